Source: an optimization exercise on an open RTL-to-GDS flow (aim: small area, a short achievable clock period and few clock cycles). Production flows keep margins and buffers that such runs may drop.
RTL that was checked went through simulation tests only; none was proved equivalent to the original.
Order is by start time. A run may have started before the one above it ended, and the first run may already hold edits.
Not every run is shown, and edits may drop behaviour that the tests do not exercise.
For runs 1 and 2, only the layout was checked, not whether the RTL still works.
No activity file was given, so power comes from the tool's default toggle rates.

===== flow/run.sh =====
#!/bin/bash
# synth_recipe.tcl (not shown) runs the flow's synth.tcl, then flattens the netlist and writes it again
# the make line also repeats each setting of config.mk as NAME=value (left out here)
make -C /OpenROAD-flow-scripts/flow DESIGN_CONFIG=/design/flow/config.mk WORK_HOME=/design/flow/orfs CLKGATE_MAP_FILE= SYNTH_SCRIPT=/design/flow/synth_recipe.tcl finish

===== flow/config.mk =====
export PLATFORM = sky130hd
export DESIGN_NAME = snn_core_top
export DESIGN_NICKNAME = snn_core_top
export VERILOG_FILES = /design/flow/design.v
export SDC_FILE = /design/flow/constraint.sdc
export NUM_CORES = 4
export LEC_CHECK = 0
export CAP_MARGIN = 20
export CORE_MARGIN = 2
export CORE_UTILIZATION = 40
export SLEW_MARGIN = 20

===== flow/design.v =====
package snn_pkg;
    typedef logic [4-1:0] neuron_id_t;
    typedef logic [4-1:0]   axon_id_t;
    typedef logic signed [8-1:0] weight_t;
    typedef logic [16-1:0] membrane_t;
    typedef logic [8-1:0]     leak_t;
    typedef logic [4-1:0]   refrac_t;
    typedef logic [31:0] spike_count_t;
    typedef enum logic {
        scan_idle,
        scan_run
    } scan_state_t;
endpackage
`timescale 1ns/1ps
module synapse_array (
    input  logic                sys_clk,
    input  logic                sys_rst_n,
    input  logic                weight_we,
    input  snn_pkg::axon_id_t   weight_axon,
    input  snn_pkg::neuron_id_t weight_neuron,
    input  snn_pkg::weight_t    weight_data,
    input  logic [16-1:0] row_sel,
    output logic [16*8-1:0] row_data
);
    localparam int NA = 16;
    localparam int NN = 16;
    localparam int WW = 8;
    logic [NN*WW-1:0] weight_mem [NA];
    logic [WW-1:0] wr_data;
    logic [NA-1:0] row_en;
    logic [NN-1:0] col_en;
    assign wr_data = weight_data & {WW{sys_rst_n}};
    always_comb begin
        for (int a = 0; a < NA; a++) begin
            row_en[a] = !sys_rst_n || (weight_we && (weight_axon == a[3:0]));
        end
        for (int n = 0; n < NN; n++) begin
            col_en[n] = !sys_rst_n || (weight_we && (weight_neuron == n[3:0]));
        end
    end
    always_ff @(posedge sys_clk) begin
        for (int a = 0; a < NA; a++) begin
            for (int n = 0; n < NN; n++) begin
                if (row_en[a] && col_en[n]) begin
                    weight_mem[a][n*WW +: WW] <= wr_data;
                end
            end
        end
    end
    always_comb begin
        row_data = '0;
        for (int a = 0; a < NA; a++) begin
            row_data = row_data | (weight_mem[a] & {(NN*WW){row_sel[a]}});
        end
    end
endmodule
`timescale 1ns/1ps
module lif_neuron_array (
    input  logic                  sys_clk,
    input  logic                  sys_rst_n,
    input  logic                  snn_soft_reset,
    input  logic                  leak_step,
    input  snn_pkg::membrane_t    threshold,
    input  snn_pkg::leak_t        leak_rate,
    input  snn_pkg::refrac_t      refrac_period,
    input  logic [16*8-1:0] row_data,
    output logic [16-1:0] fire_mask
);
    localparam int NN    = 16;
    localparam int WW    = 8;
    localparam int MEM_W = 16;
    snn_pkg::membrane_t membrane [NN];
    snn_pkg::refrac_t   refrac   [NN];
    snn_pkg::membrane_t next_mem [NN];
    logic [NN-1:0]      live;
    always_comb begin
        for (int n = 0; n < NN; n++) begin
            logic signed [MEM_W+1:0] sum;
            logic signed [WW+1:0]    addend;
            logic signed [WW-1:0]    w;
            w = row_data[n*WW +: WW];
            addend = leak_step ? -$signed({2'b00, leak_rate}) : $signed({{2{w[WW-1]}}, w});
            sum = $signed({2'b00, membrane[n]}) + addend;
            if (sum < 0) begin
                next_mem[n] = '0;
            end else if (sum[MEM_W]) begin
                next_mem[n] = '1;
            end else begin
                next_mem[n] = sum[MEM_W-1:0];
            end
            live[n]      = (w != '0) && (refrac[n] == '0) && !leak_step;
            fire_mask[n] = live[n] && (next_mem[n] >= threshold);
        end
    end
    always_ff @(posedge sys_clk) begin
        for (int n = 0; n < NN; n++) begin
            if (!sys_rst_n || snn_soft_reset) begin
                membrane[n] <= '0;
            end else if (leak_step || live[n]) begin
                membrane[n] <= fire_mask[n] ? '0 : next_mem[n];
            end
            if (!sys_rst_n || snn_soft_reset) begin
                refrac[n] <= '0;
            end else if (leak_step) begin
                if (refrac[n] != '0) begin
                    refrac[n] <= refrac[n] - 1'b1;
                end
            end else if (fire_mask[n]) begin
                refrac[n] <= refrac_period;
            end
        end
    end
endmodule
`timescale 1ns/1ps
module spike_out_fifo #(
    parameter int DEPTH = 4
) (
    input  logic                sys_clk,
    input  logic                sys_rst_n,
    input  logic                snn_soft_reset,
    input  logic [16-1:0] fire_mask,
    output logic                room1,
    output logic                room2,
    output logic                spike_out_valid,
    output snn_pkg::neuron_id_t spike_out_neuron,
    input  logic                spike_out_ready
);
    localparam int NN = 16;
    logic [NN-1:0] q [DEPTH];
    logic [NN-1:0] head;
    logic [NN-1:0] l [DEPTH];
    assign spike_out_valid = (q[0] != '0);
    assign room1 = (q[DEPTH-1] == '0);
    assign room2 = (q[DEPTH-2] == '0);
    always_comb begin
        spike_out_neuron = '0;
        for (int n = NN-1; n >= 0; n--) begin
            if (q[0][n]) spike_out_neuron = snn_pkg::neuron_id_t'(n);
        end
    end
    always_comb begin
        head = (spike_out_ready) ? (q[0] & (q[0] - 1'b1)) : q[0];
        if (head == '0) begin
            for (int i = 0; i < DEPTH-1; i++) l[i] = q[i+1];
            l[DEPTH-1] = '0;
        end else begin
            l[0] = head;
            for (int i = 1; i < DEPTH; i++) l[i] = q[i];
        end
    end
    always_ff @(posedge sys_clk) begin
        for (int i = 0; i < DEPTH; i++) begin
            if (!sys_rst_n || snn_soft_reset) begin
                q[i] <= '0;
            end else if ((l[i] == '0) && (i == 0 || l[i-1] != '0)) begin
                q[i] <= fire_mask;
            end else begin
                q[i] <= l[i];
            end
        end
    end
endmodule
`timescale 1ns/1ps
module status_leds (
    input  logic                  sys_clk,
    input  logic                  sys_rst_n,
    input  logic                  snn_enable,
    input  logic                  busy,
    input  snn_pkg::spike_count_t spike_count,
    output logic [3:0]            led
);
    logic [10:0] heartbeat_cnt;
    always_ff @(posedge sys_clk) begin
        if (!sys_rst_n) begin
            heartbeat_cnt <= '0;
        end else begin
            heartbeat_cnt <= heartbeat_cnt + 1'b1;
        end
    end
    assign led[0] = heartbeat_cnt[10];
    assign led[1] = snn_enable;
    assign led[2] = busy;
    assign led[3] = (heartbeat_cnt[7:0] < spike_count[7:0]);
endmodule
`timescale 1ns/1ps
module snn_core_top (
    input  logic                  sys_clk,
    input  logic                  sys_rst_n,
    input  logic                  snn_enable,
    input  logic                  snn_soft_reset,
    input  snn_pkg::membrane_t    threshold,
    input  snn_pkg::leak_t        leak_rate,
    input  snn_pkg::refrac_t      refrac_period,
    input  logic                  timestep,
    input  logic                  weight_we,
    input  snn_pkg::axon_id_t     weight_axon,
    input  snn_pkg::neuron_id_t   weight_neuron,
    input  snn_pkg::weight_t      weight_data,
    input  logic                  spike_in_valid,
    input  snn_pkg::axon_id_t     spike_in_axon,
    output logic                  spike_in_ready,
    output logic                  spike_out_valid,
    output snn_pkg::neuron_id_t   spike_out_neuron,
    input  logic                  spike_out_ready,
    output snn_pkg::spike_count_t spike_count,
    output logic                  busy,
    output logic [3:0]            led
);
    localparam int NA = 16;
    localparam int NN = 16;
    localparam int WW = 8;
    logic [NA-1:0]    pend_sel;
    logic             pend;
    logic [NN*WW-1:0] row_data;
    logic [NN-1:0]    fire_mask;
    logic             room1;
    logic             room2;
    logic             spike_accept;
    logic             leak_step;
    snn_pkg::membrane_t threshold_q;
    logic               leak_q;
    snn_pkg::leak_t     leak_rate_q;
    assign pend = (pend_sel != '0);
    assign busy = pend | spike_out_valid;
    assign spike_in_ready = snn_enable && (pend ? room2 : room1);
    assign spike_accept   = spike_in_valid && spike_in_ready;
    assign leak_step      = timestep && snn_enable;
    always_ff @(posedge sys_clk) begin
        if (!sys_rst_n || snn_soft_reset) begin
            pend_sel <= '0;
        end else begin
            for (int a = 0; a < NA; a++) begin
                pend_sel[a] <= spike_accept && (spike_in_axon == a[3:0]);
            end
        end
    end
    always_ff @(posedge sys_clk) begin
        threshold_q <= threshold;
        leak_rate_q <= leak_rate;
    end
    always_ff @(posedge sys_clk) begin
        if (!sys_rst_n || snn_soft_reset) begin
            leak_q <= 1'b0;
        end else begin
            leak_q <= leak_step;
        end
    end
    synapse_array u_synapse_array (
        .sys_clk       (sys_clk),
        .sys_rst_n     (sys_rst_n),
        .weight_we     (weight_we),
        .weight_axon   (weight_axon),
        .weight_neuron (weight_neuron),
        .weight_data   (weight_data),
        .row_sel       (pend_sel),
        .row_data      (row_data)
    );
    lif_neuron_array u_lif_neuron_array (
        .sys_clk        (sys_clk),
        .sys_rst_n      (sys_rst_n),
        .snn_soft_reset (snn_soft_reset),
        .leak_step      (leak_q),
        .threshold      (threshold_q),
        .leak_rate      (leak_rate_q),
        .refrac_period  (refrac_period),
        .row_data       (row_data),
        .fire_mask      (fire_mask)
    );
    spike_out_fifo u_spike_out_fifo (
        .sys_clk          (sys_clk),
        .sys_rst_n        (sys_rst_n),
        .snn_soft_reset   (snn_soft_reset),
        .fire_mask        (fire_mask),
        .room1            (room1),
        .room2            (room2),
        .spike_out_valid  (spike_out_valid),
        .spike_out_neuron (spike_out_neuron),
        .spike_out_ready  (spike_out_ready)
    );
    always_ff @(posedge sys_clk) begin
        if (!sys_rst_n || snn_soft_reset) begin
            spike_count <= '0;
        end else if (spike_out_valid && spike_out_ready) begin
            spike_count <= spike_count + 1'b1;
        end
    end
    status_leds u_status_leds (
        .sys_clk     (sys_clk),
        .sys_rst_n   (sys_rst_n),
        .snn_enable  (snn_enable),
        .busy        (busy),
        .spike_count (spike_count),
        .led         (led)
    );
endmodule

===== flow/constraint.sdc =====
create_clock -name core_clock -period 12.0 [get_ports {sys_clk}]
set_input_delay 2.4000 -clock core_clock [delete_from_list [all_inputs] [get_ports {sys_clk}]]
set_output_delay 2.4000 -clock core_clock [all_outputs]
set_load 0.01 [all_outputs]

==> results of run 1 <==
## cell usage after synthesis, types with 17 or more instances
cell type	number	area share, %
a211o_1	21	0.16
a211oi_1	83	0.55
a21boi_0	18	0.12
a21o_1	115	0.76
a21oi_1	505	2.2
a221oi_1	522	4.0
a22o_1	543	4.2
a31oi_1	60	0.33
and2_1	62	0.34
and3_1	37	0.20
and4_1	133	1.0
buf_1	35	0.12
buf_2	146	0.64
buf_4	53	0.35
clkbuf_1	220	0.72
dfxtp_1	468	8.2
edfxtp_1	2048	54
ha_1	570	6.3
inv_1	236	0.78
mux2i_1	45	0.40
nand2_1	425	1.4
nand2b_1	65	0.36
nand3_1	80	0.35
nand4_1	63	0.35
nor2_1	880	2.9
nor2b_1	48	0.26
nor3_1	161	0.71
nor4_1	33	0.18
o211ai_1	45	0.30
o21a_1	102	0.67
o21ai_0	393	1.7
o21ai_1	63	0.28
o21bai_1	41	0.27
o22ai_1	37	0.20
o31a_1	17	0.13
o31ai_1	35	0.23
or2_2	24	0.13
or3_1	65	0.36
xnor2_1	158	1.2
xor2_1	56	0.43
## layout by cell type (no fill, tap or decap), types with 45 or more instances in the layout
| master | instances |
|---|---|
| nand3_1 | 80 |
| nor3_1 | 161 |
| o211ai_1 | 45 |
| and2_1 | 54 |
| nand4_1 | 63 |
| or3_1 | 65 |
| and4_1 | 133 |
| ha_1 | 570 |
| dfxtp_1 | 451 |
| edfxtp_1 | 2048 |
| xor2_1 | 56 |
| nor2_1 | 843 |
| o21ai_0 | 393 |
| a221oi_1 | 522 |
| a21oi_1 | 500 |
| a22o_1 | 543 |
| a211oi_1 | 80 |
| clkbuf_1 | 45 |
| xnor2_1 | 158 |
| o21a_1 | 102 |
| clkinv_2 | 50 |
| nor2b_1 | 46 |
| mux2i_1 | 45 |
| buf_4 | 124 |
| o21ai_1 | 59 |
| nand2_1 | 425 |
| a31oi_1 | 56 |
| inv_1 | 236 |
| clkdlybuf4s50_1 | 98 |
| a21o_1 | 115 |
| clkbuf_16 | 283 |
| nand2b_1 | 64 |
## worst max-delay path, cell delays in order, from the launching register on
cell and delay [ns]:
dfxtp_4 0.88, buf_4 0.76, a22o_1 0.27, a221oi_1 0.07
and4_1 0.44, a21o_1 0.35, inv_1 0.25, ha_1 0.33
or3_1 0.36, o21ai_0 0.18, nor4_1 0.14, o31ai_1 0.34
a21oi_1 0.19, nor2_1 0.84, nor2_1 0.14, ha_1 0.35
nand2_1 0.05, o21ai_0 0.16, a21oi_1 0.09, o21ai_0 0.41
a31oi_1 0.20, o31ai_1 0.83, o21ai_0 0.24, a32o_1 0.32
## path summary, 6_finish.rpt
kind                            depth (start not counted)  slack [ns]                                             end
worst max-delay path                                   23        3.58   u_lif_neuron_array.refrac[15][3]$_SDFFE_PP0P_
worst min-delay path                                    2        0.45  u_lif_neuron_array.membrane[6][5]$_SDFFE_PP0P_
worst max register to register                         23        3.58   u_lif_neuron_array.refrac[15][3]$_SDFFE_PP0P_
worst min register to register                          2        0.45  u_lif_neuron_array.membrane[6][5]$_SDFFE_PP0P_
## where the power goes
group,internal [µW],total (µW),switching [µW]
clock,4710,8150,3440
sequential,10100,10300,181
combinational,521,1770,1250
total,15300,20200,4870
## routing by layer
| layer | GRT usage, % | wire [µm] |
|---|---|---|
| met3 | 4.93 | 33600 |
| met5 | 0 | 27 |
| met4 | 8.53 | 12700 |
| met1 | 33.7 | 153000 |
| met2 | 38.5 | 164000 |
## kinds of logic (layout without fill, tap and decap cells)
kind of cell	after synthesis	count (layout)	synth area share, %
compound gates	2755	2755	17.4
xor+xnor	216	216	1.67
fa+ha+maj	588	588	6.56
buf+inv	702	947	2.70
flops	2516	2516	62.2
mux	50	50	0.445
other cells	0	4	0
simple gates	2136	2136	9.03
## registers in the layout, summed over array words and instances (netlist names)
signal and cells:
u_lif_neuron_array.refrac 64, u_lif_neuron_array.membrane 256, u_status_leds.heartbeat_cnt 11, leak_q 1
u_synapse_array.weight_mem 2048, u_spike_out_fifo.q 64, pend_sel 16, spike_count 32
threshold_q 16, leak_rate_q 8
## area by class of cell
type | count | area (µm²) | area share (%)
Clock buffer | 337 | 7360 | 5.76
Tap cell | 3743 | 4680 | 3.67
Multi-Input combinational cell | 5745 | 40400 | 31.6
Clock inverter | 129 | 1100 | 0.862
Antenna cell | 4 | 10.0 | 0.00784
Sequential cell | 2516 | 70900 | 55.6
Timing Repair Buffer | 243 | 2300 | 1.80
Inverter | 238 | 902 | 0.707
## per-stage QoR
step	utilization (%)	cells	total power, µW	hold slack (ns)	instance area [µm²]
2_1_floorplan	-	8963	11500	0.425	114000
6_report	45.1	13000	20200	0.451	128000
5_1_grt	45.1	13000	20800	0.472	128000
3_5_place_dp	42.1	12500	12200	0.448	119000
4_1_cts	45.1	12900	20200	0.456	128000
3_3_place_gp	42.1	12500	12100	0.442	119000
==> results by group, run 1 <==
Clock network
  • Cts bufs inserted: 280
  • # hold bufs at CTS: 0
  • CTS tree: built
  • H-tree levels: 5
  • Skew-Pair Late Insertion Delay: 0.94 ns
  • Post-CTS setup buffer count: 0
  • Post_cts resized: 0
  • Clk sinks: 2516
  • CTS root buf: clkbuf_16
  • Clock transition at path regs: 0.06 ns
  • Clock Tree Buf Depth: 4

Worst setup path
  • Critical path peak fanout: 42
  • Critical Path End Type: flip-flop
  • CP Launch Point: pend_sel[8]$_SDFF_PP0_
  • CP required: 12.77 ns
  • Reg2reg start: pend_sel[8]$_SDFF_PP0_
  • CP Data Arrival Time: 9.19 ns
  • Startpoint class of the critical path: flip-flop
  • CP Class: flip-flop to flip-flop

Routing
  • DRC Markers: 0
  • Initial DRC count: 8885
  • Total Wirelength: 363 mm
  • Drt pass-1 iters: 6
  • Mean routed wirelength per cell: 28.0 µm
  • Vias: 80100
  • ANT nets after route: 0
  • Vias/cell: 6.18

Timing
  • Actual slew at the worst max-slew pin: 1.20 ns
  • Hold Vio Cnt, Final: 0
  • Skew final: 0.0695 ns
  • Slew HR: 20.2%
  • RSZ-0062 raised after global routing: no
  • Final min period: 8.42 ns
  • Worst setup margin: 3.58 ns
  • Final Max Tran Viols: 0
  • Final setup violation count: 0
  • Maximum clock frequency: 0.119 GHz
  • Final period utilization: 70.2%
  • Post-route setup TNS: 0 ns

Yosys
  • Synth Flop Type: edfxtp_1
  • Synth cell types: 99
  • Syn Inst Count: 8963
  • Mapped cell area: 114000 µm²
  • Post-synthesis sequential area ratio: 62.2%
  • Synth warn: 11
  • EDFF count, synth: 2048
  • Synth Area per Inst: 12.7 µm²
  • Flops & latches, synth: 2516
  • Post-synth ARST share: 0%
  • Net Count, Synth: 9605

Floorplan
  • I/O pin count: 99
  • Initial core utilization: 40.3%
  • Site Rows: 195
  • Die Y: 538 µm
  • Core box area: 283000 µm²
  • Die Wd: 538 µm
  • Die area: 289000 µm²

Global routing
  • Initial antenna violation count: 12
  • Total Routing Usage GR: 24.5%
  • Total grt overflow: 0
  • Global-route wire length before repair: 526 mm
  • Vias in the first global route: 77500
  • Pin count of the biggest net entering global routing: 190

Power
  • P_leak: 0.0440 µW
  • Worst vdd rail ir drop: 103 µV
  • P per Cell Area: 158 nW/µm²

Outcome
  • Status: complete, no violations

Place
  • Place WS: 3.80 ns
  • Placer congestion estimate: 0.885
  • Hpwl dp: 222 mm
  • Buffers on Ports: 98

Final layout
  • P&R area growth vs syn: 12.0%
  • Fraction of layout cells with a size suffix above 1: 7.36%
  • Fill count: 25000
  • Final net count: 9666

Job
  • Max-capacitance violation count: 0

Hold path
  • HP Class: flip-flop to flip-flop
  • Worst Hold Launch: u_lif_neuron_array.membrane[6][5]$_SDFFE_PP0P_
==> inputs of run 2 (changes only) <==
--- a/flow/design.v
+++ b/flow/design.v
@@ -59,37 +59,82 @@
     input  logic                  sys_clk,
     input  logic                  sys_rst_n,
     input  logic                  snn_soft_reset,
+    input  logic                  spike_step,
     input  logic                  leak_step,
     input  snn_pkg::membrane_t    threshold,
-    input  snn_pkg::leak_t        leak_rate,
+    input  logic                  threshold_zero,
     input  snn_pkg::refrac_t      refrac_period,
-    input  logic [16*8-1:0] row_data,
+    input  logic [16*(8+1)-1:0] row_data,
     output logic [16-1:0] fire_mask
 );
-    localparam int NN    = 16;
-    localparam int WW    = 8;
-    localparam int MEM_W = 16;
+    localparam int NN = 16;
+    localparam int AW = 8 + 1;
     snn_pkg::membrane_t membrane [NN];
     snn_pkg::refrac_t   refrac   [NN];
     snn_pkg::membrane_t next_mem [NN];
     logic [NN-1:0]      live;
     always_comb begin
         for (int n = 0; n < NN; n++) begin
-            logic signed [MEM_W+1:0] sum;
-            logic signed [WW+1:0]    addend;
-            logic signed [WW-1:0]    w;
-            w = row_data[n*WW +: WW];
-            addend = leak_step ? -$signed({2'b00, leak_rate}) : $signed({{2{w[WW-1]}}, w});
-            sum = $signed({2'b00, membrane[n]}) + addend;
-            if (sum < 0) begin
-                next_mem[n] = '0;
-            end else if (sum[MEM_W]) begin
-                next_mem[n] = '1;
-            end else begin
-                next_mem[n] = sum[MEM_W-1:0];
+            logic [8:0] a;
+            logic       sgn;
+            logic [7:0] p, g, G1, P1, G2, P2, G4, P4;
+            logic [8:0] c;
+            logic [7:0] lo, mh, th, tl, sh;
+            logic       c8, mh0, mhf, neg, ovf;
+            logic signed [8:0] d;
+            logic       gt1, eq1, eq0, eqm1, hi_gt, hi_eq, lo_ge, ge;
+            logic [15:0] s;
+            a   = row_data[n*AW +: AW];
+            sgn = a[8];
+            p = membrane[n][7:0] ^ a[7:0];
+            g = membrane[n][7:0] & a[7:0];
+            for (int i = 0; i < 8; i++) begin
+                G1[i] = (i >= 1) ? (g[i] | (p[i] & g[i-1])) : g[i];
+                P1[i] = (i >= 1) ? (p[i] & p[i-1]) : p[i];
+            end
+            for (int i = 0; i < 8; i++) begin
+                G2[i] = (i >= 2) ? (G1[i] | (P1[i] & G1[i-2])) : G1[i];
+                P2[i] = (i >= 2) ? (P1[i] & P1[i-2]) : P1[i];
+            end
+            for (int i = 0; i < 8; i++) begin
+                G4[i] = (i >= 4) ? (G2[i] | (P2[i] & G2[i-4])) : G2[i];
+                P4[i] = (i >= 4) ? (P2[i] & P2[i-4]) : P2[i];
             end
-            live[n]      = (w != '0) && (refrac[n] == '0) && !leak_step;
-            fire_mask[n] = live[n] && (next_mem[n] >= threshold);
+            c[0] = 1'b0;
+            for (int i = 1; i <= 8; i++) c[i] = G4[i-1];
+            lo = p ^ c[7:0];
+            c8 = c[8];
+            mh  = membrane[n][15:8];
+            mh0 = (mh == 8'd0);
+            mhf = (mh == 8'hFF);
+            case ({c8, sgn})
+                2'b10:   sh = mh + 8'd1;
+                2'b01:   sh = mh - 8'd1;
+                default: sh = mh;
+            endcase
+            neg = sgn && !c8 && mh0;
+            ovf = !sgn && c8 && mhf;
+            s   = neg ? 16'd0 : (ovf ? 16'hFFFF : {sh, lo});
+            th   = threshold[15:8];
+            d    = $signed({1'b0, mh}) - $signed({1'b0, th});
+            gt1  = (d >= 9'sd2);
+            eq1  = (d == 9'sd1);
+            eq0  = (d == 9'sd0);
+            eqm1 = (d == -9'sd1);
+            case ({c8, sgn})
+                2'b10:   begin hi_gt = gt1 | eq1 | eq0; hi_eq = eqm1; end
+                2'b01:   begin hi_gt = gt1;             hi_eq = eq1;  end
+                default: begin hi_gt = gt1 | eq1;       hi_eq = eq0;  end
+            endcase
+            tl    = threshold[7:0];
+            lo_ge = 1'b1;
+            for (int i = 0; i < 8; i++) begin
+                lo_ge = (lo[i] & ~tl[i]) | (~(~lo[i] & tl[i]) & lo_ge);
+            end
+            ge = hi_gt || (hi_eq && lo_ge) || (neg && threshold_zero);
+            next_mem[n]  = s;
+            live[n]      = spike_step && !leak_step && (a != '0) && (refrac[n] == '0);
+            fire_mask[n] = live[n] && ge;
         end
     end
     always_ff @(posedge sys_clk) begin
@@ -138,8 +183,13 @@
             if (q[0][n]) spike_out_neuron = snn_pkg::neuron_id_t'(n);
         end
     end
+    logic [NN-1:0] below;
     always_comb begin
-        head = (spike_out_ready) ? (q[0] & (q[0] - 1'b1)) : q[0];
+        below[0] = 1'b0;
+        for (int n = 1; n < NN; n++) begin
+            below[n] = below[n-1] | q[0][n-1];
+        end
+        head = (spike_out_ready) ? (q[0] & below) : q[0];
         if (head == '0) begin
             for (int i = 0; i < DEPTH-1; i++) l[i] = q[i+1];
             l[DEPTH-1] = '0;
@@ -209,34 +259,55 @@
     localparam int NA = 16;
     localparam int NN = 16;
     localparam int WW = 8;
-    logic [NA-1:0]    pend_sel;
-    logic             pend;
-    logic [NN*WW-1:0] row_data;
-    logic [NN-1:0]    fire_mask;
-    logic             room1;
-    logic             room2;
-    logic             spike_accept;
-    logic             leak_step;
+    logic [NA-1:0]      row_sel;
+    logic [NN*WW-1:0]   row_data;
+    logic [NN*(WW+1)-1:0] row_q;
+    logic               pend;
+    logic [NN-1:0]      fire_mask;
+    logic               room1;
+    logic               room2;
+    logic               spike_accept;
+    logic               leak_step;
     snn_pkg::membrane_t threshold_q;
+    logic               threshold_zero_q;
+    logic [WW:0]        neg_leak;
     logic               leak_q;
-    snn_pkg::leak_t     leak_rate_q;
-    assign pend = (pend_sel != '0);
     assign busy = pend | spike_out_valid;
     assign spike_in_ready = snn_enable && (pend ? room2 : room1);
     assign spike_accept   = spike_in_valid && spike_in_ready;
     assign leak_step      = timestep && snn_enable;
+    always_comb begin
+        for (int a = 0; a < NA; a++) begin
+            row_sel[a] = (spike_in_axon == a[3:0]) && !leak_step;
+        end
+    end
+    synapse_array u_synapse_array (
+        .sys_clk       (sys_clk),
+        .sys_rst_n     (sys_rst_n),
+        .weight_we     (weight_we),
+        .weight_axon   (weight_axon),
+        .weight_neuron (weight_neuron),
+        .weight_data   (weight_data),
+        .row_sel       (row_sel),
+        .row_data      (row_data)
+    );
+    assign neg_leak = '0 - {1'b0, leak_rate};
+    always_ff @(posedge sys_clk) begin
+        for (int n = 0; n < NN; n++) begin
+            row_q[n*(WW+1) +: WW+1] <= {row_data[n*WW+WW-1], row_data[n*WW +: WW]} |
+                                       (neg_leak & {(WW+1){leak_step}});
+        end
+    end
     always_ff @(posedge sys_clk) begin
         if (!sys_rst_n || snn_soft_reset) begin
-            pend_sel <= '0;
+            pend <= 1'b0;
         end else begin
-            for (int a = 0; a < NA; a++) begin
-                pend_sel[a] <= spike_accept && (spike_in_axon == a[3:0]);
-            end
+            pend <= spike_accept;
         end
     end
     always_ff @(posedge sys_clk) begin
-        threshold_q <= threshold;
-        leak_rate_q <= leak_rate;
+        threshold_q      <= threshold;
+        threshold_zero_q <= (threshold == '0);
     end
     always_ff @(posedge sys_clk) begin
         if (!sys_rst_n || snn_soft_reset) begin
@@ -245,25 +316,16 @@
             leak_q <= leak_step;
         end
     end
-    synapse_array u_synapse_array (
-        .sys_clk       (sys_clk),
-        .sys_rst_n     (sys_rst_n),
-        .weight_we     (weight_we),
-        .weight_axon   (weight_axon),
-        .weight_neuron (weight_neuron),
-        .weight_data   (weight_data),
-        .row_sel       (pend_sel),
-        .row_data      (row_data)
-    );
     lif_neuron_array u_lif_neuron_array (
         .sys_clk        (sys_clk),
         .sys_rst_n      (sys_rst_n),
         .snn_soft_reset (snn_soft_reset),
+        .spike_step     (pend),
         .leak_step      (leak_q),
         .threshold      (threshold_q),
-        .leak_rate      (leak_rate_q),
+        .threshold_zero (threshold_zero_q),
         .refrac_period  (refrac_period),
-        .row_data       (row_data),
+        .row_data       (row_q),
         .fire_mask      (fire_mask)
     );
     spike_out_fifo u_spike_out_fifo (
==> run 2 against run 1 <==
First-iteration DRC count grew 16%. Clock-buffer cell count up 45. Total power is 7.2% higher. Largest power group unchanged. Utilization increased by 0.23 points. Hold slack got worse by 0.0011 ns. Sequential share of layout area grew 0.51 points. Largest cell class unchanged. Still clean on timing, DRC and antenna. Clock skew about the same. Critical endpoint is now spike_in_ready. Design area rose by 2.4%. Register-to-register slack improved by 2.4 ns. Routed wire length rose by 4.6%.
==> results by group, run 2 <==
Outcome
  • Status: complete, no violations

Place
  • Place WS: 5.36 ns (+1.56 ns)
  • Placer congestion estimate: 0.862 (-2.6%)
  • Hpwl dp: 233 mm (+4.7%)
  • Buffers on Ports: 98 (unchanged)

Timing
  • Skew final: 0.0693 ns (-0.000249 ns)
  • Maximum clock frequency: 0.161 GHz (+35%)
  • Worst setup margin: 5.78 ns (+2.20 ns)
  • Final Max Tran Viols: 0 (unchanged)
  • Actual slew at the worst max-slew pin: 1.29 ns (+0.0927 ns)
  • RSZ-0062 raised after global routing: no
  • Final period utilization: 51.8% (-18 points)
  • Final setup violation count: 0 (unchanged)
  • Slew HR: 14.0% (-6.2 points)
  • Post-route setup TNS: 0 ns (unchanged)
  • Final min period: 6.22 ns (-2.20 ns)
  • Hold Vio Cnt, Final: 0 (unchanged)

Hold path
  • Hold Path End: row_q[31]$_DFF_P_
  • Hold path depth: 2 (unchanged)
  • HP Class: flip-flop to flip-flop
  • Worst Hold Launch: u_synapse_array.weight_mem[5][28]$_DFFE_PP_

Yosys
  • EDFF count, synth: 2048 (unchanged)
  • Synth Area per Inst: 12.6 µm² (-0.73%)
  • Yosys top cell area share: 53.0% (-0.92 points)
  • Flops & latches, synth: 2638 (+4.8%)
  • Net Count, Synth: 9716 (+1.2%)
  • Syn Inst Count: 9186 (+2.5%)
  • Synth Flop Type: edfxtp_1
  • Synth top area cells: edfxtp_1 53%, dfxtp_1 10%, ha_1 4.6%
  • Post-synthesis sequential area ratio: 63.2% (+1.0 points)
  • Synth warn: 11 (unchanged)
  • Synth area leader: edfxtp_1
  • Synth cell types: 98 (-1.0%)
  • Most instantiated cells after synthesis: 2048 x edfxtp_1, 799 x nor2_1, 590 x dfxtp_1, 561 x nand2_1, 506 x a22oi_1
  • Count leader, synth: edfxtp_1
  • Mapped cell area: 116000 µm² (+1.7%)
  • Post-synth ARST share: 0% (unchanged)

Worst setup path
  • CP Class: primary input to output port
  • Worst R2R Setup Slack: 5.98 ns (+2.40 ns)
  • Worst reg2reg path depth: 21 (-8.7%)
  • CP Data Arrival Time: 3.82 ns (-5.37 ns)
  • Critical R2R Capture: u_lif_neuron_array.refrac[5][1]$_SDFFE_PP0P_
  • Critical Path End Type: output port
  • Critical path peak fanout: 5 (-88%)
  • CP required: 9.60 ns (-3.17 ns)
  • Reg2reg start: row_q[45]$_DFF_P_
  • Startpoint class of the critical path: primary input

Floorplan
  • Site Rows: 197 (+1.0%)
  • Die area: 294000 µm² (+1.7%)
  • Core box area: 288000 µm² (+1.9%)
  • Die Y: 542 µm (+0.86%)
  • Initial core utilization: 40.2% (-0.061 points)
  • I/O pin count: 99 (unchanged)
  • Die Wd: 542 µm (+0.86%)

Clock network
  • Cts bufs inserted: 282 (+0.71%)
  • Skew-Pair Late Insertion Delay: 0.87 ns (-0.07 ns)
  • Clock transition at path regs: 0.06 ns (about the same)
  • # hold bufs at CTS: 0 (unchanged)
  • Clk sinks: 2638 (+4.8%)
  • Post-CTS setup buffer count: 0 (unchanged)
  • Post_cts resized: 0 (unchanged)
  • CTS tree: built
  • Clock Tree Buf Depth: 4 (unchanged)
  • CTS root buf: clkbuf_16
  • H-tree levels: 5 (unchanged)

Job
  • Max-capacitance violation count: 0 (unchanged)

Routing
  • Drt pass-1 iters: 6 (unchanged)
  • Mean routed wirelength per cell: 28.6 µm (+2.0%)
  • ANT nets after route: 0 (unchanged)
  • Vias/cell: 6.15 (-0.51%)
  • DRC Markers: 0 (unchanged)
  • Total Wirelength: 380 mm (+4.6%)
  • Vias: 81800 (+2.1%)
  • Initial DRC count: 10300 (+16%)

Final layout
  • Register with the most flip-flops: u_synapse_array.weight_mem
  • Most common cell after layout, fill and taps aside: edfxtp_1
  • Final net count: 9819 (+1.6%)
  • Register Area: 73300 µm² (+3.4%)
  • Footprint of the multi-input gates: 40300 µm² (-0.30%)
  • Commonest non-fill, non-tap cells in the layout: 2048 x edfxtp_1, 754 x nor2_1, 588 x dfxtp_1, 560 x nand2_1, 506 x a22oi_1
  • Largest register FFs: 2048 (unchanged)
  • Fraction of layout cells with a size suffix above 1: 7.92% (+0.56 points)
  • Regs by FF count: u_synapse_array.weight_mem x2048, u_lif_neuron_array.membrane x256, row_q x144
  • P&R area growth vs syn: 12.8%
  • Fill count: 25400 (+1.7%)

Global routing
  • Pin count of the biggest net entering global routing: 209 (+10%)
  • Vias in the first global route: 78100 (+0.71%)
  • Global-route wire length before repair: 544 mm (+3.4%)
  • Total grt overflow: 0 (unchanged)
  • Total Routing Usage GR: 25.1% (+0.60 points)
  • Initial antenna violation count: 12 (unchanged)

Power
  • P per Cell Area: 166 nW/µm² (+4.7%)
  • Worst vdd rail ir drop: 136 µV (+32%)
  • P_leak: 0.0443 µW (+0.64%)
## run 2: cell types whose count changed in the layout (fill, tap and decap cells not counted), moves of 74 or more
cell	delta
nand3_1	+133
a22oi_1	+502
and4_1	-97
a22o_1	-345
o21ai_0	-184
a221oi_1	-318
nand4_1	+84
ha_1	-144
nor2_1	-89
nand2_1	+135
a222oi_1	+76
dfxtp_1	+137
inv_1	+74
## run 2: through the flow
stage / cells / hold WS (ns) / area, µm² / utilization, % / total power, µW
3_5_place_dp: 12800 / 0.449 / 122000 / 42.2 / 13200
6_report: 13300 / 0.450 / 131000 / 45.4 / 21600
3_3_place_gp: 12800 / 0.438 / 121000 / 42.2 / 13100
4_1_cts: 13300 / 0.442 / 130000 / 45.3 / 21700
5_1_grt: 13300 / 0.462 / 131000 / 45.4 / 22300
2_1_floorplan: 9186 / 0.421 / 116000 / - / 12300
## run 2: area by class of cell
type | count | share of cell area, %
inverter | 313 | 0.899
sequential | 2638 | 56.1
multi-input combinational | 5805 | 30.8
tap | 3781 | 3.62
clock buffer | 382 | 6.04
clock inverter | 121 | 0.816
timing repair buffer | 249 | 1.76
antenna | 4 | 0.00766
## run 2: routing by layer
metal	track usage [%]	vias up	part of all wire, %
met2	39.6	4186	46
met3	4.98	745	10
met4	9.49	8	4.0
met5	0	-	0.013
li1	-	35900	-
met1	34.0	40900	40
## run 2: cells by family after synthesis
family / synth area share, %
XOR/XNOR: 2.00
buffers and inverters: 2.46
multiplexers: 0.762
adder cells (fa/ha/maj): 5.78
AND/OR/NAND/NOR: 10.1
flip-flops: 63.2
AO/OA/AOI/OAI: 15.7
## run 2: report_power, final
group	switching, µW	internal (µW)
sequential	394	10600
combinational	1430	666
clock	3620	4970
total	5440	16200
## run 2: worst max-delay path: stages
cell	delay (ns)
clkdlybuf4s50_1	0.45
buf_4	0.24
o21a_1	0.19
clkdlybuf4s50_1	0.54
## run 2: worst max path at each step
stage / start / to / cells past startpoint
global route: snn_enable / spike_in_ready / 4
detailed placement: snn_enable / row_q[70]$_DFF_P_ / 13
CTS: snn_enable / spike_in_ready / 4
global placement: snn_enable / row_q[96]$_DFF_P_ / 11
floorplan: sys_rst_n / u_synapse_array.weight_mem[0][0]$_DFFE_PP_ / 4
finish: snn_enable / spike_in_ready / 4
==> inputs of run 3 (changes only) <==
--- a/flow/design.v
+++ b/flow/design.v
@@ -79,7 +79,7 @@
             logic       sgn;
             logic [7:0] p, g, G1, P1, G2, P2, G4, P4;
             logic [8:0] c;
-            logic [7:0] lo, mh, th, tl, sh;
+            logic [7:0] lo, mh, th, tl, sh, ones, zeros;
             logic       c8, mh0, mhf, neg, ovf;
             logic signed [8:0] d;
             logic       gt1, eq1, eq0, eqm1, hi_gt, hi_eq, lo_ge, ge;
@@ -107,11 +107,13 @@
             mh  = membrane[n][15:8];
             mh0 = (mh == 8'd0);
             mhf = (mh == 8'hFF);
-            case ({c8, sgn})
-                2'b10:   sh = mh + 8'd1;
-                2'b01:   sh = mh - 8'd1;
-                default: sh = mh;
-            endcase
+            ones[0]  = 1'b1;
+            zeros[0] = 1'b1;
+            for (int i = 1; i < 8; i++) begin
+                ones[i]  = ones[i-1] & mh[i-1];
+                zeros[i] = zeros[i-1] & ~mh[i-1];
+            end
+            sh = mh ^ ((ones & {8{c8 & ~sgn}}) | (zeros & {8{~c8 & sgn}}));
             neg = sgn && !c8 && mh0;
             ovf = !sgn && c8 && mhf;
             s   = neg ? 16'd0 : (ovf ? 16'hFFFF : {sh, lo});
--- a/flow/config.mk
+++ b/flow/config.mk
@@ -8,4 +8,5 @@
 export CAP_MARGIN = 20
 export CORE_MARGIN = 2
 export CORE_UTILIZATION = 40
+export SETUP_SLACK_MARGIN = 5
 export SLEW_MARGIN = 20
==> run 3 against run 2 <==
Still clean on timing, DRC and antenna. Synthesized cell count down 0.70%. Clock skew increased by 0.0039 ns. Via count is 0.26% higher. Critical path type unchanged. Critical endpoint unchanged. Largest cell class unchanged.
==> results by group, run 3 <==
Clock network
  • H-tree levels: 5 (unchanged)
  • Clock transition at path regs: 0.06 ns (about the same)
  • Cts bufs inserted: 284 (+0.71%)
  • CTS root buf: clkbuf_16
  • Post-CTS setup buffer count: 0 (unchanged)
  • Post_cts resized: 0 (unchanged)
  • Skew-Pair Late Insertion Delay: 0.89 ns (+0.02 ns)
  • Clock Tree Buf Depth: 4 (unchanged)
  • # hold bufs at CTS: 0 (unchanged)
  • CTS tree: built
  • Clk sinks: 2638 (unchanged)

Global routing
  • Initial antenna violation count: 17 (+5)
  • Pin count of the biggest net entering global routing: 191 (-8.6%)
  • Total grt overflow: 0 (unchanged)
  • Total Routing Usage GR: 25.0% (-0.062 points)
  • Global-route wire length before repair: 542 mm (-0.46%)
  • Vias in the first global route: 77900 (-0.20%)

Floorplan
  • Die area: 291000 µm² (-1.1%)
  • Site Rows: 196 (-0.51%)
  • Core box area: 285000 µm² (-1.0%)
  • Die Y: 539 µm (-0.54%)
  • I/O pin count: 99 (unchanged)
  • Die Wd: 539 µm (-0.54%)
  • Initial core utilization: 40.2% (about the same)

Place
  • Placer congestion estimate: 0.867 (+0.51%)
  • Placed cell areas: 120000 µm² (-1.2%)
  • Place WS: 5.00 ns (-0.366 ns)
  • Buffers on Ports: 98 (unchanged)
  • Hpwl dp: 228 mm (-1.8%)

Worst setup path
  • Startpoint class of the critical path: primary input
  • CP required: 9.60 ns (about the same)
  • Critical R2R Capture: u_lif_neuron_array.refrac[8][1]$_SDFFE_PP0P_
  • Critical path peak fanout: 5 (unchanged)
  • Critical Path End Type: output port
  • Worst reg2reg path depth: 21 (unchanged)
  • CP Launch Point: snn_enable
  • Worst R2R Setup Slack: 6.36 ns (+0.38 ns)
  • CP Data Arrival Time: 3.96 ns (+0.14 ns)
  • CP Class: primary input to output port
  • Reg2reg start: row_q[72]$_DFF_P_

Yosys
  • Count leader, synth: edfxtp_1
  • Synth Flop Type: edfxtp_1
  • Post-synthesis mux area share: 1.02% (+0.26 points)
  • EDFF count, synth: 2048 (unchanged)
  • Synth warn: 11 (unchanged)
  • Yosys top cell area share: 53.6% (+0.58 points)
  • Largest family of logic cells by synthesized area: compound AO/OA/AOI/OAI gates
  • Adder-cell share of the synthesized area: 4.33% (-1.5 points)
  • Post-synth ARST share: 0% (unchanged)
  • Compound-Gate Fraction of Synth Area: 15.8% (+0.13 points)
  • Synth cell types: 119 (+21%)
  • Synth top area cells: edfxtp_1 54%, dfxtp_1 10%, ha_1 3.6%
  • Flops & latches, synth: 2638 (unchanged)
  • Most instantiated cells after synthesis: 2048 x edfxtp_1, 857 x nor2_1, 590 x dfxtp_1, 553 x nand2_1, 485 x a22oi_1
  • Xor/xnor share of the synthesized area: 1.41% (-0.60 points)
  • Mapped cell area: 115000 µm² (-1.1%)
  • Simple-Gate Fraction of Synth Area: 11.2% (+1.1 points)
  • Post-synthesis sequential area ratio: 63.9% (+0.69 points)
  • Net Count, Synth: 9540 (-1.8%)
  • Synth area leader: edfxtp_1
  • Synth Area per Inst: 12.6 µm² (-0.39%)
  • Syn Inst Count: 9122 (-0.70%)

Routing
  • Vias: 82000 (+0.26%)
  • Initial DRC count: 10300 (-0.54%)
  • Total Wirelength: 376 mm (-0.86%)
  • DRC Markers: 0 (unchanged)
  • ANT nets after route: 0 (unchanged)
  • Mean routed wirelength per cell: 28.5 µm (-0.11%)
  • Drt pass-1 iters: 6 (unchanged)
  • Vias/cell: 6.21 (+1.0%)

Final layout
  • Regs by FF count: u_synapse_array.weight_mem x2048, u_lif_neuron_array.membrane x256, row_q x144
  • Commonest non-fill, non-tap cells in the layout: 2048 x edfxtp_1, 809 x nor2_1, 588 x dfxtp_1, 552 x nand2_1, 485 x a22oi_1
  • Register Area: 73300 µm² (unchanged)
  • P&R area growth vs syn: 12.7% (about the same)
  • Final core area utilization: 45.3% (about the same)
  • Fin area: 129000 µm² (-1.1%)
  • Largest register FFs: 2048 (unchanged)
  • Footprint of the multi-input gates: 39000 µm² (-3.0%)
  • Final net count: 9630 (-1.9%)
  • Fill count: 25200 (-1.1%)
  • Most common cell after layout, fill and taps aside: edfxtp_1
  • Fraction of layout cells with a size suffix above 1: 8.00% (+0.081 points)
  • Register with the most flip-flops: u_synapse_array.weight_mem

Hold path
  • HP Class: flip-flop to flip-flop
  • Worst Hold Launch: u_synapse_array.weight_mem[15][3]$_DFFE_PP_
  • Hold path depth: 2 (unchanged)
  • Hold Path End: row_q[3]$_DFF_P_

Timing
  • Hold Vio Cnt, Final: 0 (unchanged)
  • Maximum clock frequency: 0.157 GHz (-2.2%)
  • RSZ-0062 raised after global routing: no
  • Skew final: 0.0732 ns (+0.00392 ns)
  • Worst setup margin: 5.64 ns (-0.143 ns)
  • Final setup violation count: 0 (unchanged)
  • Slew HR: 13.5% (-0.54 points)
  • Post-route setup TNS: 0 ns (unchanged)
  • Final Max Tran Viols: 0 (unchanged)
  • Final period utilization: 53.0% (+1.2 points)
  • Final min period: 6.36 ns (+0.143 ns)
  • Actual slew at the worst max-slew pin: 1.30 ns (+0.00810 ns)

Outcome
  • Status: complete, no violations

Power
  • Total power: 21700 µW (+0.26%)
  • P per Cell Area: 168 nW/µm² (+1.4%)
  • P_leak: 0.0433 µW (-2.2%)
  • Worst vdd rail ir drop: 124 µV (-8.6%)

Job
  • Max-capacitance violation count: 0 (unchanged)
## run 3: changes by cell type after synthesis, sizes merged, moves of 47 or more
cell and change:
o21ai +115, nor2 +56, inv -75, ha -96, and3 +47, a21oi -111
## run 3: cell type report
class	instances	area share (%)
Clock inverter	110	0.895
Tap cell	3762	3.64
Inverter	237	0.688
Multi-Input combinational cell	5800	30.2
Timing Repair Buffer	251	1.74
Clock buffer	388	6.12
Antenna cell	7	0.0135
Sequential cell	2638	56.7
## run 3: cell families (layout without fill, tap and decap cells)
logic type,Yosys count,in the layout
xor gates and xnor gates,184,184
adders and majority gates,381,381
and+or+nand+nor,2649,2649
muxes,103,103
buffers and inverters,684,986
AOI/OAI and AO/OA,2483,2483
other,0,7
DFF,2638,2638
## run 3: worst max path at each step
stage                                                      end  cells after the start  slack, ns
floorplan           u_synapse_array.weight_mem[0][0]$_DFFE_PP_                      4       6.62
global placement                             row_q[77]$_DFF_P_                     10       5.09
detailed placement                          row_q[141]$_DFF_P_                     10       5.00
CTS                                             spike_in_ready                      3       5.67
global route                                    spike_in_ready                      3       5.65
finish                                          spike_in_ready                      3       5.64
## run 3: critical path: stages
cell and delay, ns:
clkdlybuf4s50_1 0.80, o21a_1 0.23, clkdlybuf4s50_1 0.54
## run 3: stage by stage
stage / instances / hold WS [ns]
after floorplan: 9122 / 0.424
after global placement: 12700 / 0.438
after detailed placement: 12700 / 0.443
after CTS: 13200 / 0.420
after global routing: 13200 / 0.463
final: 13200 / 0.426
## run 3: power by group
part | leakage [µW] | switching [µW] | internal [µW]
Clock | 0.00443 | 3630 | 5090
Combinational | 0.0161 | 1380 | 628
Sequential | 0.0228 | 408 | 10600
## run 3: metal layers
metal / track usage, % / part of all wire [%] / up-vias
met3: 5.32 / 11 / 805
li1: - / - / 35900
met1: 33.7 / 40 / 40800
met4: 10.2 / 4.3 / 16
met5: 0 / 0.026 / -
met2: 39.2 / 45 / 4434
Testbench counts for the RTL of run 3, summed over its fixed seeds: cycles 4,745.
==> inputs of run 4 (changes only) <==
--- a/flow/design.v
+++ b/flow/design.v
@@ -218,21 +218,21 @@
     input  logic                  sys_rst_n,
     input  logic                  snn_enable,
     input  logic                  busy,
-    input  snn_pkg::spike_count_t spike_count,
+    input  logic [7:0]            spike_count_next,
     output logic [3:0]            led
 );
     logic [10:0] heartbeat_cnt;
+    logic [10:0] heartbeat_next;
+    logic                        pwm_q;
+    assign heartbeat_next = sys_rst_n ? heartbeat_cnt + 1'b1 : '0;
     always_ff @(posedge sys_clk) begin
-        if (!sys_rst_n) begin
-            heartbeat_cnt <= '0;
-        end else begin
-            heartbeat_cnt <= heartbeat_cnt + 1'b1;
-        end
+        heartbeat_cnt <= heartbeat_next;
+        pwm_q         <= (heartbeat_next[7:0] < spike_count_next);
     end
     assign led[0] = heartbeat_cnt[10];
     assign led[1] = snn_enable;
     assign led[2] = busy;
-    assign led[3] = (heartbeat_cnt[7:0] < spike_count[7:0]);
+    assign led[3] = pwm_q;
 endmodule
 `timescale 1ns/1ps
 module snn_core_top (
@@ -280,7 +280,7 @@
     assign leak_step      = timestep && snn_enable;
     always_comb begin
         for (int a = 0; a < NA; a++) begin
-            row_sel[a] = (spike_in_axon == a[3:0]) && !leak_step;
+            row_sel[a] = (spike_in_axon == a[3:0]) && !timestep;
         end
     end
     synapse_array u_synapse_array (
@@ -341,19 +341,25 @@
         .spike_out_neuron (spike_out_neuron),
         .spike_out_ready  (spike_out_ready)
     );
-    always_ff @(posedge sys_clk) begin
+    snn_pkg::spike_count_t spike_count_next;
+    always_comb begin
         if (!sys_rst_n || snn_soft_reset) begin
-            spike_count <= '0;
+            spike_count_next = '0;
         end else if (spike_out_valid && spike_out_ready) begin
-            spike_count <= spike_count + 1'b1;
+            spike_count_next = spike_count + 1'b1;
+        end else begin
+            spike_count_next = spike_count;
         end
     end
+    always_ff @(posedge sys_clk) begin
+        spike_count <= spike_count_next;
+    end
     status_leds u_status_leds (
-        .sys_clk     (sys_clk),
-        .sys_rst_n   (sys_rst_n),
-        .snn_enable  (snn_enable),
-        .busy        (busy),
-        .spike_count (spike_count),
-        .led         (led)
+        .sys_clk          (sys_clk),
+        .sys_rst_n        (sys_rst_n),
+        .snn_enable       (snn_enable),
+        .busy             (busy),
+        .spike_count_next (spike_count_next[7:0]),
+        .led              (led)
     );
 endmodule
==> flow/flow/run.sh (new file) <==
#!/bin/bash
# Own layout flow: the standard ORFS flow (standard.sh, unchanged
# synthesis) with two layout choices made through ORFS variables:
#  - port buffers are buf_4 cells instead of the default pick
set -o pipefail
export BUFFER_PORTS_ARGS="-buffer_cell sky130_fd_sc_hd__buf_4"
export SETUP_SLACK_MARGIN=7.0
bash standard.sh > standard.log 2>&1
status=$?
exit $status
==> flow/standard.sh (new file) <==
#!/bin/bash
# synth_recipe.tcl (not shown) runs the flow's synth.tcl, then flattens the netlist and writes it again
# the make line also repeats each setting of config.mk as NAME=value (left out here)
make -C /OpenROAD-flow-scripts/flow DESIGN_CONFIG=/design/flow/config.mk WORK_HOME=/design/flow/orfs CLKGATE_MAP_FILE= SYNTH_SCRIPT=/design/flow/synth_recipe.tcl "${@:-finish}"
--- a/flow/config.mk
+++ b/flow/config.mk
@@ -8,5 +8,4 @@
 export CAP_MARGIN = 20
 export CORE_MARGIN = 2
 export CORE_UTILIZATION = 40
-export SETUP_SLACK_MARGIN = 5
 export SLEW_MARGIN = 20
removed: flow/run.sh
==> run 4 against run 3 <==
Global-route usage decreased by 0.99 points. Synthesized cell count fell by 3.1%. Total power grew 0.31%. Combinational power shrank 12%. Via count down 3.2%. Cell count fell by 2.1%. Register-to-register slack improved by 0.75 ns. First-iteration DRC count decreased by 2.7%. Largest power group unchanged. Clock power grew 4.4%. Sequential cell count is 1 higher. Critical endpoint unchanged.
==> results by group, run 4 <==
Outcome
  • Status: complete, no violations

Routing
  • Drt pass-1 iters: 8 (+2)
  • DRC Markers: 0 (unchanged)
  • Vias/cell: 6.14 (-1.1%)
  • Initial DRC count: 9996 (-2.7%)
  • ANT nets after route: 0 (unchanged)
  • Total Wirelength: 357 mm (-5.1%)
  • Mean routed wirelength per cell: 27.6 µm (-3.1%)
  • Vias: 79400 (-3.2%)

Clock network
  • H-tree levels: 5 (unchanged)
  • CTS root buf: clkbuf_16
  • Cts bufs inserted: 295 (+3.9%)
  • CTS tree: built
  • Skew-Pair Late Insertion Delay: 0.96 ns (+0.07 ns)
  • Clock transition at path regs: 0.06 ns (about the same)
  • Clock Tree Buf Depth: 4 (unchanged)
  • Clk sinks: 2639 (+0.038%)

Yosys
  • EDFF count, synth: 2048 (unchanged)
  • Post-synthesis sequential area ratio: 64.7% (+0.78 points)
  • Synth Flop Type: edfxtp_1
  • Syn Inst Count: 8842 (-3.1%)
  • Synth area leader: edfxtp_1
  • Synth warn: 11 (unchanged)
  • Yosys top cell area share: 54.3% (+0.64 points)
  • Net Count, Synth: 9260 (-2.9%)
  • Post-synth ARST share: 0% (unchanged)
  • Synth Area per Inst: 12.8 µm² (+1.9%)
  • Flops & latches, synth: 2639 (+0.038%)
  • Synth cell types: 108 (-9.2%)
  • Mapped cell area: 113000 µm² (-1.2%)
  • Most instantiated cells after synthesis: 2048 x edfxtp_1, 811 x nor2_1, 591 x dfxtp_1, 429 x nand2_1, 403 x a21oi_1
  • Synth top area cells: edfxtp_1 54%, dfxtp_1 10%, ha_1 3.6%
  • Count leader, synth: edfxtp_1

Timing
  • Skew final: 0.0952 ns (+0.0220 ns)
  • Min Hold Slack: 0.455 ns (+0.0290 ns)
  • Maximum clock frequency: 0.194 GHz (+23%)
  • Post-route setup TNS: 0 ns (unchanged)
  • Actual slew at the worst max-slew pin: 1.23 ns (-0.0726 ns)
  • Final Max Tran Viols: 0 (unchanged)
  • RSZ-0062 raised after global routing: yes
  • Final min period: 5.15 ns (-1.21 ns)
  • Hold Vio Cnt, Final: 0 (unchanged)
  • Final period utilization: 43.0% (-10 points)
  • Slew HR: 18.3% (+4.8 points)
  • Final setup violation count: 0 (unchanged)

Final layout
  • Regs by FF count: u_synapse_array.weight_mem x2048, u_lif_neuron_array.membrane x256, row_q x144
  • Register with the most flip-flops: u_synapse_array.weight_mem
  • Fin cells: 12900 (-2.1%)
  • Commonest non-fill, non-tap cells in the layout: 2048 x edfxtp_1, 748 x nor2_1, 576 x dfxtp_1, 426 x nand2_1, 388 x a21oi_1
  • Largest register FFs: 2048 (unchanged)
  • Final net count: 9370 (-2.7%)
  • P&R area growth vs syn: 14.0%
  • Fin area: 129000 µm² (about the same)
  • Fill count: 24900 (-1.0%)
  • Fraction of layout cells with a size suffix above 1: 10.6% (+2.6 points)
  • Final core area utilization: 45.8% (+0.48 points)
  • Most common cell after layout, fill and taps aside: edfxtp_1

Worst setup path
  • CP required: 9.60 ns (about the same)
  • Critical Path End Type: output port
  • CP Data Arrival Time: 2.75 ns (-1.21 ns)
  • Worst R2R Setup Slack: 7.11 ns (+0.75 ns)
  • CP Class: primary input to output port
  • Worst reg2reg path depth: 22 (+4.8%)
  • Reg2reg start: row_q[99]$_DFF_P_
  • Slowest CP cell: buf_6
  • CP Cell Sequence: buf_16 > o21a_1 > buf_6
  • Crit path buf inv count: 2 (unchanged)
  • Critical path peak fanout: 3 (-2)
  • CP peak stage delay: 0.13 ns (-0.67 ns)
  • Critical R2R Capture: u_lif_neuron_array.membrane[11][2]$_SDFFE_PN0P_
  • Crit path max-delay family: buffers and inverters
  • Startpoint class of the critical path: primary input

Hold path
  • Hold Path End: u_lif_neuron_array.membrane[7][7]$_SDFFE_PN0P_
  • Hold path depth: 2 (unchanged)
  • Worst Hold Launch: u_lif_neuron_array.membrane[7][7]$_SDFFE_PN0P_
  • HP Class: flip-flop to flip-flop

Floorplan
  • Initial core utilization: 40.2% (about the same)
  • Die Y: 536 µm (-0.59%)
  • Core box area: 282000 µm² (-1.1%)
  • I/O pin count: 99 (unchanged)
  • Die area: 288000 µm² (-1.2%)
  • Die Wd: 536 µm (-0.59%)
  • Site Rows: 195 (-0.51%)

Global routing
  • Initial antenna violation count: 17 (unchanged)
  • Total Routing Usage GR: 24.0% (-0.99 points)
  • Global-route wire length before repair: 514 mm (-5.1%)
  • Pin count of the biggest net entering global routing: 203 (+6.3%)
  • Vias in the first global route: 75800 (-2.7%)
  • Total grt overflow: 0 (unchanged)

Power
  • Switching Fraction: 24.0% (-0.98 points)
  • P_leak: 0.0437 µW (+0.98%)
  • P per Cell Area: 168 nW/µm² (+0.37%)
  • Internal power: 16600 µW (+1.6%)
  • Seq pwr share: 50.1% (-0.5 points)
  • Comb pwr share: 8.1% (-1.1 points)
  • Worst vdd rail ir drop: 159 µV (+28%)
  • Clk pwr share: 41.8% (+1.6 points)
  • Reported net switching power: 5220 µW (-3.6%)

Place
  • Hpwl dp: 208 mm (-8.8%)
  • Placer congestion estimate: 0.869 (+0.32%)
  • Buffers on Ports: 98 (unchanged)
  • Inst Count DP: 12400 (-2.6%)
  • Placed cell areas: 118000 µm² (-1.4%)

Job
  • Max-capacitance violation count: 0 (unchanged)
## run 4: worst max-delay path by stage
stage,startpoint,to,slack [ns],depth (start not counted)
finish,snn_enable,spike_in_ready,6.85,3
CTS,snn_enable,spike_in_ready,6.84,3
floorplan,sys_rst_n,u_synapse_array.weight_mem[0][100]$_DFFE_PP_,6.62,4
detailed placement,spike_out_ready,u_spike_out_fifo.q[1][4]$_SDFF_PN0_,5.76,11
global route,snn_enable,spike_in_ready,6.84,3
global placement,spike_out_ready,u_spike_out_fifo.q[1][15]$_SDFF_PN0_,5.98,11
## run 4: metrics by stage
step	power (µW)	setup WS, ns
after global routing	22400	6.84
after CTS	21800	6.84
final	21800	6.85
after detailed placement	12800	5.76
after floorplan	12000	6.62
after global placement	12700	5.98
## run 4: cells by family after synthesis
| group | after synthesis | share of synthesized area (%) |
|---|---|---|
| flops | 2639 | 64.7 |
| compound gates | 2462 | 16.0 |
| simple gates | 2414 | 10.5 |
| buf+inv | 685 | 2.31 |
| fa+ha+maj | 390 | 4.47 |
| xor+xnor | 182 | 1.41 |
| mux | 70 | 0.630 |
## run 4: power groups by stage
| stage | clock (µW) | sequential [µW] | combinational (µW) |
|---|---|---|---|
| after detailed placement | 0 | 11100 | 1690 |
| after floorplan | 0 | 10900 | 1100 |
| after global routing | 9520 | 11000 | 1910 |
| final | 9100 | 10900 | 1760 |
| after CTS | 9160 | 10900 | 1710 |
| after global placement | 0 | 11100 | 1640 |
## run 4: repair_timing
item	in CTS	in global routing
hold buffers	0	0
pin swaps	5	50
cloned	0	4
resized for setup	44	130
setup buffers	18	22
setup endpoints to repair	311	533
## run 4: final cells by class
class                           instances  area (µm²)  share of cell area, %
Clock inverter                        118        1460                   1.13
Sequential cell                      2639       73400                   56.8
Clock buffer                          395        8150                   6.30
Multi-Input combinational cell       5520       38400                   29.7
Timing Repair Buffer                  262        2260                   1.75
Inverter                              234         882                  0.683
Antenna cell                            5        12.5                0.00968
Tap cell                             3743        4680                   3.62
## run 4: tightest hold or removal path: cells and delay by family (launching register included)
kind	cells	cell delay (ns)
DFF	1	0.31
and+or+nand+nor	1	0.05
AOI/OAI and AO/OA	1	0.05
## run 4: per-layer routing
metal  routed length (µm)  track usage (%)
met1               146000             33.1
met2               160000             37.2
met5                  104                0
met4                11800             7.94
met3                38300             5.82
Testbench counts for the RTL of run 4, summed over its fixed seeds: cycles 4,745.
==> inputs of run 5 (changes only) <==
--- a/flow/design.v
+++ b/flow/design.v
@@ -272,6 +272,7 @@
     logic               leak_step;
     snn_pkg::membrane_t threshold_q;
     logic               threshold_zero_q;
+    snn_pkg::refrac_t   refrac_period_q;
     logic [WW:0]        neg_leak;
     logic               leak_q;
     assign busy = pend | spike_out_valid;
@@ -310,6 +311,7 @@
     always_ff @(posedge sys_clk) begin
         threshold_q      <= threshold;
         threshold_zero_q <= (threshold == '0);
+        refrac_period_q  <= refrac_period;
     end
     always_ff @(posedge sys_clk) begin
         if (!sys_rst_n || snn_soft_reset) begin
@@ -326,7 +328,7 @@
         .leak_step      (leak_q),
         .threshold      (threshold_q),
         .threshold_zero (threshold_zero_q),
-        .refrac_period  (refrac_period),
+        .refrac_period  (refrac_period_q),
         .row_data       (row_q),
         .fire_mask      (fire_mask)
     );
--- a/flow/config.mk
+++ b/flow/config.mk
@@ -7,5 +7,7 @@
 export LEC_CHECK = 0
 export CAP_MARGIN = 20
 export CORE_MARGIN = 2
-export CORE_UTILIZATION = 40
+export CORE_UTILIZATION = 55
+export CTS_BUF_LIST = sky130_fd_sc_hd__clkbuf_8
+export CTS_CLUSTER_SIZE = 20
 export SLEW_MARGIN = 20
==> run 5 against run 4 <==
Still clean. Clock skew rose by 0.0076 ns. Global-route usage is 9.1 points higher. Hold slack got worse by 0.0029 ns. Routed wire length down 0.48%. Combinational power about the same. Clock-buffer cell count rose by 100. Clock power decreased by 16%. Sequential power barely moved. Maximum frequency is 0.36% lower. Highest routed layer unchanged.
==> results by group, run 5 <==
Timing
  • Final min period: 5.17 ns (+0.0186 ns)
  • Hold Vio Cnt, Final: 0 (unchanged)
  • Final period utilization: 43.1% (+0.15 points)
  • Final setup violation count: 0 (unchanged)
  • RSZ-0062 raised after global routing: yes
  • Slew HR: 16.3% (-2.0 points)
  • Final Max Tran Viols: 0 (unchanged)
  • Skew final: 0.103 ns (+0.00762 ns)
  • Maximum clock frequency: 0.193 GHz (-0.36%)
  • Post-route setup TNS: 0 ns (unchanged)
  • Actual slew at the worst max-slew pin: 1.26 ns (+0.0303 ns)

Clock network
  • H-tree levels: 5 (unchanged)
  • CTS root buf: clkbuf_8
  • Clk sinks: 2643 (+0.15%)
  • Skew-Pair Late Insertion Delay: 1.13 ns (+0.17 ns)
  • Cts bufs inserted: 441 (+49%)
  • CTS tree: built
  • Clock Tree Buf Depth: 4 (unchanged)
  • Clock transition at path regs: 0.05 ns (about the same)

Worst setup path
  • CP required: 9.60 ns (about the same)
  • Startpoint class of the critical path: primary input
  • CP Class: primary input to output port
  • CP Data Arrival Time: 2.77 ns (+0.02 ns)
  • Critical Path End Type: output port
  • Critical path peak fanout: 3 (unchanged)

Final layout
  • Fraction of layout cells with a size suffix above 1: 11.8% (+1.1 points)
  • Final core area utilization: 62.0% (+16 points)
  • P&R area growth vs syn: 11.9%
  • Regs by FF count: u_synapse_array.weight_mem x2048, u_lif_neuron_array.membrane x256, row_q x144
  • Commonest non-fill, non-tap cells in the layout: 2048 x edfxtp_1, 758 x nor2_1, 584 x dfxtp_1, 495 x clkbuf_8, 426 x nand2_1
  • Most common cell after layout, fill and taps aside: edfxtp_1
  • Fin cells: 12200 (-5.9%)
  • Final net count: 9536 (+1.8%)
  • Fin area: 127000 µm² (-1.8%)
  • Largest register FFs: 2048 (unchanged)
  • Register with the most flip-flops: u_synapse_array.weight_mem

Routing
  • Initial DRC count: 9747 (-2.5%)
  • ANT nets after route: 0 (unchanged)
  • Vias: 79900 (+0.73%)
  • Vias/cell: 6.58 (+7.0%)
  • Total Wirelength: 355 mm (-0.48%)
  • Drt pass-1 iters: 6 (-2)
  • Mean routed wirelength per cell: 29.2 µm (+5.7%)
  • DRC Markers: 0 (unchanged)

Place
  • Placer congestion estimate: 0.886 (+1.9%)
  • Hpwl dp: 211 mm (+1.2%)
  • Buffers on Ports: 98 (unchanged)
  • Placed cell areas: 117000 µm² (-1.0%)
  • Inst Count DP: 11300 (-8.5%)

Yosys
  • Simple-Gate Fraction of Synth Area: 10.4% (about the same)
  • Synth top area cells: edfxtp_1 54%, dfxtp_1 11%, ha_1 3.6%
  • Post-synth ARST share: 0% (unchanged)
  • Synth cell types: 108 (unchanged)
  • Post-synthesis mux area share: 0.630% (about the same)
  • Count leader, synth: edfxtp_1
  • Largest family of logic cells by synthesized area: compound AO/OA/AOI/OAI gates
  • Most instantiated cells after synthesis: 2048 x edfxtp_1, 811 x nor2_1, 595 x dfxtp_1, 429 x nand2_1, 403 x a21oi_1
  • EDFF count, synth: 2048 (unchanged)
  • Post-synthesis sequential area ratio: 64.7% (about the same)
  • Synth area leader: edfxtp_1
  • Syn Inst Count: 8846 (+0.045%)
  • Yosys top cell area share: 54.2% (about the same)
  • Synth Area per Inst: 12.8 µm² (about the same)
  • Compound-Gate Fraction of Synth Area: 16.0% (about the same)
  • Synth warn: 11 (unchanged)
  • Net Count, Synth: 9264 (+0.043%)
  • Flops & latches, synth: 2643 (+0.15%)
  • Mapped cell area: 113000 µm² (about the same)
  • Adder-cell share of the synthesized area: 4.46% (about the same)
  • Synth Flop Type: edfxtp_1
  • Xor/xnor share of the synthesized area: 1.41% (about the same)

Power
  • P per Cell Area: 160 nW/µm² (-5.0%)
  • Clk pwr share: 37.5% (-4.3 points)
  • P_leak: 0.0441 µW (+0.75%)
  • Switching Fraction: 25.5% (+1.5 points)
  • Internal power: 15100 µW (-8.6%)
  • Seq pwr share: 53.8% (+3.7 points)
  • Worst vdd rail ir drop: 138 µV (-13%)
  • Reported net switching power: 5170 µW (-0.95%)
  • Comb pwr share: 8.7% (+0.6 points)

Floorplan
  • I/O pin count: 99 (unchanged)
  • Die area: 210000 µm² (-27%)
  • Site Rows: 166 (-15%)
  • Die Wd: 458 µm (-15%)
  • Core box area: 205000 µm² (-27%)
  • Initial core utilization: 55.4% (+15 points)
  • Die Y: 458 µm (-15%)

Job
  • Max-capacitance violation count: 0 (unchanged)

Global routing
  • Initial antenna violation count: 15 (-2)
  • Global-route wire length before repair: 513 mm (-0.22%)
  • Vias in the first global route: 76300 (+0.65%)
  • Total grt overflow: 0 (unchanged)
  • Pin count of the biggest net entering global routing: 227 (+12%)
  • Total Routing Usage GR: 33.2% (+9.1 points)

Outcome
  • Status: complete, no violations

Hold path
  • HP Class: flip-flop to flip-flop
-- run 5: cell types whose count changed after synthesis, sizes merged --
cell | before | now
dfxtp | 591 | 595
-- run 5: final timing paths --
kind	start	endpoint	slack, ns	cells after the start
worst max-delay path	snn_enable	spike_in_ready	6.83	3
worst min-delay path	u_lif_neuron_array.membrane[7][7]$_SDFFE_PN0P_	u_lif_neuron_array.membrane[7][7]$_SDFFE_PN0P_	0.45	2
worst max register to register	row_q[99]$_DFF_P_	u_lif_neuron_array.membrane[11][11]$_SDFFE_PN0P_	7.10	22
worst min register to register	u_lif_neuron_array.membrane[7][7]$_SDFFE_PN0P_	u_lif_neuron_array.membrane[7][7]$_SDFFE_PN0P_	0.45	2
-- run 5: kinds of logic (layout without fill, tap and decap cells) --
group           Yosys count  after routing
compound gates         2462           2462
xor+xnor                182            182
fa+ha+maj               390            390
buf+inv                 685           1298
flops                  2643           2643
mux                      70             70
other cells               0             10
simple gates           2414           2415
-- run 5: per-layer routing --
layer | vias up | wire length [µm] | track usage (%)
li1 | 35400 | - | -
met5 | - | 80 | 0
met3 | 734 | 33300 | 6.48
met2 | 3934 | 164000 | 52.1
met1 | 39800 | 146000 | 46.4
met4 | 14 | 12100 | 11.3
-- run 5: per-stage QoR --
step | power [µW] | worst slack [ns] | hold slack, ns
floorplan | 12000 | 6.62 | 0.428
global placement | 12700 | 5.54 | 0.436
detailed placement | 12800 | 5.46 | 0.438
CTS | 20300 | 6.84 | 0.453
global route | 20900 | 6.82 | 0.469
finish | 20300 | 6.83 | 0.452
-- run 5: power groups by stage --
stage / registers (µW) / clock network [µW] / logic [µW]
floorplan: 10900 / 0 / 1100
global placement: 11100 / 0 / 1670
detailed placement: 11100 / 0 / 1710
CTS: 10900 / 7700 / 1730
global route: 11000 / 8070 / 1920
finish: 10900 / 7610 / 1770
-- run 5: final cells by class --
class	count	area, µm²
clock inverters	290	1510
multi-input cells	5519	38400
fillers	15900	77900
flip-flops and latches	2643	73400
well taps	2688	3360
clock buffers	495	6810
repair buffers	279	2460
diodes	10	25.0
inverters	234	882
-- run 5: worst max-delay path, cell delays in order --
cell	delay (ns)
buf_16	0.08
o21a_1	0.17
buf_6	0.12
-- run 5: repair_timing --
item,CTS,global route
resized for setup,64,102
gates cloned,2,0
setup buffers,22,26
hold buffers,0,0
pin swaps,18,38
setup endpoints to repair,207,269
Testbench counts for the RTL of run 5, summed over its fixed seeds: cycles 4,745.
==> inputs of run 6 (changes only) <==
--- a/flow/config.mk
+++ b/flow/config.mk
@@ -8,6 +8,5 @@
 export CAP_MARGIN = 20
 export CORE_MARGIN = 2
 export CORE_UTILIZATION = 55
-export CTS_BUF_LIST = sky130_fd_sc_hd__clkbuf_8
-export CTS_CLUSTER_SIZE = 20
+export CTS_BUF_LIST = sky130_fd_sc_hd__clkbuf_4
 export SLEW_MARGIN = 20
==> run 6 against run 5 <==
Still clean. Largest cell class unchanged. Design area rose by 0.29%. Non-clock buffer count rose by 10. First-iteration DRC count fell by 3.0%. Total power rose by 0.73%. Sequential share of layout area fell by 0.14 points. Largest power group unchanged. Maximum frequency barely moved. Via count rose by 1.8%.
==> results by group, run 6 <==
Final layout
  • Fin area: 127000 µm² (+0.29%)
  • Regs by FF count: u_synapse_array.weight_mem x2048, u_lif_neuron_array.membrane x256, row_q x144
  • Fraction of layout cells with a size suffix above 1: 16.9% (+5.2 points)
  • Fin cells: 12600 (+3.3%)
  • Fill count: 16100 (+1.2%)
  • Commonest non-fill, non-tap cells in the layout: 2048 x edfxtp_1, 1039 x clkbuf_4, 757 x nor2_1, 569 x dfxtp_1, 426 x nand2_1
  • P&R area growth vs syn: 12.2%
  • Largest register FFs: 2048 (unchanged)
  • Register with the most flip-flops: u_synapse_array.weight_mem
  • Final net count: 9797 (+2.7%)
  • Most common cell after layout, fill and taps aside: edfxtp_1

Yosys
  • Synth Flop Type: edfxtp_1
  • EDFF count, synth: 2048 (unchanged)
  • Post-synthesis sequential area ratio: 64.7% (unchanged)
  • Synth area leader: edfxtp_1
  • Flops & latches, synth: 2643 (unchanged)
  • Synth top area cells: edfxtp_1 54%, dfxtp_1 11%, ha_1 3.6%
  • Post-synth ARST share: 0% (unchanged)
  • Yosys top cell area share: 54.2% (unchanged)
  • Synth warn: 11 (unchanged)
  • Syn Inst Count: 8846 (unchanged)
  • Most instantiated cells after synthesis: 2048 x edfxtp_1, 811 x nor2_1, 595 x dfxtp_1, 429 x nand2_1, 403 x a21oi_1
  • Net Count, Synth: 9264 (unchanged)
  • Synth cell types: 108 (unchanged)
  • Mapped cell area: 113000 µm² (unchanged)
  • Count leader, synth: edfxtp_1
  • Synth Area per Inst: 12.8 µm² (unchanged)

Routing
  • Mean routed wirelength per cell: 28.5 µm (-2.6%)
  • Total Wirelength: 357 mm (+0.57%)
  • DRC Markers: 0 (unchanged)
  • ANT nets after route: 0 (unchanged)
  • Vias: 81400 (+1.8%)
  • Drt pass-1 iters: 7 (+1)
  • Initial DRC count: 9456 (-3.0%)
  • Vias/cell: 6.48 (-1.4%)

Timing
  • Final Max Tran Viols: 0 (unchanged)
  • Maximum clock frequency: 0.193 GHz (about the same)
  • RSZ-0062 raised after global routing: yes
  • Hold Vio Cnt, Final: 0 (unchanged)
  • Actual slew at the worst max-slew pin: 1.24 ns (-0.0112 ns)
  • Slew HR: 17.0% (+0.75 points)
  • Skew final: 0.167 ns (+0.0640 ns)
  • Final setup violation count: 0 (unchanged)
  • Final min period: 5.18 ns (+0.00381 ns)
  • Post-route setup TNS: 0 ns (unchanged)
  • Final period utilization: 43.1% (about the same)
  • Worst setup margin: 6.82 ns (-0.00381 ns)

Floorplan
  • Site Rows: 166 (unchanged)
  • Core box area: 205000 µm² (unchanged)
  • Die Wd: 458 µm (unchanged)
  • Die area: 210000 µm² (unchanged)
  • Initial core utilization: 55.4% (unchanged)
  • Die Y: 458 µm (unchanged)
  • I/O pin count: 99 (unchanged)

Global routing
  • Total Routing Usage GR: 33.4% (+0.24 points)
  • Pin count of the biggest net entering global routing: 227 (unchanged)
  • Global-route wire length before repair: 518 mm (+0.95%)
  • Total grt overflow: 0 (unchanged)
  • Initial antenna violation count: 14 (-1)
  • Vias in the first global route: 78600 (+3.1%)

Worst setup path
  • Critical R2R Capture: u_lif_neuron_array.membrane[12][13]$_SDFFE_PN0P_
  • Worst reg2reg path depth: 21 (-4.5%)
  • Reg2reg start: u_lif_neuron_array.membrane[12][0]$_SDFFE_PN0P_
  • CP Class: primary input to output port
  • Startpoint class of the critical path: primary input
  • CP required: 9.60 ns (about the same)
  • Critical path peak fanout: 3 (unchanged)
  • CP Data Arrival Time: 2.78 ns (about the same)
  • Critical Path End Type: output port
  • Worst R2R Setup Slack: 7.13 ns (+0.03 ns)

Place
  • Buffers on Ports: 98 (unchanged)
  • Placer congestion estimate: 0.886 (unchanged)
  • Inst Count DP: 11300 (unchanged)
  • Hpwl dp: 211 mm (unchanged)
  • Placed cell areas: 117000 µm² (unchanged)
  • Place WS: 5.46 ns (unchanged)

Clock network
  • Clk sinks: 2643 (unchanged)
  • CTS root buf: clkbuf_4
  • Clock transition at path regs: 0.06 ns (about the same)
  • Skew-Pair Late Insertion Delay: 1.41 ns (+0.28 ns)
  • Cts bufs inserted: 691 (+57%)
  • H-tree levels: 6 (+1)
  • Clock Tree Buf Depth: 4 (unchanged)
  • CTS tree: built

Hold path
  • Worst Hold Launch: u_synapse_array.weight_mem[15][64]$_DFFE_PP_
  • Hold path depth: 1 (-1)
  • HP Class: flip-flop to flip-flop
  • Hold Path End: row_q[72]$_DFF_P_

Job
  • Max-capacitance violation count: 0 (unchanged)

Power
  • P per Cell Area: 161 nW/µm² (+0.43%)
  • P_leak: 0.0444 µW (+0.73%)
  • Worst vdd rail ir drop: 120 µV (-13%)

Outcome
  • Status: complete, no violations
==> run 6: cell counts after synthesis <==
No cell type changed its count.
==> run 6: cell families after synthesis <==
kind of cell | after synthesis | synth area share [%]
XOR/XNOR | 182 | 1.41
buffers and inverters | 685 | 2.31
adder cells (fa/ha/maj) | 390 | 4.46
multiplexers | 70 | 0.630
AO/OA/AOI/OAI | 2462 | 16.0
AND/OR/NAND/NOR | 2414 | 10.4
flip-flops | 2643 | 64.7
==> run 6: what timing repair did <==
| item | CTS | global route |
|---|---|---|
| pin swaps | 25 | 40 |
| setup buffers | 32 | 28 |
| gates resized for setup | 86 | 104 |
| setup endpoints to repair | 178 | 289 |
| hold buffers | 0 | 0 |
| gates cloned | 2 | 2 |
==> run 6: through the flow <==
stage,util [%],power [µW],hold WS (ns)
after floorplan,-,12000,0.428
after global placement,57.2,12700,0.436
after detailed placement,57.2,12800,0.438
after CTS,61.7,20500,0.447
after global routing,62.1,21200,0.455
final,62.1,20400,0.443
==> run 6: cell type report <==
cell class	count	area [µm²]	share of cell area, %
timing repair buffer	289	2490	1.96
multi-input combinational	5520	38400	30.2
antenna	15	37.5	0.0295
clock buffer	1038	7790	6.12
inverter	234	882	0.693
clock inverter	129	781	0.614
tap	2688	3360	2.64
sequential	2643	73500	57.7
==> run 6: layer usage <==
| metal | up-vias | GRT usage [%] | part of all wire (%) |
|---|---|---|---|
| li1 | 36300 | - | - |
| met1 | 40300 | 45.6 | 40 |
| met2 | 4065 | 52.1 | 46 |
| met3 | 744 | 8.04 | 10 |
| met4 | 6 | 12.4 | 3.5 |
| met5 | - | 0 | 0.012 |
==> run 6: critical path, cell delays in order <==
cell    delay, ns
buf_16       0.08
o21a_1       0.17
buf_6        0.12
==> run 6: worst max-delay path by stage <==
| stage | from | end | slack (ns) | cells past startpoint |
|---|---|---|---|---|
| 2_1_floorplan | sys_rst_n | u_synapse_array.weight_mem[0][100]$_DFFE_PP_ | 6.62 | 4 |
| 3_3_place_gp | spike_out_ready | u_spike_out_fifo.q[2][15]$_SDFF_PN0_ | 5.54 | 13 |
| 3_5_place_dp | spike_out_ready | u_spike_out_fifo.q[2][7]$_SDFF_PN0_ | 5.46 | 13 |
| 4_1_cts | u_spike_out_fifo.q[0][13]$_SDFF_PN0_ | spike_out_neuron[1] | 6.68 | 8 |
| 5_1_grt | u_spike_out_fifo.q[0][14]$_SDFF_PN0_ | spike_out_neuron[0] | 6.55 | 12 |
| 6_report | snn_enable | spike_in_ready | 6.82 | 3 |
==> run 6: where the power goes <==
group / total, µW / internal [µW] / switching [µW] / leakage (µW)
sequential: 10900 / 10600 / 334 / 0.0228
combinational: 1770 / 540 / 1230 / 0.0164
clock: 7770 / 4110 / 3660 / 0.00514
==> inputs of run 7 (changes only) <==
--- a/flow/config.mk
+++ b/flow/config.mk
@@ -7,6 +7,8 @@
 export LEC_CHECK = 0
 export CAP_MARGIN = 20
 export CORE_MARGIN = 2
-export CORE_UTILIZATION = 55
-export CTS_BUF_LIST = sky130_fd_sc_hd__clkbuf_4
+export CORE_UTILIZATION = 70
+export CTS_BUF_LIST = sky130_fd_sc_hd__clkbuf_8
+export CTS_CLUSTER_SIZE = 20
+export PLACE_DENSITY = 0.78
 export SLEW_MARGIN = 20
==> run 7 against run 6 <==
Routed wire length down 4.3%. Register-to-register slack lost 0.07 ns. Total power fell by 2.7%. Non-clock buffer count fell by 30. Design area down 1.4%. Largest power group unchanged.
==> results by group, run 7 <==
Power
  • Reported net switching power: 5080 µW (-2.7%)
  • Total power: 19900 µW (-2.7%)
  • Internal power: 14800 µW (-2.6%)
  • Worst vdd rail ir drop: 155 µV (+30%)
  • Comb pwr share: 8.7% (about the same)
  • P per Cell Area: 159 nW/µm² (-1.2%)
  • Switching Fraction: 25.5% (about the same)
  • P_leak: 0.0437 µW (-1.6%)
  • Clk pwr share: 36.2% (-1.8 points)
  • Seq pwr share: 55.1% (+1.8 points)

Floorplan
  • Die Y: 407 µm (-11%)
  • Core box area: 161000 µm² (-22%)
  • Site Rows: 147 (-11%)
  • Die Wd: 407 µm (-11%)
  • Die area: 165000 µm² (-21%)
  • I/O pin count: 99 (unchanged)
  • Initial core utilization: 70.6% (+15 points)

Routing
  • Vias/cell: 7.16 (+10%)
  • Total Wirelength: 342 mm (-4.3%)
  • Mean routed wirelength per cell: 29.5 µm (+3.8%)
  • DRC Markers: 0 (unchanged)
  • Vias: 82900 (+1.9%)
  • ANT nets after route: 0 (unchanged)
  • Initial DRC count: 13000 (+37%)
  • Drt pass-1 iters: 7 (unchanged)

Place
  • Buffers on Ports: 98 (unchanged)
  • Place WS: 5.84 ns (+0.385 ns)
  • Hpwl dp: 201 mm (-4.8%)
  • Placer congestion estimate: 0.926 (+4.6%)
  • Placed cell areas: 116000 µm² (-0.76%)

Global routing
  • Total grt overflow: 0 (unchanged)
  • Initial antenna violation count: 10 (-4)
  • Total Routing Usage GR: 40.6% (+7.2 points)
  • Vias in the first global route: 78500 (-0.16%)
  • Pin count of the biggest net entering global routing: 130 (-43%)
  • Global-route wire length before repair: 492 mm (-5.0%)

Final layout
  • Regs by FF count: u_synapse_array.weight_mem x2048, u_lif_neuron_array.membrane x256, row_q x144
  • Commonest non-fill, non-tap cells in the layout: 2048 x edfxtp_1, 771 x nor2_1, 580 x dfxtp_1, 472 x clkbuf_8, 425 x nand2_1
  • P&R area growth vs syn: 10.6%
  • Register with the most flip-flops: u_synapse_array.weight_mem
  • Most common cell after layout, fill and taps aside: edfxtp_1
  • Final net count: 9491 (-3.1%)
  • Largest register FFs: 2048 (unchanged)
  • Fin area: 125000 µm² (-1.4%)
  • Fraction of layout cells with a size suffix above 1: 11.1% (-5.8 points)
  • Final core area utilization: 78.0% (+16 points)

Yosys
  • Synth top area cells: edfxtp_1 54%, dfxtp_1 11%, ha_1 3.6%
  • Yosys top cell area share: 54.2% (unchanged)
  • Net Count, Synth: 9264 (unchanged)
  • Synth warn: 11 (unchanged)
  • Post-synthesis sequential area ratio: 64.7% (unchanged)
  • Mapped cell area: 113000 µm² (unchanged)
  • Most instantiated cells after synthesis: 2048 x edfxtp_1, 811 x nor2_1, 595 x dfxtp_1, 429 x nand2_1, 403 x a21oi_1
  • Synth cell types: 108 (unchanged)
  • Count leader, synth: edfxtp_1
  • EDFF count, synth: 2048 (unchanged)
  • Flops & latches, synth: 2643 (unchanged)
  • Syn Inst Count: 8846 (unchanged)
  • Synth Flop Type: edfxtp_1
  • Post-synth ARST share: 0% (unchanged)
  • Synth Area per Inst: 12.8 µm² (unchanged)
  • Synth area leader: edfxtp_1

Timing
  • Maximum clock frequency: 0.194 GHz (+0.63%)
  • Actual slew at the worst max-slew pin: 1.27 ns (+0.0301 ns)
  • Post-route setup TNS: 0 ns (unchanged)
  • Slew HR: 14.7% (-2.3 points)
  • Worst setup margin: 6.86 ns (+0.0325 ns)
  • Skew final: 0.0969 ns (-0.0700 ns)
  • Final period utilization: 42.9% (-0.27 points)
  • Final min period: 5.14 ns (-0.0325 ns)
  • Final setup violation count: 0 (unchanged)
  • Final Max Tran Viols: 0 (unchanged)
  • Hold Vio Cnt, Final: 0 (unchanged)
  • RSZ-0062 raised after global routing: yes

Clock network
  • Clock transition at path regs: 0.07 ns (about the same)
  • Cts bufs inserted: 417 (-40%)
  • H-tree levels: 5 (-1)
  • Clock Tree Buf Depth: 4 (unchanged)
  • Skew-Pair Late Insertion Delay: 1.13 ns (-0.28 ns)
  • CTS tree: built
  • Clk sinks: 2643 (unchanged)
  • CTS root buf: clkbuf_8

Worst setup path
  • CP required: 9.60 ns (about the same)
  • Critical path peak fanout: 3 (unchanged)
  • Startpoint class of the critical path: primary input
  • CP Class: primary input to output port
  • Reg2reg start: row_q[109]$_DFF_P_
  • Critical Path End Type: output port
  • CP Data Arrival Time: 2.74 ns (-0.04 ns)
  • CP Launch Point: snn_enable

Hold path
  • HP Class: flip-flop to flip-flop
  • Worst Hold Launch: u_synapse_array.weight_mem[10][25]$_DFFE_PP_

Outcome
  • Status: complete, no violations

Job
  • Max-capacitance violation count: 0 (unchanged)
run 7: routing by layer:
metal / share of wire, % / vias to the layer above / track usage (%)
li1: - / 35300 / -
met1: 35 / 40100 / 53.8
met2: 44 / 6403 / 60.3
met3: 16 / 1053 / 14.4
met4: 4.6 / 10 / 19.1
met5: 0.027 / - / 0
run 7: area by class of cell:
class / count / area, µm²
fill: 9576 / 35400
antenna: 13 / 32.5
inverter: 234 / 880
clock buffer: 472 / 6500
timing repair buffer: 259 / 2250
clock inverter: 276 / 1270
sequential: 2643 / 73400
multi-input combinational: 5518 / 38300
tap: 2160 / 2700
run 7: worst max-delay path, cell delays in order:
cell	delay, ns
buf_12	0.10
o21a_1	0.12
buf_6	0.12
run 7: logic make-up (layout without fill, tap and decap cells):
family | Yosys count | after routing | share of synthesized area (%)
compound gates | 2462 | 2462 | 16.0
flops | 2643 | 2643 | 64.7
other cells | 0 | 13 | 0
fa+ha+maj | 390 | 390 | 4.46
mux | 70 | 70 | 0.630
xor+xnor | 182 | 182 | 1.41
buf+inv | 685 | 1241 | 2.31
simple gates | 2414 | 2414 | 10.4
run 7: power by group through the flow:
| stage | Sequential, µW | Combinational, µW | Clock, µW |
|---|---|---|---|
| after global routing | 11000 | 1860 | 7580 |
| final | 11000 | 1740 | 7200 |
| after detailed placement | 11100 | 1640 | 0 |
| after global placement | 11100 | 1590 | 0 |
| after CTS | 10900 | 1670 | 7190 |
| after floorplan | 10900 | 1100 | 0 |
run 7: final timing paths:
| check | endpoint | slack, ns | cells after the start |
|---|---|---|---|
| max | spike_in_ready | 6.86 | 3 |
| min | row_q[28]$_DFF_P_ | 0.44 | 1 |
| max reg2reg | u_lif_neuron_array.membrane[12][11]$_SDFFE_PN0P_ | 7.06 | 22 |
| min reg2reg | row_q[28]$_DFF_P_ | 0.44 | 1 |
run 7: repair_timing:
item,in CTS,in global routing
gates resized for setup,59,112
setup endpoints to repair,166,294
hold buffers,0,0
pin swaps,18,57
gates cloned,2,1
setup buffers,18,25
endpoints found under the hold margin,0,0
run 7: per-stage QoR:
step,hold slack [ns],instances
final,0.437,11600
after global routing,0.464,11600
after CTS,0.445,11500
after detailed placement,0.441,10800
after global placement,0.432,10800
after floorplan,0.428,8846

afterwards: timing with drivers on the ports:
In the flow no input, the clock included, has a driving cell. The finished layouts below were timed again as built, in two steps. Step 1, drivers: a clkbuf_16 drives sys_clk and a buf_2 each remaining input, both assumed. Step 2 also shifts input and output timing later by t, the mid clock arrival at the registers, as if the neighbouring blocks saw the same clock. Three values: ideal ports, drivers, drivers and shift; two values: the first two.
run | t (ns) | setup slack, ns | worst register clock-pin slew, ns | worst data-port slew with drivers (ns)
run 1 | 1.012 | 3.575 / 3.575 / 3.575 | 0.07 / 0.07 | 0.21
run 2 | 0.934 | 5.780 / 5.755 / 5.192 | 0.07 / 0.07 | 0.15
run 3 | 0.954 | 5.637 / 5.609 / 4.860 | 0.07 / 0.07 | 0.21
run 4 | 1.018 | 6.846 / 6.765 / 6.164 | 0.07 / 0.07 | 0.18
run 5 | 1.163 | 6.827 / 6.739 / 6.026 | 0.07 / 0.07 | 0.22
run 6 | 1.421 | 6.824 / 6.735 / 5.977 | 0.08 / 0.08 | 0.24
run 7 | 1.165 | 6.856 / 6.796 / 5.884 | 0.07 / 0.07 | 0.13
After both steps setup and hold are still met in every run listed. The setup slack of run 7, which loses most, moves by -0.060 ns with the drivers and by -0.972 ns with both steps.
